This design comes from an exercise in tuning for small area, a short achievable clock period and few clock cycles per item on the open sky130 flow, not from production work. RTL that was checked went through simulation tests only; none was proved equivalent to the original. The runs stand in the order in which they began. Some may have run side by side, so a run need not build on the results above it, and the first need not be the original design. Some runs may be left out. An edit can pass the tests and still lose a function that they never use. Function not checked in run 1: the RTL went through the layout flow alone. Power and IR drop assume default switching activity.

==> design.v <==
package oss_pkg;
  localparam int CAPACITY = 64;
  localparam int KEY_W    = 32;
  localparam int RANK_W   = 16;
  localparam int COUNT_W  = 7;
  localparam logic [1:0] STATUS_OK    = 2'd0;
  localparam logic [1:0] STATUS_RANGE = 2'd1;
  localparam logic [1:0] STATUS_FULL  = 2'd2;
endpackage
module oss_cell (
  input  logic                                clk,
  input  logic                                s_left,    
  input  logic                                s_new,     
  input  logic signed [oss_pkg::KEY_W-1:0]    cmp_key,   
  input  logic signed [oss_pkg::KEY_W-1:0]    new_key,   
  input  logic signed [oss_pkg::KEY_W-1:0]    left_key,
  output logic                                hi_g,
  output logic                                hi_p,
  output logic                                lo_g,
  output logic signed [oss_pkg::KEY_W-1:0]    key
);
  localparam int KW = oss_pkg::KEY_W;
  logic [KW-1:0] key_r;
  logic          s_hold;
  oss_cmp_half u_hi (
    .a  ({~key_r[KW-1], key_r[KW-2:KW/2]}),
    .b  ({~cmp_key[KW-1], cmp_key[KW-2:KW/2]}),
    .g  (hi_g),
    .p  (hi_p)
  );
  oss_cmp_half u_lo (
    .a  (key_r[KW/2-1:0]),
    .b  (cmp_key[KW/2-1:0]),
    .g  (lo_g),
    .p  ()
  );
  assign key    = key_r;
  assign s_hold = !(s_left || s_new);
  always_ff @(posedge clk) begin
    key_r <= (left_key & {KW{s_left}}) | (new_key & {KW{s_new}}) | (key_r & {KW{s_hold}});
  end
endmodule
module oss_cmp_half (
  input  logic [15:0] a,
  input  logic [15:0] b,
  output logic        g,
  output logic        p
);
  logic [15:0] nb;
  logic [15:0] g0, p0;
  logic [7:0]  g1, p1;
  logic [3:0]  g2, p2;
  logic [1:0]  g3, p3;
  assign nb = ~b;
  assign g0 = a & nb;
  assign p0 = a | nb;
  for (genvar j = 0; j < 8; j++) begin : g_l1
    assign g1[j] = g0[2*j+1] | (p0[2*j+1] & g0[2*j]);
    assign p1[j] = p0[2*j+1] & p0[2*j];
  end
  for (genvar j = 0; j < 4; j++) begin : g_l2
    assign g2[j] = g1[2*j+1] | (p1[2*j+1] & g1[2*j]);
    assign p2[j] = p1[2*j+1] & p1[2*j];
  end
  for (genvar j = 0; j < 2; j++) begin : g_l3
    assign g3[j] = g2[2*j+1] | (p2[2*j+1] & g2[2*j]);
    assign p3[j] = p2[2*j+1] & p2[2*j];
  end
  assign g = g3[1] | (p3[1] & g3[0]);
  assign p = g | (p3[1] & p3[0]);
endmodule
module order_statistic_store (
  input  logic                                clk,
  input  logic                                rst_n,
  input  logic                                in_valid,
  output logic                                in_ready,
  input  logic                                in_func,
  input  logic signed [oss_pkg::KEY_W-1:0]    in_new_key,
  input  logic        [oss_pkg::RANK_W-1:0]   in_rank,
  output logic                                out_valid,
  input  logic                                out_ready,
  output logic        [1:0]                   out_status,
  output logic signed [oss_pkg::KEY_W-1:0]    out_found_key,
  output logic        [oss_pkg::COUNT_W-1:0]  out_stored_count
);
  localparam int N  = oss_pkg::CAPACITY;
  localparam int KW = oss_pkg::KEY_W;
  localparam int CW = oss_pkg::COUNT_W;
  localparam int RW = oss_pkg::RANK_W;
  localparam int QW = 2 + KW + CW;
  logic                 b_v;
  logic                 b_func;
  logic                 b_ok;
  logic                 b_cv;       
  logic signed [KW-1:0] b_key;
  logic [N-1:0]         b_hit;
  logic [N-1:0]         b_hi_g;
  logic [N-1:0]         b_hi_p;
  logic [N-1:0]         b_lo_g;
  logic                 b_pair_hi_g;
  logic                 b_pair_hi_p;
  logic                 b_pair_lo_g;
  logic [N-1:0]         prev_gt;    
  logic [CW-1:0]        count_r;
  logic [2:0]           q_v;
  logic [2:0][QW-1:0]   q_d;
  logic                 in_ready_r;
  logic                 accept;
  logic                 full;
  logic                 ins;
  logic                 deq;
  logic                 sel_ok;
  logic                 pair_gt;
  logic                 pair_hi_g;
  logic                 pair_hi_p;
  logic                 pair_lo_g;
  logic [CW-1:0]        count_a;
  logic [KW-1:0]        found;
  logic [1:0]           res_status;
  logic [KW-1:0]        res_key;
  logic [CW-1:0]        res_count;
  logic [QW-1:0]        res;
  logic [2:0]           q_v_nxt;
  logic [2:0]           q_v_kept;
  logic [N-1:0]         hi_g;
  logic [N-1:0]         hi_p;
  logic [N-1:0]         lo_g;
  logic [N-1:0]         raw_gt;
  logic [N-1:0]         gt;
  logic [N-1:0]         s_left;
  logic [N-1:0]         s_new;
  logic [N:0]           tail;
  logic [N-1:0]         occ;
  logic [N-1:0]         prev_slot;
  logic [N-1:0]         hit_nxt;
  logic [N-1:0][KW-1:0] cell_key;
  logic [N-1:0][KW-1:0] cell_left;
  assign in_ready = in_ready_r;
  assign accept   = in_valid && in_ready_r;
  assign full     = count_r[CW-1];
  assign ins      = b_v && !b_func && !full;
  assign deq      = q_v[0] && out_ready;
  oss_cmp_half u_pair_hi (
    .a  ({~b_key[KW-1], b_key[KW-2:KW/2]}),
    .b  ({~in_new_key[KW-1], in_new_key[KW-2:KW/2]}),
    .g  (pair_hi_g),
    .p  (pair_hi_p)
  );
  oss_cmp_half u_pair_lo (
    .a  (b_key[KW/2-1:0]),
    .b  (in_new_key[KW/2-1:0]),
    .g  (pair_lo_g),
    .p  ()
  );
  assign pair_gt = b_pair_hi_g || (b_pair_hi_p && b_pair_lo_g);
  assign count_a = count_r + CW'(ins);
  assign sel_ok  = (in_rank != '0) && (in_rank <= RW'(count_a));
  assign tail[N] = 1'b0;
  for (genvar i = 0; i < N; i++) begin : g_ctl
    assign occ[i]     = (CW'(i) < count_r);
    assign tail[i]    = (count_r == CW'(i));
    assign hit_nxt[i] = (in_rank == RW'(i + 1)) && (occ[i] || (ins && tail[i]));
    assign raw_gt[i]  = b_hi_g[i] || (b_hi_p[i] && b_lo_g[i]);
  end
  assign prev_slot[0] = prev_gt[0] || tail[1];
  for (genvar i = 1; i < N; i++) begin : g_slot
    assign prev_slot[i] = !prev_gt[i-1] && (prev_gt[i] || tail[i+1]);
  end
  assign gt[0] = occ[0] && (b_cv && prev_slot[0] ? pair_gt : raw_gt[0]);
  for (genvar i = 1; i < N; i++) begin : g_gt
    assign gt[i] = occ[i] && (!b_cv        ? raw_gt[i] :
                              prev_gt[i-1] ? raw_gt[i-1] :
                              prev_slot[i] ? pair_gt : raw_gt[i]);
  end
  assign s_left[0] = 1'b0;
  assign s_new[0]  = ins && (gt[0] || tail[0]);
  for (genvar i = 1; i < N; i++) begin : g_sel
    assign s_left[i] = ins && gt[i-1];
    assign s_new[i]  = ins && !gt[i-1] && (gt[i] || tail[i]);
  end
  assign cell_left[0] = b_key;
  for (genvar i = 1; i < N; i++) begin : g_left
    assign cell_left[i] = cell_key[i-1];
  end
  for (genvar i = 0; i < N; i++) begin : g_cell
    oss_cell u_cell (
      .clk      (clk),
      .s_left   (s_left[i]),
      .s_new    (s_new[i]),
      .cmp_key  (in_new_key),
      .new_key  (b_key),
      .left_key (cell_left[i]),
      .hi_g     (hi_g[i]),
      .hi_p     (hi_p[i]),
      .lo_g     (lo_g[i]),
      .key      (cell_key[i])
    );
  end
  always_comb begin
    found = '0;
    for (int i = 0; i < N; i++) begin
      found = found | (cell_key[i] & {KW{b_hit[i]}});
    end
  end
  always_comb begin
    if (!b_func) begin
      res_status = full ? oss_pkg::STATUS_FULL : oss_pkg::STATUS_OK;
      res_key    = '0;
      res_count  = full ? count_r : count_r + CW'(1);
    end else begin
      res_status = b_ok ? oss_pkg::STATUS_OK : oss_pkg::STATUS_RANGE;
      res_key    = found;
      res_count  = count_r;
    end
  end
  assign res = {res_status, res_key, res_count};
  always_comb begin
    q_v_kept = deq ? {1'b0, q_v[2:1]} : q_v;
    q_v_nxt  = b_v ? {q_v_kept[1:0], 1'b1} : q_v_kept;
  end
  always_ff @(posedge clk) begin
    if (!rst_n) begin
      b_v        <= 1'b0;
      count_r    <= '0;
      q_v        <= '0;
      in_ready_r <= 1'b0;
    end else begin
      b_v        <= accept;
      q_v        <= q_v_nxt;
      in_ready_r <= !q_v_nxt[2] && !(q_v_nxt[1] && accept);
      if (ins) begin
        count_r <= count_r + CW'(1);
      end
    end
  end
  always_ff @(posedge clk) begin
    b_func      <= in_func;
    b_key       <= in_new_key;
    b_ok        <= sel_ok;
    b_cv        <= ins;
    b_hit       <= hit_nxt;
    b_hi_g      <= hi_g;
    b_hi_p      <= hi_p;
    b_lo_g      <= lo_g;
    b_pair_hi_g <= pair_hi_g;
    b_pair_hi_p <= pair_hi_p;
    b_pair_lo_g <= pair_lo_g;
    prev_gt     <= gt;
    if (deq && q_v[1]) begin
      q_d[0] <= q_d[1];
    end else if (b_v && !q_v_kept[0]) begin
      q_d[0] <= res;
    end
    if (deq && q_v[2]) begin
      q_d[1] <= q_d[2];
    end else if (b_v && !q_v_kept[1] && q_v_kept[0]) begin
      q_d[1] <= res;
    end
    if (b_v && !q_v_kept[2] && q_v_kept[1]) begin
      q_d[2] <= res;
    end
  end
  assign out_valid        = q_v[0];
  assign out_status       = q_d[0][QW-1 -: 2];
  assign out_found_key    = q_d[0][CW +: KW];
  assign out_stored_count = q_d[0][CW-1:0];
endmodule
==> config.mk <==
export PLATFORM = sky130hd
export DESIGN_NAME = order_statistic_store
export DESIGN_NICKNAME = order_statistic_store
export VERILOG_FILES = /design/flow/design.v
export SDC_FILE = /design/flow/constraint.sdc
export NUM_CORES = 4
export LEC_CHECK = 0
export CAP_MARGIN = 20
export CORE_MARGIN = 2
export CORE_UTILIZATION = 30
export GPL_ROUTABILITY_DRIVEN = 1
export GPL_TIMING_DRIVEN = 1
export PLACE_DENSITY = 0.5
export SETUP_SLACK_MARGIN = 1.6
export SLEW_MARGIN = 20
==> run.sh <==
#!/bin/bash
# synth_recipe.tcl (not shown) runs the flow's synth.tcl, then flattens the netlist and writes it again
# the make line also repeats each setting of config.mk as NAME=value (left out here)
make -C /OpenROAD-flow-scripts/flow DESIGN_CONFIG=/design/flow/config.mk WORK_HOME=/design/flow/orfs CLKGATE_MAP_FILE= SYNTH_SCRIPT=/design/flow/synth_recipe.tcl finish
==> constraint.sdc <==
create_clock -name core_clock -period 5.5 [get_ports {clk}]
set_input_delay 1.1000 -clock core_clock [delete_from_list [all_inputs] [get_ports {clk}]]
set_output_delay 1.1000 -clock core_clock [all_outputs]
set_load 0.01 [all_outputs]
==> results of run 1 <==
==> cell families after synthesis <==
kind of cell	Yosys count
compound gates	7330
xor+xnor	12
fa+ha+maj	407
buf+inv	2731
flops	2537
mux	45
simple gates	3301
==> through the flow <==
step | util | hold slack [ns] | instances | total power, uW | setup WS, ns
4_1_cts | 0.3556 | 0.3154 | 22481 | 47130 | 1.602
3_5_place_dp | 0.3300 | 0.4367 | 21858 | 24490 | 0.3748
3_3_place_gp | 0.3297 | 0.4289 | 21854 | 24480 | 0.3781
2_1_floorplan | - | 0.4064 | 16363 | 21660 | 1.437
==> power groups by stage <==
| stage | Combinational (uW) | Clock (uW) | Sequential, uW |
|---|---|---|---|
| floorplan | 1940 | 0 | 19700 |
| global placement | 3800 | 0 | 20700 |
| detailed placement | 3800 | 0 | 20700 |
| CTS | 3820 | 23000 | 20300 |
==> synth_stat cells, types with 129 or more instances <==
master                     number
sky130_fd_sc_hd__nor2_1      1000
sky130_fd_sc_hd__a211oi_1     130
sky130_fd_sc_hd__nand3_1      389
sky130_fd_sc_hd__a22o_1       293
sky130_fd_sc_hd__dfxtp_1     2382
sky130_fd_sc_hd__a22oi_1      609
sky130_fd_sc_hd__o22a_1       132
sky130_fd_sc_hd__nand2b_1     190
sky130_fd_sc_hd__a31oi_1      208
sky130_fd_sc_hd__buf_2        280
sky130_fd_sc_hd__o21ai_0      466
sky130_fd_sc_hd__o221ai_1     158
sky130_fd_sc_hd__a21oi_1     1690
sky130_fd_sc_hd__buf_1        168
sky130_fd_sc_hd__o221a_2      633
sky130_fd_sc_hd__a221oi_1     452
sky130_fd_sc_hd__a221o_1      152
sky130_fd_sc_hd__inv_1        993
sky130_fd_sc_hd__o32ai_1      129
sky130_fd_sc_hd__nor3_1       365
sky130_fd_sc_hd__nand2_1      917
sky130_fd_sc_hd__o22ai_1     1380
sky130_fd_sc_hd__edfxtp_1     155
sky130_fd_sc_hd__maj3_1       392
sky130_fd_sc_hd__clkbuf_1    1181
==> per-layer routing <==
layer / GRT overflow / GRT usage
met2: 17 / 0.8651
met4: 15 / 0.6795
met5: 0 / 0.1203
met1: 0 / 0.7087
met3: 0 / 0.4628
==> worst min-delay path by stage <==
stage | startpoint | slack [ns] | endpoint | cells after the start
after floorplan | b_key[31] | 0.41 | register | 0
after global placement | g_cell[63].u_cell.key_r[6] | 0.43 | g_cell[63].u_cell.key_r[6] | 2
after detailed placement | g_cell[63].u_cell.key_r[11] | 0.44 | g_cell[63].u_cell.key_r[11] | 2
after CTS | in_new_key[5] | 0.32 | b_key[5] | 1
==> timing repair <==
action                                  CTS
pin swaps                                12
endpoints found under the hold margin     0
gates resized for setup                  64
setup buffers                            23
setup endpoints to repair              1701
gates cloned                              2
==> notes.md, run 1 <==
# TYPE chip_impl_metric gauge
chip_impl_metric{name="place_hpwl",unit="um"} 1129000
chip_impl_metric{name="die-width",unit="um"} 677.4
chip_impl_metric{name="first_global_vias",unit=""} 170709
chip_impl_metric{name="unique_masters_post_synth",unit=""} 104
chip_impl_metric{name="hold_buffers",unit=""} 0
chip_impl_metric{name="grt_util_all_layers",unit=""} 0.6794
chip_impl_info{name="combinational_family_with_the_most_area_after_synthesis",value="compound AO/OA/AOI/OAI gates"} 1
chip_impl_metric{name="post_synth_xor_area_fraction",unit=""} 0.0007725
chip_impl_metric{name="synth_simple_gate_area_share",unit=""} 0.1121
chip_impl_metric{name="post-synth-top-area-fraction",unit=""} 0.3505
chip_impl_metric{name="die_height",unit="um"} 677.4
chip_impl_metric{name="clock_sinks",unit=""} 2537
chip_impl_metric{name="gp_congestion",unit=""} 1.207
chip_impl_info{name="stop_error",value="[ERROR GRT-0116] Global routing finished with congestion. Check the congestion regions in the DRC Viewer."} 1
chip_impl_info{name="clock_tree.root_cell",value="sky130_fd_sc_hd__clkbuf_16"} 1
chip_impl_metric{name="fraction_of_the_mapped_netlist_area_in_compound_gates",unit=""} 0.3885
chip_impl_metric{name="synth-seq-cells",unit=""} 2537
chip_impl_metric{name="post_synthesis_instance_area",unit="mm^2"} 0.1360
chip_impl_metric{name="grt_remaining_overflow",unit=""} 32
chip_impl_metric{name="placement_rows",unit=""} 247
chip_impl_metric{name="io_pins",unit=""} 96
chip_impl_metric{name="postSynthNetCount",unit=""} 16431
chip_impl_info{name="ys_top_cells_by_area",value="sky130_fd_sc_hd__dfxtp_1 35%, sky130_fd_sc_hd__o22ai_1 6.3%, sky130_fd_sc_hd__a21oi_1 6.2%"} 1
chip_impl_metric{name="initial_core_util",unit=""} 0.3009
chip_impl_metric{name="htree_num_levels",unit=""} 5
chip_impl_metric{name="postSynthCellCount",unit=""} 16363
chip_impl_metric{name="cts-root-to-sink-buffers",unit=""} 4
chip_impl_metric{name="synth_edf_count",unit=""} 155
chip_impl_metric{name="synth_sequential_area_ratio",unit=""} 0.3847
chip_impl_metric{name="placed_cell_area",unit="mm^2"} 0.1492
chip_impl_metric{name="share_of_synthesized_cell_area_in_full_adder_half_adder_and_majority_cells",unit=""} 0.03022
chip_impl_info{name="yosys.area.top_type",value="sky130_fd_sc_hd__dfxtp_1"} 1
chip_impl_metric{name="synth_warnings",unit=""} 2
chip_impl_metric{name="post_synth.cell_area_avg",unit="um^2"} 8.314
chip_impl_metric{name="grt_first_pass_wirelength",unit="um"} 2066000
chip_impl_metric{name="io_buffer_count",unit=""} 95
chip_impl_metric{name="cts_buffers",unit=""} 328
chip_impl_metric{name="grt_start_max_net_pins",unit=""} 109
chip_impl_info{name="run_status",value="stopped before the end"} 1
chip_impl_info{name="lastStage",value="global routing (5_1_grt)"} 1
chip_impl_metric{name="async_sr_flop_fraction",unit=""} 0
chip_impl_metric{name="synth.area.mux_share",unit=""} 0.003421
chip_impl_info{name="dominantRegCellSynth",value="sky130_fd_sc_hd__dfxtp_1"} 1
==> inputs of run 2 (changes only) <==
--- a/design.v
+++ b/design.v
@@ -92,6 +92,7 @@
   logic                 b_func;
   logic                 b_ok;
   logic                 b_cv;       
+  logic                 b_ins;      
   logic signed [KW-1:0] b_key;
   logic [N-1:0]         b_hit;
   logic [N-1:0]         b_hi_g;
@@ -102,6 +103,7 @@
   logic                 b_pair_lo_g;
   logic [N-1:0]         prev_gt;    
   logic [CW-1:0]        count_r;
+  logic [N-1:0]         occ_r;      
   logic [2:0]           q_v;
   logic [2:0][QW-1:0]   q_d;
   logic                 in_ready_r;
@@ -138,7 +140,7 @@
   assign in_ready = in_ready_r;
   assign accept   = in_valid && in_ready_r;
   assign full     = count_r[CW-1];
-  assign ins      = b_v && !b_func && !full;
+  assign ins      = b_ins;
   assign deq      = q_v[0] && out_ready;
   oss_cmp_half u_pair_hi (
     .a  ({~b_key[KW-1], b_key[KW-2:KW/2]}),
@@ -155,10 +157,10 @@
   assign pair_gt = b_pair_hi_g || (b_pair_hi_p && b_pair_lo_g);
   assign count_a = count_r + CW'(ins);
   assign sel_ok  = (in_rank != '0) && (in_rank <= RW'(count_a));
-  assign tail[N] = 1'b0;
+  assign tail[N] = occ_r[N-1];
   for (genvar i = 0; i < N; i++) begin : g_ctl
-    assign occ[i]     = (CW'(i) < count_r);
-    assign tail[i]    = (count_r == CW'(i));
+    assign occ[i]     = occ_r[i];
+    assign tail[i]    = occ_r[i] == 1'b0 && (i == 0 || occ_r[i == 0 ? 0 : i-1]);
     assign hit_nxt[i] = (in_rank == RW'(i + 1)) && (occ[i] || (ins && tail[i]));
     assign raw_gt[i]  = b_hi_g[i] || (b_hi_p[i] && b_lo_g[i]);
   end
@@ -221,15 +223,19 @@
   always_ff @(posedge clk) begin
     if (!rst_n) begin
       b_v        <= 1'b0;
+      b_ins      <= 1'b0;
       count_r    <= '0;
+      occ_r      <= '0;
       q_v        <= '0;
-      in_ready_r <= 1'b0;
+      in_ready_r <= 1'b1;
     end else begin
       b_v        <= accept;
+      b_ins      <= accept && !in_func && !count_a[CW-1];
       q_v        <= q_v_nxt;
       in_ready_r <= !q_v_nxt[2] && !(q_v_nxt[1] && accept);
       if (ins) begin
         count_r <= count_r + CW'(1);
+        occ_r   <= {occ_r[N-2:0], 1'b1};
       end
     end
   end
==> flow/run.sh (new file) <==
#!/bin/bash
# Layout flow: the standard flow (standard synthesis, floorplan, placement, CTS, routing)
# with two changes:
#  - the port buffers that global placement inserts are sky130_fd_sc_hd__buf_4 instead of the
#    default pick, so the output ports are not driven through a delay cell;
#  - global routing holds back more of met1/met2 (flow/fastroute.tcl), which eases detailed
#    routing of this wire-heavy design.
# The full make output goes to flow_make.log here; ORFS's own per-step logs are under orfs/logs.
set -euo pipefail
bash standard.sh "BUFFER_PORTS_ARGS=-buffer_cell sky130_fd_sc_hd__buf_4" \
  "FASTROUTE_TCL=$PWD/flow/fastroute.tcl" finish > flow_make.log 2>&1
==> flow/fastroute.tcl (new file) <==
# Global routing layers as the platform sets them, but with more of met1 and met2 held back,
# so the global router moves wires up to met3/met4 and the detailed router has room for pin
# access on the lower layers.
set_global_routing_layer_adjustment met1 0.5
set_global_routing_layer_adjustment met2 0.3
set_global_routing_layer_adjustment met3-$::env(MAX_ROUTING_LAYER) 0.2

set_routing_layers -clock $::env(MIN_CLK_ROUTING_LAYER)-$::env(MAX_ROUTING_LAYER)
set_routing_layers -signal $::env(MIN_ROUTING_LAYER)-$::env(MAX_ROUTING_LAYER)
==> standard.sh (new file) <==
#!/bin/bash
# synth_recipe.tcl (not shown) runs the flow's synth.tcl, then flattens the netlist and writes it again
# the make line also repeats each setting of config.mk as NAME=value (left out here)
make -C /OpenROAD-flow-scripts/flow DESIGN_CONFIG=/design/flow/config.mk WORK_HOME=/design/flow/orfs CLKGATE_MAP_FILE= SYNTH_SCRIPT=/design/flow/synth_recipe.tcl "${@:-finish}"
--- a/config.mk
+++ b/config.mk
@@ -6,10 +6,11 @@
 export NUM_CORES = 4
 export LEC_CHECK = 0
 export CAP_MARGIN = 20
+export CORE_ASPECT_RATIO = 0.7
 export CORE_MARGIN = 2
-export CORE_UTILIZATION = 30
+export CORE_UTILIZATION = 26
 export GPL_ROUTABILITY_DRIVEN = 1
 export GPL_TIMING_DRIVEN = 1
-export PLACE_DENSITY = 0.5
-export SETUP_SLACK_MARGIN = 1.6
+export PLACE_DENSITY = 0.45
+export SETUP_SLACK_MARGIN = 2.6
 export SLEW_MARGIN = 20
removed: run.sh
==> run 2 against run 1 <==
The layout now fails its checks (max-capacitance violations, max-slew violations); synthesized cell count is 8.4% higher; area after synthesis grew 1.3%.
==> notes.md, run 2 <==
# TYPE chip_impl_metric gauge
chip_impl_info{name="run_status",value="complete, but fails checks"} 1
chip_impl_info{name="failed_checks",value="max-capacitance violations, max-slew violations"} 1
chip_impl_metric{name="share_of_synthesized_cell_area_in_full_adder_half_adder_and_majority_cells",unit=""} 0.02368
chip_impl_info{name="worstSetupPathType",value="register to register"} 1
chip_impl_metric{name="fmax",unit="MHz"} 289.1
chip_impl_info{name="synth_most_common_cell",value="sky130_fd_sc_hd__nand2_1"} 1
chip_impl_metric{name="hold_buffers",unit=""} 0
chip_impl_info{name="mostFrequentLayoutCell",value="sky130_fd_sc_hd__nand2_1"} 1
chip_impl_info{name="commonest_cells_after_routing_fill_and_taps_aside",value="4,446 x sky130_fd_sc_hd__nand2_1, 2,581 x sky130_fd_sc_hd__a22oi_1, 2,292 x sky130_fd_sc_hd__dfxtp_1"} 1
chip_impl_info{name="reg.largest.list",value="g_cell.u_cell.key_r x2016, q_d x123"} 1
chip_impl_metric{name="placement_rows",unit=""} 223
chip_impl_metric{name="finalSetupViolCount",unit=""} 0
chip_impl_metric{name="postSynthNetCount",unit=""} 17806
chip_impl_metric{name="grt_start_max_net_pins",unit=""} 102
chip_impl_metric{name="largest_register_ffs",unit=""} 2016
chip_impl_metric{name="drt-initial-drc-count",unit=""} 19614
chip_impl_metric{name="max_cap_viol_count",unit=""} 1
chip_impl_info{name="clock_tree_from_tritoncts",value="done"} 1
chip_impl_metric{name="timing.final.hold_violations",unit=""} 0
chip_impl_metric{name="htree_num_levels",unit=""} 5
chip_impl_metric{name="placed_cell_area",unit="mm^2"} 0.1494
chip_impl_metric{name="detail_route.wl_per_cell",unit="um"} 50.40
chip_impl_info{name="crit_path_start_kind",value="register"} 1
chip_impl_metric{name="design.die.area",unit="mm^2"} 0.5362
chip_impl_info{name="clock_tree.root_cell",value="sky130_fd_sc_hd__clkbuf_16"} 1
chip_impl_metric{name="routed_wl",unit="um"} 1270000
chip_impl_metric{name="antenna_found_initial",unit=""} 202
chip_impl_info{name="timing.hold.worst.class",value="input port to register"} 1
chip_impl_metric{name="post_synth.cell_area_avg",unit="um^2"} 7.771
chip_impl_metric{name="cp.required",unit="ns"} 6.32
chip_impl_metric{name="postSynthCellCount",unit=""} 17742
chip_impl_info{name="endpoint_kind",value="register"} 1
chip_impl_metric{name="remaining_design_rule_violation_count",unit=""} 0
chip_impl_metric{name="synth-seq-cells",unit=""} 2605
chip_impl_metric{name="async_sr_flop_fraction",unit=""} 0
chip_impl_metric{name="power-per-cell-area",unit="mW/mm^2"} 286.9
chip_impl_metric{name="place_hpwl",unit="um"} 932700
chip_impl_metric{name="coreArea",unit="mm^2"} 0.5276
chip_impl_metric{name="post-synth-top-area-fraction",unit=""} 0.3558
chip_impl_metric{name="layout.nets",unit=""} 17652
chip_impl_metric{name="worst_hold_slack",unit="ns"} 0.09384
chip_impl_metric{name="power_total",unit="uW"} 48640
chip_impl_metric{name="vdd.ir_drop.worst",unit="V"} 0.0002346
chip_impl_metric{name="post_synth_xor_area_fraction",unit=""} 0.0008894
chip_impl_metric{name="setup-tns-final",unit="ns"} 0
chip_impl_metric{name="detailroute.via_count",unit=""} 164314
chip_impl_metric{name="layout_min_cycle_time",unit="ns"} 3.459
chip_impl_metric{name="io_buffer_count",unit=""} 95
chip_impl_metric{name="clkTransAtPathRegs",unit="ns"} 0.06
chip_impl_metric{name="final.setup_skew",unit="ns"} 0.1041
chip_impl_metric{name="io_pins",unit=""} 96
chip_impl_metric{name="fraction_of_the_mapped_netlist_area_in_compound_gates",unit=""} 0.3290
chip_impl_metric{name="maxSlewHeadroom",unit=""} -0.09937
chip_impl_metric{name="critPathArrivalTime",unit="ns"} 4.28
chip_impl_info{name="post_synth_most_frequent_cells",value="4,456 x sky130_fd_sc_hd__nand2_1, 2,684 x sky130_fd_sc_hd__a22oi_1, 2,450 x sky130_fd_sc_hd__dfxtp_1, 1,324 x sky130_fd_sc_hd__clkbuf_1, 950 x sky130_fd_sc_hd__inv_1"} 1
chip_impl_info{name="grt_setup_unrepaired",value="true"} 1
chip_impl_info{name="largest-register",value="g_cell.u_cell.key_r"} 1
chip_impl_metric{name="setup.reg_to_reg.worst_slack",unit="ns"} 2.04
chip_impl_info{name="combinational_family_with_the_most_area_after_synthesis",value="compound AO/OA/AOI/OAI gates"} 1
chip_impl_metric{name="grt_remaining_overflow",unit=""} 0
chip_impl_metric{name="postRouteAntennaNets",unit=""} 0
chip_impl_metric{name="worst-slew-pin-transition",unit="ns"} 1.647
chip_impl_metric{name="grt_util_all_layers",unit=""} 0.5424
chip_impl_metric{name="initial_core_util",unit=""} 0.2613
chip_impl_metric{name="detailedRoute.firstPassIterationCount",unit=""} 11
chip_impl_metric{name="critical_path.max_fanout",unit=""} 5
chip_impl_metric{name="cts-root-to-sink-buffers",unit=""} 4
chip_impl_metric{name="post_synthesis_instance_area",unit="mm^2"} 0.1379
chip_impl_metric{name="die_height",unit="um"} 613.2
chip_impl_metric{name="synth_sequential_area_ratio",unit=""} 0.3895
chip_impl_metric{name="finalCritPeriodShare",unit=""} 0.6289
chip_impl_metric{name="slew_violations",unit=""} 5
chip_impl_info{name="ys_top_cells_by_area",value="sky130_fd_sc_hd__dfxtp_1 36%, sky130_fd_sc_hd__a22oi_1 15%, sky130_fd_sc_hd__nand2_1 12%"} 1
chip_impl_metric{name="grt_first_pass_wirelength",unit="um"} 1605000
chip_impl_metric{name="unique_masters_post_synth",unit=""} 75
chip_impl_metric{name="die-width",unit="um"} 874.3
chip_impl_metric{name="first_global_vias",unit=""} 153211
chip_impl_metric{name="synth_warnings",unit=""} 2
chip_impl_metric{name="synth_simple_gate_area_share",unit=""} 0.1789
chip_impl_metric{name="cts_buffers",unit=""} 315
chip_impl_metric{name="clk-insertion-delay-late",unit="ns"} 1.13
chip_impl_metric{name="total_leakage_power",unit="uW"} 0.06451
chip_impl_metric{name="synthToLayoutAreaGrowth",unit="%"} 22.95
chip_impl_metric{name="drive_above_1_share",unit=""} 0.1557
chip_impl_metric{name="gp_congestion",unit=""} 1.198
chip_impl_metric{name="post_drt_via_cell_ratio",unit=""} 6.523
chip_impl_metric{name="synth.area.mux_share",unit=""} 0.004801
chip_impl_metric{name="layout.cell_area.non_filler",unit="mm^2"} 0.1695
chip_impl_info{name="yosys.area.top_type",value="sky130_fd_sc_hd__dfxtp_1"} 1
chip_impl_metric{name="synth_edf_count",unit=""} 155
chip_impl_metric{name="clock_sinks",unit=""} 2605
chip_impl_info{name="dominantRegCellSynth",value="sky130_fd_sc_hd__dfxtp_1"} 1
[run 2: cell count changes after synthesis, sizes merged, moves of 129 or more]
| cell | before | now |
|---|---|---|
| nand2 | 921 | 4456 |
| a22oi | 609 | 2684 |
| a21oi | 1695 | 669 |
| o22ai | 1380 | 395 |
| nor2 | 1005 | 329 |
| o221a | 656 | 131 |
| o21ai | 491 | 706 |
| buf | 521 | 331 |
| a31oi | 209 | 41 |
| nor3 | 366 | 203 |
| clkbuf | 1181 | 1324 |
| a221o | 152 | 11 |
| o22a | 132 | 0 |
| o32ai | 129 | 0 |
[run 2: cell families after synthesis]
| family | count (synthesis) |
|---|---|
| AO/OA/AOI/OAI | 6201 |
| XOR/XNOR | 14 |
| adder cells (fa/ha/maj) | 318 |
| buffers and inverters | 2616 |
| flip-flops | 2605 |
| multiplexers | 66 |
| AND/OR/NAND/NOR | 5922 |
[run 2: final timing paths]
path,to,depth (start not counted),start
setup reg to reg,q_d[67],8,b_hit[5]
setup / recovery,q_d[67],8,b_hit[5]
hold / removal,b_func,1,in_func
hold reg to reg,g_cell[57].u_cell.key_r[6],2,g_cell[57].u_cell.key_r[6]
[run 2: repair_timing]
item | 4_1_cts | 5_1_grt
endpoints found under the setup margin | 2188 | 1752
cloned | 11 | 10
pin swaps | 123 | 141
setup buffers | 206 | 133
endpoints found under the hold margin | 0 | 0
gates resized for setup | 696 | 389
[run 2: final cells by class]
class                   instances  area [um^2]
multi-input cells           12527        79330
inverters                     961         3682
fillers                     55538       358100
well taps                    7087         8867
flip-flops and latches       2605        54130
clock buffers                 440         9062
repair buffers               1178        12270
diodes                        262        655.6
clock inverters               131         1514
[run 2: worst max-delay path, stage by stage (launching register included)]
cell	delay, ns
sky130_fd_sc_hd__dfxtp_4	0.42
sky130_fd_sc_hd__buf_12	0.18
sky130_fd_sc_hd__a22o_4	0.32
sky130_fd_sc_hd__a221oi_4	0.24
sky130_fd_sc_hd__nand3_4	0.47
sky130_fd_sc_hd__or4_4	0.83
sky130_fd_sc_hd__o41ai_4	0.30
sky130_fd_sc_hd__buf_6	0.22
sky130_fd_sc_hd__o21ai_0	0.10
[run 2: stage by stage]
step | util | setup WS [ns] | std cells
final | 0.3213 | 2.041 | 25191
after global routing | 0.3210 | 2.162 | 25133
after CTS | 0.3140 | 2.507 | 24783
after detailed placement | 0.2831 | 1.052 | 23995
after global placement | 0.2830 | 0.4541 | 23987
after floorplan | - | 2.393 | 17742
[run 2: routing by layer]
layer / vias up / global-route usage / wire, um
li1: 65204 / - / -
met1: 79563 / 0.6675 / 432500
met2: 15491 / 0.5721 / 400300
met3: 3635 / 0.5466 / 309500
met4: 421 / 0.2925 / 98670
met5: - / 0.4613 / 28590
[run 2: power breakdown]
part | internal [uW] | switching, uW | leakage [uW]
Combinational | 1150 | 2720 | 0.0379
Clock | 12800 | 10200 | 0.00523
Sequential | 19700 | 2160 | 0.0214
Testbench counts for the RTL of run 2, summed over its fixed seeds: cycles 3,136, ops 3,072.
==> inputs of run 3 (changes only) <==
--- a/design.v
+++ b/design.v
@@ -104,8 +104,14 @@
   logic [N-1:0]         prev_gt;    
   logic [CW-1:0]        count_r;
   logic [N-1:0]         occ_r;      
-  logic [2:0]           q_v;
-  logic [2:0][QW-1:0]   q_d;
+  logic                 c_v;
+  logic [1:0]           c_status;
+  logic [CW-1:0]        c_count;
+  logic [KW-1:0]        c_lo;
+  logic [KW-1:0]        c_hi;
+  logic [3:0]           q_v;
+  logic [3:0][QW-1:0]   q_d;
+  logic                 out_valid_r;
   logic                 in_ready_r;
   logic                 accept;
   logic                 full;
@@ -117,13 +123,13 @@
   logic                 pair_hi_p;
   logic                 pair_lo_g;
   logic [CW-1:0]        count_a;
-  logic [KW-1:0]        found;
-  logic [1:0]           res_status;
-  logic [KW-1:0]        res_key;
-  logic [CW-1:0]        res_count;
+  logic [KW-1:0]        found_lo;
+  logic [KW-1:0]        found_hi;
+  logic [1:0]           b_status;
+  logic [CW-1:0]        b_count;
   logic [QW-1:0]        res;
-  logic [2:0]           q_v_nxt;
-  logic [2:0]           q_v_kept;
+  logic [3:0]           q_v_nxt;
+  logic [3:0]           q_v_kept;
   logic [N-1:0]         hi_g;
   logic [N-1:0]         hi_p;
   logic [N-1:0]         lo_g;
@@ -161,7 +167,7 @@
   for (genvar i = 0; i < N; i++) begin : g_ctl
     assign occ[i]     = occ_r[i];
     assign tail[i]    = occ_r[i] == 1'b0 && (i == 0 || occ_r[i == 0 ? 0 : i-1]);
-    assign hit_nxt[i] = (in_rank == RW'(i + 1)) && (occ[i] || (ins && tail[i]));
+    assign hit_nxt[i] = in_func && (in_rank == RW'(i + 1)) && (occ[i] || (ins && tail[i]));
     assign raw_gt[i]  = b_hi_g[i] || (b_hi_p[i] && b_lo_g[i]);
   end
   assign prev_slot[0] = prev_gt[0] || tail[1];
@@ -199,40 +205,45 @@
     );
   end
   always_comb begin
-    found = '0;
-    for (int i = 0; i < N; i++) begin
-      found = found | (cell_key[i] & {KW{b_hit[i]}});
+    found_lo = '0;
+    found_hi = '0;
+    for (int i = 0; i < N / 2; i++) begin
+      found_lo = found_lo | (cell_key[i] & {KW{b_hit[i]}});
+      found_hi = found_hi | (cell_key[N/2 + i] & {KW{b_hit[N/2 + i]}});
     end
   end
   always_comb begin
     if (!b_func) begin
-      res_status = full ? oss_pkg::STATUS_FULL : oss_pkg::STATUS_OK;
-      res_key    = '0;
-      res_count  = full ? count_r : count_r + CW'(1);
+      b_status = full ? oss_pkg::STATUS_FULL : oss_pkg::STATUS_OK;
+      b_count  = full ? count_r : count_r + CW'(1);
     end else begin
-      res_status = b_ok ? oss_pkg::STATUS_OK : oss_pkg::STATUS_RANGE;
-      res_key    = found;
-      res_count  = count_r;
-    end
-  end
-  assign res = {res_status, res_key, res_count};
+      b_status = b_ok ? oss_pkg::STATUS_OK : oss_pkg::STATUS_RANGE;
+      b_count  = count_r;
+    end
+  end
+  assign res = {c_status, c_lo | c_hi, c_count};
   always_comb begin
-    q_v_kept = deq ? {1'b0, q_v[2:1]} : q_v;
-    q_v_nxt  = b_v ? {q_v_kept[1:0], 1'b1} : q_v_kept;
+    q_v_kept = deq ? {1'b0, q_v[3:1]} : q_v;
+    q_v_nxt  = c_v ? {q_v_kept[2:0], 1'b1} : q_v_kept;
   end
   always_ff @(posedge clk) begin
     if (!rst_n) begin
-      b_v        <= 1'b0;
-      b_ins      <= 1'b0;
-      count_r    <= '0;
-      occ_r      <= '0;
-      q_v        <= '0;
-      in_ready_r <= 1'b1;
+      b_v         <= 1'b0;
+      b_ins       <= 1'b0;
+      c_v         <= 1'b0;
+      count_r     <= '0;
+      occ_r       <= '0;
+      q_v         <= '0;
+      out_valid_r <= 1'b0;
+      in_ready_r  <= 1'b1;
     end else begin
-      b_v        <= accept;
-      b_ins      <= accept && !in_func && !count_a[CW-1];
-      q_v        <= q_v_nxt;
-      in_ready_r <= !q_v_nxt[2] && !(q_v_nxt[1] && accept);
+      b_v         <= accept;
+      b_ins       <= accept && !in_func && !count_a[CW-1];
+      c_v         <= b_v;
+      q_v         <= q_v_nxt;
+      out_valid_r <= q_v_nxt[0];
+      in_ready_r  <= !q_v_nxt[3] && !(q_v_nxt[2] && (accept || b_v)) &&
+                     !(q_v_nxt[1] && accept && b_v);
       if (ins) begin
         count_r <= count_r + CW'(1);
         occ_r   <= {occ_r[N-2:0], 1'b1};
@@ -252,21 +263,22 @@
     b_pair_hi_p <= pair_hi_p;
     b_pair_lo_g <= pair_lo_g;
     prev_gt     <= gt;
-    if (deq && q_v[1]) begin
-      q_d[0] <= q_d[1];
-    end else if (b_v && !q_v_kept[0]) begin
-      q_d[0] <= res;
-    end
-    if (deq && q_v[2]) begin
-      q_d[1] <= q_d[2];
-    end else if (b_v && !q_v_kept[1] && q_v_kept[0]) begin
-      q_d[1] <= res;
-    end
-    if (b_v && !q_v_kept[2] && q_v_kept[1]) begin
-      q_d[2] <= res;
-    end
-  end
-  assign out_valid        = q_v[0];
+    c_status    <= b_status;
+    c_count     <= b_count;
+    c_lo        <= found_lo;
+    c_hi        <= found_hi;
+    for (int e = 0; e < 3; e++) begin
+      if (deq && q_v[e+1]) begin
+        q_d[e] <= q_d[e+1];
+      end else if (c_v && !q_v_kept[e] && (e == 0 || q_v_kept[e == 0 ? 0 : e-1])) begin
+        q_d[e] <= res;
+      end
+    end
+    if (c_v && !q_v_kept[3] && q_v_kept[2]) begin
+      q_d[3] <= res;
+    end
+  end
+  assign out_valid        = out_valid_r;
   assign out_status       = q_d[0][QW-1 -: 2];
   assign out_found_key    = q_d[0][CW +: KW];
   assign out_stored_count = q_d[0][CW-1:0];
--- a/config.mk
+++ b/config.mk
@@ -12,5 +12,5 @@
 export GPL_ROUTABILITY_DRIVEN = 1
 export GPL_TIMING_DRIVEN = 1
 export PLACE_DENSITY = 0.45
-export SETUP_SLACK_MARGIN = 2.6
+export SETUP_SLACK_MARGIN = 2.7
 export SLEW_MARGIN = 20
==> run 3 against run 2 <==
Now clean on timing, DRC and antenna; fmax increased by 18%; area after synthesis rose by 2.2%; flip-flop and latch count up 116; final cell count decreased by 0.73%; sequential power is essentially flat; non-clock buffer count down 431; die area grew 2.2%; global-route usage shrank 15 points; first-iteration DRC count down 25%; count of clock-buffer cells in the layout fell by 6; register-to-register slack improved by 0.58 ns; power grew 1.1%.
==> notes.md, run 3 <==
# TYPE chip_impl_metric gauge
chip_impl_info{name="clock_tree_from_tritoncts",value="done"} 1
chip_impl_metric{name="finalCritPeriodShare",unit=""} 0.5326
chip_impl_metric{name="power-per-cell-area",unit="mW/mm^2"} 296.7
chip_impl_metric{name="detailedRoute.firstPassIterationCount",unit=""} 10
chip_impl_metric{name="cts-root-to-sink-buffers",unit=""} 4
chip_impl_metric{name="post_synthesis_instance_area",unit="mm^2"} 0.1409
chip_impl_info{name="ys_top_cells_by_area",value="sky130_fd_sc_hd__dfxtp_1 36%, sky130_fd_sc_hd__a22oi_1 15%, sky130_fd_sc_hd__nand2_1 12%"} 1
chip_impl_metric{name="switching_share",unit=""} 0.2885
chip_impl_metric{name="post_drt_via_cell_ratio",unit=""} 6.082
chip_impl_metric{name="max_cap_viol_count",unit=""} 0
chip_impl_metric{name="layout.cell_area.non_filler",unit="mm^2"} 0.1658
chip_impl_metric{name="gp_congestion",unit=""} 1.052
chip_impl_metric{name="total_switching_power",unit="uW"} 14190
chip_impl_metric{name="slew_violations",unit=""} 0
chip_impl_metric{name="async_sr_flop_fraction",unit=""} 0
chip_impl_metric{name="cts_buffers",unit=""} 308
chip_impl_metric{name="maxSlewHeadroom",unit=""} 0.1345
chip_impl_metric{name="place_hpwl",unit="um"} 685300
chip_impl_metric{name="total_leakage_power",unit="uW"} 0.06289
chip_impl_metric{name="drt-initial-drc-count",unit=""} 14695
chip_impl_metric{name="coreArea",unit="mm^2"} 0.5404
chip_impl_metric{name="grt_util_all_layers",unit=""} 0.3913
chip_impl_metric{name="multiInputGateArea",unit="mm^2"} 0.07752
chip_impl_metric{name="critical_path.max_fanout",unit=""} 6
chip_impl_metric{name="antenna_found_initial",unit=""} 91
chip_impl_metric{name="fmax",unit="MHz"} 341.4
chip_impl_metric{name="grt_remaining_overflow",unit=""} 0
chip_impl_metric{name="synthToLayoutAreaGrowth",unit="%"} 17.71
chip_impl_metric{name="portion_of_total_power_attributed_to_the_clock_network",unit=""} 0.474
chip_impl_metric{name="vdd.ir_drop.worst",unit="V"} 0.0002597
chip_impl_metric{name="drive_above_1_share",unit=""} 0.1140
chip_impl_metric{name="placed_cell_area",unit="mm^2"} 0.1497
chip_impl_metric{name="io_buffer_count",unit=""} 95
chip_impl_info{name="endpoint_kind",value="register"} 1
chip_impl_metric{name="design.die.area",unit="mm^2"} 0.5478
chip_impl_metric{name="postSynthNetCount",unit=""} 18081
chip_impl_metric{name="layout_min_cycle_time",unit="ns"} 2.929
chip_impl_metric{name="synth-seq-cells",unit=""} 2721
chip_impl_metric{name="synth_sequential_area_ratio",unit=""} 0.4006
chip_impl_info{name="run_status",value="no timing/DRC/antenna violations"} 1
chip_impl_metric{name="placedCellCount",unit=""} 24119
chip_impl_metric{name="hold_buffers",unit=""} 0
chip_impl_metric{name="routed_wl",unit="um"} 949400
chip_impl_metric{name="setup.reg_to_reg.worst_slack",unit="ns"} 2.62
chip_impl_info{name="largest-register",value="g_cell.u_cell.key_r"} 1
chip_impl_metric{name="final_core_util",unit=""} 0.3068
chip_impl_info{name="crit_path_start_kind",value="input port"} 1
chip_impl_metric{name="critPathArrivalTime",unit="ns"} 3.88
chip_impl_metric{name="post-synth-top-area-fraction",unit=""} 0.3589
chip_impl_metric{name="combinationalPowerShare",unit=""} 0.079
chip_impl_info{name="post_synth_most_frequent_cells",value="4,316 x sky130_fd_sc_hd__nand2_1, 2,885 x sky130_fd_sc_hd__a22oi_1, 2,525 x sky130_fd_sc_hd__dfxtp_1, 1,298 x sky130_fd_sc_hd__clkbuf_1, 946 x sky130_fd_sc_hd__a21oi_1"} 1
chip_impl_info{name="commonest_cells_after_routing_fill_and_taps_aside",value="4,311 x sky130_fd_sc_hd__nand2_1, 2,880 x sky130_fd_sc_hd__a22oi_1, 2,347 x sky130_fd_sc_hd__dfxtp_1"} 1
chip_impl_metric{name="clkTransAtPathRegs",unit="ns"} 0.07
chip_impl_metric{name="postRouteAntennaNets",unit=""} 0
chip_impl_metric{name="detailroute.via_count",unit=""} 152088
chip_impl_metric{name="initial_core_util",unit=""} 0.2607
chip_impl_info{name="worstSetupPathType",value="input port to register"} 1
chip_impl_metric{name="first_global_vias",unit=""} 147046
chip_impl_metric{name="htree_num_levels",unit=""} 5
chip_impl_metric{name="finalSetupViolCount",unit=""} 0
chip_impl_metric{name="seqCellArea",unit="mm^2"} 0.05678
chip_impl_metric{name="clk-insertion-delay-late",unit="ns"} 1.07
chip_impl_metric{name="setup-tns-final",unit="ns"} 0
chip_impl_metric{name="worst-slew-pin-transition",unit="ns"} 1.285
chip_impl_info{name="dominantRegCellSynth",value="sky130_fd_sc_hd__dfxtp_1"} 1
chip_impl_metric{name="synth_warnings",unit=""} 2
chip_impl_info{name="clock_tree.root_cell",value="sky130_fd_sc_hd__clkbuf_16"} 1
chip_impl_info{name="yosys.area.top_type",value="sky130_fd_sc_hd__dfxtp_1"} 1
chip_impl_metric{name="post_synth.cell_area_avg",unit="um^2"} 7.818
chip_impl_info{name="mostFrequentLayoutCell",value="sky130_fd_sc_hd__nand2_1"} 1
chip_impl_info{name="synth_most_common_cell",value="sky130_fd_sc_hd__nand2_1"} 1
chip_impl_metric{name="largest_register_ffs",unit=""} 2016
chip_impl_metric{name="die-width",unit="um"} 883.7
chip_impl_metric{name="die_height",unit="um"} 619.8
chip_impl_metric{name="grt_start_max_net_pins",unit=""} 100
chip_impl_metric{name="power_frac_seq",unit=""} 0.447
chip_impl_metric{name="layout.nets",unit=""} 17514
chip_impl_metric{name="io_pins",unit=""} 96
chip_impl_metric{name="placement_rows",unit=""} 226
chip_impl_metric{name="timing.final.hold_violations",unit=""} 0
chip_impl_metric{name="postSynthCellCount",unit=""} 18017
chip_impl_metric{name="final.setup_skew",unit="ns"} 0.07593
chip_impl_info{name="grt_setup_unrepaired",value="true"} 1
chip_impl_metric{name="clock_sinks",unit=""} 2721
chip_impl_metric{name="detail_route.wl_per_cell",unit="um"} 37.97
chip_impl_metric{name="remaining_design_rule_violation_count",unit=""} 0
chip_impl_metric{name="power_report.internal_total",unit="uW"} 35000
chip_impl_metric{name="grt_first_pass_wirelength",unit="um"} 1260000
chip_impl_info{name="reg.largest.list",value="g_cell.u_cell.key_r x2016, q_d x164"} 1
chip_impl_metric{name="layout.cells.non_filler",unit=""} 25008
chip_impl_info{name="timing.hold.worst.class",value="input port to register"} 1
chip_impl_metric{name="cp.required",unit="ns"} 6.45
chip_impl_metric{name="num-fill-cells",unit=""} 57156
chip_impl_metric{name="worst_hold_slack",unit="ns"} 0.2043
chip_impl_metric{name="unique_masters_post_synth",unit=""} 75
chip_impl_metric{name="synth_edf_count",unit=""} 196
[run 3: what timing repair did]
item / 4_1_cts / 5_1_grt
setup buffers: 69 / 82
pin swaps: 31 / 90
gates resized for setup: 253 / 416
endpoints found under the hold margin: 0 / 0
setup endpoints to repair: 2096 / 2057
cloned: 14 / 37
[run 3: layout make-up]
| type | count | area share |
|---|---|---|
| tap | 7182 | 0.05420 |
| timing repair buffer | 747 | 0.04779 |
| antenna | 126 | 0.001902 |
| clock buffer | 434 | 0.05488 |
| sequential | 2721 | 0.3424 |
| clock inverter | 126 | 0.01050 |
| multi-input combinational | 12799 | 0.4675 |
| inverter | 871 | 0.02062 |
| timing repair inverter | 2 | 0.0001358 |
[run 3: worst max-delay path, cell delays in order]
cell,delay [ns]
sky130_fd_sc_hd__buf_16,0.14
sky130_fd_sc_hd__buf_8,0.18
sky130_fd_sc_hd__buf_4,0.14
sky130_fd_sc_hd__a222oi_1,0.12
sky130_fd_sc_hd__a222oi_1,0.61
sky130_fd_sc_hd__o22ai_1,0.21
sky130_fd_sc_hd__a222oi_1,0.81
sky130_fd_sc_hd__nor2_1,0.10
sky130_fd_sc_hd__a221o_1,0.30
sky130_fd_sc_hd__o21bai_1,0.15
[run 3: stage by stage]
step	power, uW	worst slack [ns]
5_1_grt	50300	2.555
4_1_cts	48850	2.600
3_5_place_dp	25770	0.8018
2_1_floorplan	23820	2.453
3_3_place_gp	25760	0.06289
6_report	49190	2.571
[run 3: cell families after synthesis]
family,count (synthesis),share of synthesized area
and+or+nand+nor,6001,0.1773
muxes,95,0.007017
buffers and inverters,2514,0.06882
DFF,2721,0.4006
adders and majority gates,272,0.01998
xor gates and xnor gates,15,0.0009327
AOI/OAI and AO/OA,6399,0.3253
[run 3: final timing paths]
check        cells after the start    endpoint           start
min reg2reg                      1         c_v             b_v
max reg2reg                      4    c_lo[27]       b_hit[21]
min                              1   b_key[31]  in_new_key[31]
max                             10  b_hi_p[23]  in_new_key[19]
[run 3: power by group through the flow]
stage / Clock (uW) / Combinational [uW] / Sequential, uW
final: 23300 / 3900 / 22000
after global routing: 24200 / 4150 / 22000
after CTS: 23400 / 3590 / 21900
after detailed placement: 0 / 3420 / 22300
after global placement: 0 / 3410 / 22300
after floorplan: 0 / 2290 / 21500
[run 3: routing by layer]
metal | track usage | routed length (um) | vias up
met1 | 0.5730 | 363800 | 73102
met5 | 0.06842 | 6752 | -
met4 | 0.1473 | 49280 | 157
li1 | - | - | 64922
met3 | 0.3234 | 199100 | 2266
met2 | 0.4595 | 330500 | 11641
Testbench counts for the RTL of run 3, summed over its fixed seeds: cycles 3,168, ops 3,072.
==> inputs of run 4 (changes only) <==
--- a/config.mk
+++ b/config.mk
@@ -5,7 +5,7 @@
 export SDC_FILE = /design/flow/constraint.sdc
 export NUM_CORES = 4
 export LEC_CHECK = 0
-export CAP_MARGIN = 20
+export CAP_MARGIN = 40
 export CORE_ASPECT_RATIO = 0.7
 export CORE_MARGIN = 2
 export CORE_UTILIZATION = 26
@@ -13,4 +13,4 @@
 export GPL_TIMING_DRIVEN = 1
 export PLACE_DENSITY = 0.45
 export SETUP_SLACK_MARGIN = 2.7
-export SLEW_MARGIN = 20
+export SLEW_MARGIN = 40
==> run 4 against run 3 <==
Routed wire length is 0.16% higher; highest routed layer unchanged; largest power group unchanged; critical path type is now register to register; still clean on timing, DRC and antenna; worst setup slack gained 0.076 ns; register-to-register slack better by 0.03 ns; die area unchanged; clock skew down 0.015 ns.
==> notes.md, run 4 <==
# TYPE chip_impl_metric gauge
chip_impl_info{name="mostFrequentLayoutCell",value="sky130_fd_sc_hd__nand2_1"} 1
chip_impl_metric{name="critPathMaxStageDelay",unit="ns"} 0.66
chip_impl_metric{name="first_global_vias",unit=""} 147141
chip_impl_info{name="dominantRegCellSynth",value="sky130_fd_sc_hd__dfxtp_1"} 1
chip_impl_metric{name="instance_count_along_the_most_critical_hold_path",unit=""} 1
chip_impl_info{name="worst_r2r_startpoint",value="g_cell[24].u_cell.key_r[18]"} 1
chip_impl_metric{name="routed_wl",unit="um"} 950900
chip_impl_metric{name="post_synthesis_instance_area",unit="mm^2"} 0.1409
chip_impl_metric{name="fmax",unit="MHz"} 350.5
chip_impl_info{name="worstSetupPathType",value="register to register"} 1
chip_impl_metric{name="layout.nets",unit=""} 17534
chip_impl_metric{name="finalCritPeriodShare",unit=""} 0.5187
chip_impl_metric{name="cts_buffers",unit=""} 308
chip_impl_metric{name="cp.required",unit="ns"} 6.42
chip_impl_metric{name="antenna_found_initial",unit=""} 66
chip_impl_metric{name="critical_path.max_fanout",unit=""} 5
chip_impl_metric{name="final.setup_skew",unit="ns"} 0.06060
chip_impl_metric{name="grt_first_pass_wirelength",unit="um"} 1260000
chip_impl_metric{name="htree_num_levels",unit=""} 5
chip_impl_metric{name="worst-path-buf-inv",unit=""} 2
chip_impl_info{name="run_status",value="no timing/DRC/antenna violations"} 1
chip_impl_metric{name="maxSlewHeadroom",unit=""} 0.3210
chip_impl_metric{name="worst-slew-pin-transition",unit="ns"} 1.019
chip_impl_info{name="reg.largest.list",value="g_cell.u_cell.key_r x2016, q_d x164"} 1
chip_impl_metric{name="synth_simple_gate_area_share",unit=""} 0.1773
chip_impl_metric{name="synth_sequential_area_ratio",unit=""} 0.4006
chip_impl_metric{name="detailroute.via_count",unit=""} 151293
chip_impl_info{name="largest-register",value="g_cell.u_cell.key_r"} 1
chip_impl_metric{name="post_drt_via_cell_ratio",unit=""} 6.056
chip_impl_metric{name="gp_congestion",unit=""} 1.052
chip_impl_metric{name="post_synth.cell_area_avg",unit="um^2"} 7.818
chip_impl_metric{name="slew_violations",unit=""} 0
chip_impl_metric{name="io_buffer_count",unit=""} 95
chip_impl_metric{name="synth-seq-cells",unit=""} 2721
chip_impl_info{name="yosys.area.top_type",value="sky130_fd_sc_hd__dfxtp_1"} 1
chip_impl_metric{name="synthToLayoutAreaGrowth",unit="%"} 17.77
chip_impl_metric{name="grt_util_all_layers",unit=""} 0.3914
chip_impl_metric{name="grt_start_max_net_pins",unit=""} 100
chip_impl_info{name="cell_at_the_slowest_stage_of_the_critical_path",value="sky130_fd_sc_hd__a222oi_1"} 1
chip_impl_metric{name="post_synth_xor_area_fraction",unit=""} 0.0009327
chip_impl_info{name="endpoint_kind",value="register"} 1
chip_impl_metric{name="placement_rows",unit=""} 226
chip_impl_metric{name="cts-root-to-sink-buffers",unit=""} 4
chip_impl_info{name="min_delay_worst_endpoint",value="b_key[18]"} 1
chip_impl_metric{name="layout_min_cycle_time",unit="ns"} 2.853
chip_impl_metric{name="max_cap_viol_count",unit=""} 0
chip_impl_metric{name="coreArea",unit="mm^2"} 0.5404
chip_impl_info{name="combinational_family_with_the_most_area_after_synthesis",value="compound AO/OA/AOI/OAI gates"} 1
chip_impl_metric{name="clock_sinks",unit=""} 2721
chip_impl_metric{name="async_sr_flop_fraction",unit=""} 0
chip_impl_metric{name="io_pins",unit=""} 96
chip_impl_metric{name="setup-tns-final",unit="ns"} 0
chip_impl_metric{name="grt_remaining_overflow",unit=""} 0
chip_impl_metric{name="postSynthCellCount",unit=""} 18017
chip_impl_metric{name="unique_masters_post_synth",unit=""} 75
chip_impl_metric{name="power-per-cell-area",unit="mW/mm^2"} 293.8
chip_impl_info{name="timing.hold.worst.class",value="input port to register"} 1
chip_impl_metric{name="die_height",unit="um"} 619.8
chip_impl_metric{name="die-width",unit="um"} 883.7
chip_impl_metric{name="timing.final.hold_violations",unit=""} 0
chip_impl_metric{name="detailedRoute.firstPassIterationCount",unit=""} 8
chip_impl_metric{name="remaining_design_rule_violation_count",unit=""} 0
chip_impl_info{name="grt_setup_unrepaired",value="true"} 1
chip_impl_info{name="post_synth_most_frequent_cells",value="4,316 x sky130_fd_sc_hd__nand2_1, 2,885 x sky130_fd_sc_hd__a22oi_1, 2,525 x sky130_fd_sc_hd__dfxtp_1, 1,298 x sky130_fd_sc_hd__clkbuf_1, 946 x sky130_fd_sc_hd__a21oi_1"} 1
chip_impl_metric{name="place_hpwl",unit="um"} 686400
chip_impl_metric{name="worst_hold_slack",unit="ns"} 0.2066
chip_impl_metric{name="drive_above_1_share",unit=""} 0.1149
chip_impl_metric{name="placedCellCount",unit=""} 24129
chip_impl_metric{name="vdd.ir_drop.worst",unit="V"} 0.0002566
chip_impl_metric{name="clkTransAtPathRegs",unit="ns"} 0.07
chip_impl_metric{name="synth_edf_count",unit=""} 196
chip_impl_metric{name="worstRegToRegCells",unit=""} 9
chip_impl_info{name="commonest_cells_after_routing_fill_and_taps_aside",value="4,310 x sky130_fd_sc_hd__nand2_1, 2,880 x sky130_fd_sc_hd__a22oi_1, 2,347 x sky130_fd_sc_hd__dfxtp_1"} 1
chip_impl_metric{name="finalSetupViolCount",unit=""} 0
chip_impl_info{name="ys_top_cells_by_area",value="sky130_fd_sc_hd__dfxtp_1 36%, sky130_fd_sc_hd__a22oi_1 15%, sky130_fd_sc_hd__nand2_1 12%"} 1
chip_impl_info{name="clock_tree.root_cell",value="sky130_fd_sc_hd__clkbuf_16"} 1
chip_impl_info{name="reg2reg_to",value="b_hi_p[24]"} 1
chip_impl_metric{name="layout.cells.non_filler",unit=""} 24983
chip_impl_metric{name="synth_warnings",unit=""} 2
chip_impl_metric{name="detail_route.wl_per_cell",unit="um"} 38.06
chip_impl_metric{name="critPathArrivalTime",unit="ns"} 3.77
chip_impl_metric{name="clk-insertion-delay-late",unit="ns"} 1.08
chip_impl_info{name="crit_path_start_kind",value="register"} 1
chip_impl_metric{name="setup.reg_to_reg.worst_slack",unit="ns"} 2.65
chip_impl_metric{name="postRouteAntennaNets",unit=""} 0
chip_impl_metric{name="total_leakage_power",unit="uW"} 0.06293
chip_impl_info{name="critical_path.top_delay_family",value="compound AO/OA/AOI/OAI gates"} 1
chip_impl_info{name="synth_most_common_cell",value="sky130_fd_sc_hd__nand2_1"} 1
chip_impl_metric{name="fraction_of_the_mapped_netlist_area_in_compound_gates",unit=""} 0.3253
chip_impl_info{name="hold_start",value="in_new_key[18]"} 1
chip_impl_metric{name="synth.area.mux_share",unit=""} 0.007017
chip_impl_metric{name="postSynthNetCount",unit=""} 18081
chip_impl_metric{name="post-synth-top-area-fraction",unit=""} 0.3589
chip_impl_metric{name="share_of_synthesized_cell_area_in_full_adder_half_adder_and_majority_cells",unit=""} 0.01998
chip_impl_info{name="worst_path_most_repeated_cell",value="sky130_fd_sc_hd__a222oi_1"} 1
chip_impl_info{name="clock_tree_from_tritoncts",value="done"} 1
chip_impl_metric{name="initial_core_util",unit=""} 0.2607
chip_impl_metric{name="drt-initial-drc-count",unit=""} 14768
chip_impl_metric{name="design.die.area",unit="mm^2"} 0.5478
chip_impl_metric{name="largest_register_ffs",unit=""} 2016
chip_impl_info{name="timing.critical_path.cells",value="inv_1, a222oi_1, a222oi_1, o22ai_1, a222oi_1, buf_4, nor2_1, a221o_1, o21bai_1"} 1
-- run 4: power by group --
part | internal, uW | leakage [uW] | switching (uW)
sequential | 20600 | 0.0223 | 1360
clock | 12800 | 0.00520 | 10000
combinational | 1220 | 0.0355 | 2700
total | 34600 | 0.0629 | 14100
-- run 4: cells by family (layout without fill, tap and decap cells) --
group / after synthesis / after routing
other cells: 0 / 87
fa+ha+maj: 272 / 272
flops: 2721 / 2721
simple gates: 6001 / 6020
xor+xnor: 15 / 15
mux: 95 / 95
compound gates: 6399 / 6399
buf+inv: 2514 / 2192
-- run 4: layout make-up --
cell class              count  area [um^2]
fillers                 57231       374500
repair buffers            765         8381
diodes                     87        217.7
repair inverters            2        22.52
multi-input cells       12801        77550
flip-flops and latches   2721        56760
well taps                7182         8986
clock buffers             443         9064
inverters                 871         3408
clock inverters           111         1495
-- run 4: layer usage --
layer,global-route usage,wire length [um],vias to the layer above
li1,-,-,64900
met1,0.5699,360500,72439
met2,0.4571,327000,11502
met3,0.3266,205400,2303
met4,0.1524,50270,149
met5,0.06667,7658,-
-- run 4: timing repair --
item                                    4_1_cts  5_1_grt
resized for setup                           231      379
hold buffers                                  0        0
gates cloned                                 14       34
setup buffers                                51      102
pin swaps                                    28       75
endpoints found under the setup margin     2098     2097
-- run 4: worst max-delay path by stage --
stage,startpoint,endpoint,cells past startpoint
2_1_floorplan,in_new_key[0],b_lo_g[11],9
3_3_place_gp,in_new_key[1],b_lo_g[2],10
3_5_place_dp,in_new_key[7],b_pair_lo_g,9
4_1_cts,b_lo_g[26],g_cell[28].u_cell.key_r[0],8
5_1_grt,b_lo_g[40],g_cell[42].u_cell.key_r[30],8
6_report,g_cell[24].u_cell.key_r[18],b_hi_p[24],9
-- run 4: metrics by stage --
stage               setup WS (ns)  area, um^2  power [uW]  utilization
finish                      2.647      165900       48740       0.3070
global route                2.581      165800       49840       0.3069
CTS                         2.648      162600       48460       0.3010
detailed placement         0.9712      150100       25800       0.2777
global placement          0.06289      149700       25760       0.2771
floorplan                   2.453      141400       23820            -
==> inputs of run 5 (changes only) <==
==> config.mk (replaced) <==
export PLATFORM = sky130hd
export DESIGN_NAME = order_statistic_store
export DESIGN_NICKNAME = order_statistic_store
export VERILOG_FILES = /design/flow/design.v
export SDC_FILE = /design/flow/constraint.sdc
export NUM_CORES = 4
export LEC_CHECK = 0
export CAP_MARGIN = 30
export CORE_ASPECT_RATIO = 0.7
export CORE_MARGIN = 2
export CORE_UTILIZATION = 30
export GPL_ROUTABILITY_DRIVEN = 1
export GPL_TIMING_DRIVEN = 1
export PLACE_DENSITY = 0.5
export SETUP_SLACK_MARGIN = 2.7
export SLEW_MARGIN = 30
==> run 5 against run 4 <==
Still clean; global-route usage up 3.6 points; synthesized cell count unchanged; critical path depth down 1; largest cell class unchanged.
==> notes.md, run 5 <==
# TYPE chip_impl_metric gauge
chip_impl_metric{name="detail_route.wl_per_cell",unit="um"} 37.38
chip_impl_info{name="mostFrequentLayoutCell",value="sky130_fd_sc_hd__nand2_1"} 1
chip_impl_metric{name="timing.final.hold_violations",unit=""} 0
chip_impl_metric{name="worstRegToRegCells",unit=""} 6
chip_impl_metric{name="layout_min_cycle_time",unit="ns"} 2.965
chip_impl_metric{name="die-width",unit="um"} 823.0
chip_impl_metric{name="clk-insertion-delay-late",unit="ns"} 0.98
chip_impl_metric{name="initial_core_util",unit=""} 0.3013
chip_impl_info{name="clock_tree_from_tritoncts",value="done"} 1
chip_impl_metric{name="htree_num_levels",unit=""} 5
chip_impl_metric{name="max_cap_viol_count",unit=""} 0
chip_impl_metric{name="drt-initial-drc-count",unit=""} 16050
chip_impl_info{name="cell_at_the_slowest_stage_of_the_critical_path",value="sky130_fd_sc_hd__a222oi_1"} 1
chip_impl_metric{name="gp_congestion",unit=""} 1.074
chip_impl_metric{name="routed_wl",unit="um"} 897300
chip_impl_metric{name="placement_rows",unit=""} 210
chip_impl_metric{name="unique_masters_post_synth",unit=""} 75
chip_impl_info{name="synth_most_common_cell",value="sky130_fd_sc_hd__nand2_1"} 1
chip_impl_info{name="yosys.area.top_type",value="sky130_fd_sc_hd__dfxtp_1"} 1
chip_impl_info{name="worst_path_most_repeated_cell",value="sky130_fd_sc_hd__a222oi_1"} 1
chip_impl_metric{name="final.setup_skew",unit="ns"} 0.05282
chip_impl_metric{name="worst_hold_slack",unit="ns"} 0.2738
chip_impl_metric{name="synth_sequential_area_ratio",unit=""} 0.4006
chip_impl_metric{name="place_hpwl",unit="um"} 645400
chip_impl_info{name="min_delay_worst_endpoint",value="b_key[31]"} 1
chip_impl_metric{name="synth_edf_count",unit=""} 196
chip_impl_metric{name="worst-path-buf-inv",unit=""} 2
chip_impl_metric{name="hold_buffers",unit=""} 0
chip_impl_info{name="ys_top_cells_by_area",value="sky130_fd_sc_hd__dfxtp_1 36%, sky130_fd_sc_hd__a22oi_1 15%, sky130_fd_sc_hd__nand2_1 12%"} 1
chip_impl_metric{name="cts_buffers",unit=""} 306
chip_impl_info{name="startpoint",value="in_new_key[20]"} 1
chip_impl_metric{name="placed_cell_area",unit="mm^2"} 0.1486
chip_impl_metric{name="clock_sinks",unit=""} 2721
chip_impl_info{name="critical_path.top_delay_family",value="compound AO/OA/AOI/OAI gates"} 1
chip_impl_metric{name="finalCritPeriodShare",unit=""} 0.5390
chip_impl_metric{name="largest_register_ffs",unit=""} 2016
chip_impl_metric{name="io_pins",unit=""} 96
chip_impl_metric{name="synth-seq-cells",unit=""} 2721
chip_impl_metric{name="antenna_found_initial",unit=""} 62
chip_impl_info{name="grt_setup_unrepaired",value="true"} 1
chip_impl_metric{name="worst-slew-pin-transition",unit="ns"} 1.152
chip_impl_info{name="run_status",value="no timing/DRC/antenna violations"} 1
chip_impl_metric{name="layout.nets",unit=""} 17485
chip_impl_metric{name="grt_remaining_overflow",unit=""} 0
chip_impl_info{name="commonest_cells_after_routing_fill_and_taps_aside",value="4,312 x sky130_fd_sc_hd__nand2_1, 2,882 x sky130_fd_sc_hd__a22oi_1, 2,364 x sky130_fd_sc_hd__dfxtp_1"} 1
chip_impl_metric{name="postRouteAntennaNets",unit=""} 0
chip_impl_metric{name="drive_above_1_share",unit=""} 0.1083
chip_impl_metric{name="power-per-cell-area",unit="mW/mm^2"} 294.7
chip_impl_metric{name="critPathMaxStageDelay",unit="ns"} 0.96
chip_impl_metric{name="synth_warnings",unit=""} 2
chip_impl_metric{name="grt_first_pass_wirelength",unit="um"} 1206000
chip_impl_metric{name="io_buffer_count",unit=""} 95
chip_impl_metric{name="instance_count_along_the_most_critical_hold_path",unit=""} 1
chip_impl_metric{name="postSynthCellCount",unit=""} 18017
chip_impl_metric{name="post_synthesis_instance_area",unit="mm^2"} 0.1409
chip_impl_metric{name="cts-root-to-sink-buffers",unit=""} 4
chip_impl_metric{name="cp.required",unit="ns"} 6.34
chip_impl_info{name="largest-register",value="g_cell.u_cell.key_r"} 1
chip_impl_metric{name="design.die.area",unit="mm^2"} 0.4751
chip_impl_metric{name="fmax",unit="MHz"} 337.3
chip_impl_metric{name="post-synth-top-area-fraction",unit=""} 0.3589
chip_impl_metric{name="postSynthNetCount",unit=""} 18081
chip_impl_info{name="worst_r2r_startpoint",value="g_cell[4].u_cell.key_r[20]"} 1
chip_impl_metric{name="remaining_design_rule_violation_count",unit=""} 0
chip_impl_metric{name="layout.cell_area.non_filler",unit="mm^2"} 0.1638
chip_impl_info{name="clock_tree.root_cell",value="sky130_fd_sc_hd__clkbuf_16"} 1
chip_impl_metric{name="post_synth.cell_area_avg",unit="um^2"} 7.818
chip_impl_metric{name="clkTransAtPathRegs",unit="ns"} 0.07
chip_impl_metric{name="async_sr_flop_fraction",unit=""} 0
chip_impl_metric{name="vdd.ir_drop.worst",unit="V"} 0.0002069
chip_impl_metric{name="setup-tns-final",unit="ns"} 0
chip_impl_metric{name="coreArea",unit="mm^2"} 0.4674
chip_impl_metric{name="detailroute.via_count",unit=""} 151621
chip_impl_metric{name="die_height",unit="um"} 577.3
chip_impl_metric{name="detailedRoute.firstPassIterationCount",unit=""} 10
chip_impl_metric{name="critical_path.max_fanout",unit=""} 58
chip_impl_info{name="timing.hold.worst.class",value="input port to register"} 1
chip_impl_metric{name="finalSetupViolCount",unit=""} 0
chip_impl_info{name="dominantRegCellSynth",value="sky130_fd_sc_hd__dfxtp_1"} 1
chip_impl_info{name="timing.critical_path.cells",value="buf_6, inv_12, a222oi_1, o22ai_1, a222oi_1, nor2_1, a221o_1, o21bai_1"} 1
chip_impl_metric{name="total_leakage_power",unit="uW"} 0.06244
chip_impl_metric{name="maxSlewHeadroom",unit=""} 0.2323
chip_impl_metric{name="final_core_util",unit=""} 0.3504
chip_impl_info{name="endpoint_kind",value="register"} 1
chip_impl_info{name="post_synth_most_frequent_cells",value="4,316 x sky130_fd_sc_hd__nand2_1, 2,885 x sky130_fd_sc_hd__a22oi_1, 2,525 x sky130_fd_sc_hd__dfxtp_1, 1,298 x sky130_fd_sc_hd__clkbuf_1, 946 x sky130_fd_sc_hd__a21oi_1"} 1
chip_impl_info{name="hold_start",value="in_new_key[31]"} 1
chip_impl_metric{name="grt_start_max_net_pins",unit=""} 114
chip_impl_metric{name="setup.reg_to_reg.worst_slack",unit="ns"} 2.55
chip_impl_metric{name="slew_violations",unit=""} 0
chip_impl_metric{name="grt_util_all_layers",unit=""} 0.4274
chip_impl_metric{name="post_drt_via_cell_ratio",unit=""} 6.317
chip_impl_info{name="worstSetupPathType",value="input port to register"} 1
chip_impl_info{name="reg.largest.list",value="g_cell.u_cell.key_r x2016, q_d x164"} 1
chip_impl_info{name="reg2reg_to",value="b_hi_p[4]"} 1
chip_impl_metric{name="critPathArrivalTime",unit="ns"} 3.81
chip_impl_metric{name="synthToLayoutAreaGrowth",unit="%"} 16.28
chip_impl_metric{name="first_global_vias",unit=""} 147239
chip_impl_metric{name="power_total",unit="uW"} 48280
chip_impl_info{name="crit_path_start_kind",value="input port"} 1
## run 5: area by class of cell
class | instances | area (um^2)
fillers | 48673 | 303600
multi-input cells | 12796 | 77320
flip-flops and latches | 2721 | 56720
clock buffers | 431 | 9034
repair buffers | 725 | 7909
well taps | 6254 | 7825
inverters | 871 | 3371
clock inverters | 116 | 1390
diodes | 87 | 217.7
## run 5: how the worst max path moves through the flow
stage                                           end  slack [ns]  depth (start not counted)
after global placement                    b_lo_g[2]        0.80                          9
after CTS                 g_cell[8].u_cell.key_r[4]        2.70                         10
after global routing                      b_hi_p[4]        2.47                          8
final                                     b_hi_p[4]        2.54                          8
after floorplan                          b_lo_g[11]        2.45                          9
after detailed placement                  b_lo_g[2]        1.28                         10
## run 5: metrics by stage
step	instances	setup slack, ns
final	24001	2.535
after global routing	23967	2.474
after CTS	23795	2.700
after detailed placement	23182	1.285
after global placement	23175	0.7994
after floorplan	18017	2.453
## run 5: report_power, final
part | total (uW) | switching [uW] | leakage, uW | internal [uW]
Clock | 22500 | 9710 | 0.00513 | 12800
Combinational | 3850 | 2630 | 0.0350 | 1220
Sequential | 21900 | 1350 | 0.0223 | 20600
## run 5: cell families after synthesis
family	Yosys count	synth area share
xor+xnor	15	0.0009327
buf+inv	2514	0.06882
simple gates	6001	0.1773
compound gates	6399	0.3253
fa+ha+maj	272	0.01998
flops	2721	0.4006
mux	95	0.007017
## run 5: repair_timing
item                       4_1_cts  5_1_grt
gates resized for setup        234      344
cloned                          13       30
pin swaps                       21       89
setup endpoints to repair     2144     2070
setup buffers                   53       87
## run 5: metal layers
metal	global-route usage	routed length, um	up-vias
met4	0.1840	53570	154
li1	-	-	64868
met3	0.3542	191400	2585
met2	0.5032	310800	11865
met5	0.06356	5874	-
met1	0.6128	335600	72149

==> what the ideal ports hide <==
How much do the figures lean on ideal ports? The routed layouts below were timed once more, with nothing changed but the port constraints. Step 1, drivers: a clkbuf_16 drives clk and a buf_2 each remaining input, both assumed. Step 2 adds t to the input delays and takes it off the output delays; t is the mean of the earliest and latest rising clock arrival at the registers after step 1. Input paths then give back, and output paths get back, about the clock's delay inside the block. Slacks: no drivers / after step 1 / after step 2; pairs: no drivers / after step 1.
run	t (ns)	setup WS [ns]	worst data-port slew with drivers (ns)	cell pins on the clock port's net
run 2	1.223	2.041 / 2.041 / 1.300	0.28	1
run 3	1.157	2.571 / 2.491 / 1.334	0.38	1
run 4	1.195	2.647 / 2.521 / 1.326	0.36	1
run 5	1.083	2.535 / 2.341 / 1.257	0.36	1
For run 4, which loses most, drivers alone change the setup slack by -0.126 ns; drivers and shift together by -1.321 ns.
